What follows belongs to an exercise in optimizing a design on an open flow for small area; a production flow would make more cautious choices. Function was checked by simulation only, so behaviour that the tests miss may differ from the original. Runs are listed by start time; runs that overlapped did not see each other's results, and the first one shown may already differ from the original design. The series may have gaps, and a smaller design here may also do less where the tests do not look. The clock port is modelled as an ideal driver; clocking choices that lean on that would not hold on a real chip.

### config.mk
export PLATFORM = sky130hd
export DESIGN_NAME = jesd204_tx_src_fifo
export DESIGN_NICKNAME = jesd204_tx_src_fifo
export VERILOG_FILES = /design/flow/design.v
export SDC_FILE = /design/flow/constraint.sdc
export NUM_CORES = 4
export LEC_CHECK = 0
export CAP_MARGIN = 20
export CORE_MARGIN = 2
export CORE_UTILIZATION = 40
export SLEW_MARGIN = 20
### constraint.sdc
create_clock -name core_clock -period 5.0 [get_ports {CLK}]
set_input_delay 1.0000 -clock core_clock [delete_from_list [all_inputs] [get_ports {CLK}]]
set_output_delay 1.0000 -clock core_clock [all_outputs]
set_load 0.01 [all_outputs]
### design.v
package jesd204_tx_pkg;
   typedef logic [31:0] lane_word_t;
   typedef enum logic [1:0] {
      IDLE,
      PRIME,
      RUN
   } src_fifo_state_t;
endpackage
module jesd204_tx_sdpram #(
   parameter int unsigned Lanes = 4,
   parameter int unsigned Depth = 16
) (
   input  logic                       clk_i,
   input  logic                       rst_ni,
   input  logic                       wr_en_i,
   input  logic [$clog2(Depth)-1:0]   wr_addr_i,
   input  jesd204_tx_pkg::lane_word_t [Lanes-1:0]     wr_data_i,
   input  logic                       rd_en_i,
   input  logic [$clog2(Depth)-1:0]   rd_addr_i,
   input  logic                       rd_clr_i,
   output jesd204_tx_pkg::lane_word_t [Lanes-1:0]     rd_data_o
);
   jesd204_tx_pkg::lane_word_t [Lanes-1:0] mem_q [Depth];
   jesd204_tx_pkg::lane_word_t [Lanes-1:0] rd_data_q;
   always_ff @(posedge clk_i) begin
      if (wr_en_i) begin
         mem_q[wr_addr_i] <= wr_data_i;
      end
   end
   always_ff @(posedge clk_i or negedge rst_ni) begin
      if (!rst_ni) begin
         rd_data_q <= '0;
      end else if (rd_clr_i) begin
         rd_data_q <= '0;
      end else if (rd_en_i) begin
         rd_data_q <= mem_q[rd_addr_i];
      end
   end
   assign rd_data_o = rd_data_q;
endmodule
module jesd204_tx_src_fifo #(
   parameter int unsigned LANES  = 4,
   parameter int unsigned DEPTH  = 16,
   parameter int unsigned THRESH = 8
) (
   input  logic                       CLK,
   input  logic                       RST_n,
   input  logic                       S_VALID,
   output logic                       S_READY,
   input  jesd204_tx_pkg::lane_word_t [LANES-1:0]     S_DATA,
   input  logic                       RDY,
   output jesd204_tx_pkg::lane_word_t [LANES-1:0]     DI,
   output logic [$clog2(DEPTH):0]     LEVEL,
   output logic                       UNDERFLOW,
   input  logic                       CLR_ERR
);
   localparam int unsigned AW = $clog2(DEPTH);
   localparam int unsigned PW = AW + 1;
   localparam logic [PW-1:0] THRESH_L = PW'(THRESH);
   jesd204_tx_pkg::src_fifo_state_t state_q, state_d;
   logic [PW-1:0]   wr_ptr_q, wr_ptr_d;
   logic [PW-1:0]   rd_ptr_q, rd_ptr_d;
   logic            underflow_q, underflow_d;
   logic            full, empty, push, wr_en, pop, flush, uf_set;
   logic [PW-1:0]   prime_fill;
   assign full  = (wr_ptr_q[AW] != rd_ptr_q[AW]) && (wr_ptr_q[AW-1:0] == rd_ptr_q[AW-1:0]);
   assign empty = (wr_ptr_q == rd_ptr_q);
   assign S_READY = !full || (state_q == jesd204_tx_pkg::IDLE);
   assign push    = S_VALID && S_READY;
   assign wr_en   = push && !flush;
   assign LEVEL   = wr_ptr_q - rd_ptr_q;
   assign prime_fill = LEVEL + PW'(push);
   always_comb begin
      state_d = state_q;
      pop     = 1'b0;
      flush   = 1'b0;
      uf_set  = 1'b0;
      unique case (state_q)
         jesd204_tx_pkg::IDLE: begin
            flush = 1'b1;
            state_d = jesd204_tx_pkg::PRIME;
         end
         jesd204_tx_pkg::PRIME: begin
            if (prime_fill >= THRESH_L) begin
               state_d = jesd204_tx_pkg::RUN;
            end
         end
         jesd204_tx_pkg::RUN: begin
            if (empty) begin
               uf_set  = 1'b1;
               state_d = jesd204_tx_pkg::PRIME;
            end else begin
               pop = 1'b1;
            end
         end
         default: state_d = jesd204_tx_pkg::IDLE;
      endcase
      if (!RDY) begin
         state_d = jesd204_tx_pkg::IDLE;
         pop     = 1'b0;
         uf_set  = 1'b0;
      end
   end
   always_comb begin
      wr_ptr_d = wr_ptr_q;
      rd_ptr_d = rd_ptr_q;
      if (flush) begin
         rd_ptr_d = wr_ptr_q;
      end else begin
         if (wr_en) begin
            wr_ptr_d = wr_ptr_q + 1'b1;
         end
         if (pop) begin
            rd_ptr_d = rd_ptr_q + 1'b1;
         end
      end
   end
   assign underflow_d = uf_set || (underflow_q && !CLR_ERR);
   always_ff @(posedge CLK or negedge RST_n) begin
      if (!RST_n) begin
         state_q     <= jesd204_tx_pkg::IDLE;
         wr_ptr_q    <= '0;
         rd_ptr_q    <= '0;
         underflow_q <= 1'b0;
      end else begin
         state_q     <= state_d;
         wr_ptr_q    <= wr_ptr_d;
         rd_ptr_q    <= rd_ptr_d;
         underflow_q <= underflow_d;
      end
   end
   assign UNDERFLOW = underflow_q;
   jesd204_tx_sdpram #(
      .Lanes (LANES),
      .Depth (DEPTH)
   ) u_ram (
      .clk_i     (CLK),
      .rst_ni    (RST_n),
      .wr_en_i   (wr_en),
      .wr_addr_i (wr_ptr_q[AW-1:0]),
      .wr_data_i (S_DATA),
      .rd_en_i   (pop),
      .rd_addr_i (rd_ptr_q[AW-1:0]),
      .rd_clr_i  (!pop),
      .rd_data_o (DI)
   );
endmodule
### run.sh
#!/bin/bash
# synth_recipe.tcl (not shown) runs the flow's synth.tcl, then flattens the netlist and writes it again
# the make line also repeats each setting of config.mk as NAME=value (left out here)
make -C /OpenROAD-flow-scripts/flow DESIGN_CONFIG=/design/flow/config.mk WORK_HOME=/design/flow/orfs CLKGATE_MAP_FILE= SYNTH_SCRIPT=/design/flow/synth_recipe.tcl finish
==> results of run 1 <==
-- per-layer routing --
layer	track usage	wire (um)	vias to the layer above
met5	0	185	-
li1	-	-	14700
met4	0.0449	3880	32
met2	0.287	91300	1043
met3	0.0346	10700	288
met1	0.260	82500	19700
-- worst max-delay path, cell delays in order (launching register included) --
cell	delay, ns
dfrtp_4	0.75
ha_1	0.25
inv_1	0.05
fa_1	0.39
nand3_1	0.13
a21oi_1	0.09
nor2_1	0.22
clkdlybuf4s50_1	0.58
-- worst min-delay path by stage --
| stage | end | cells after the start | slack [ns] | from |
|---|---|---|---|---|
| after floorplan | wr_ptr_q[4] | 1 | 0.52 | wr_ptr_q[4] |
| after global placement | underflow_q | 2 | 0.54 | underflow_q |
| after detailed placement | underflow_q | 2 | 0.55 | underflow_q |
| after CTS | u_ram.rd_data_q[22] | 1 | 0.20 | RST_n |
| after global routing | u_ram.rd_data_q[22] | 1 | 0.22 | RST_n |
| final | u_ram.rd_data_q[22] | 1 | 0.22 | RST_n |
-- stage by stage --
step           instance area [sq um]  setup WS, ns  setup TNS, ns  std cells  hold slack [ns]
6_report                       95500         0.693              0       6500            0.218
3_5_place_dp                   88300          1.23              0       6084            0.552
3_3_place_gp                   88300          1.19              0       6084            0.537
2_1_floorplan                  82000        -0.444        -565.44       3224            0.521
5_1_grt                        95500         0.436              0       6498            0.222
4_1_cts                        95500         0.573              0       6495            0.197
-- placed cells by master (no fill, tap or decap), types with 5 or more instances in the layout --
master	instances
edfxtp_1	2048
mux4_2	639
clkdlybuf4s50_1	266
clkbuf_16	225
dfrtp_1	138
and2_1	129
clkbuf_1	67
buf_12	45
clkinv_1	40
buf_4	35
clkinv_2	25
bufinv_16	20
clkbuf_8	19
nor2_4	11
nand2_1	10
xnor2_1	10
a21oi_1	9
ha_1	9
inv_1	7
nor2_1	7
inv_6	7
clkinvlp_4	7
diode_2	5
-- area by class of cell --
cell class	count	area [sq um]
diodes	5	12.5
clock buffers	310	6130
clock inverters	101	1030
fillers	16400	107000
inverters	10	62.6
multi-input cells	866	16000
flip-flops and latches	2189	65000
well taps	2672	3340
repair buffers	347	3840
-- flip-flops by register name (all words and copies together) (netlist names) --
register and cells:
u_ram.mem_q 2048, u_ram.rd_data_q 128, rd_ptr_q 5, wr_ptr_q 5
state_q 2, underflow_q 1
-- cell families (layout without fill, tap and decap cells) --
kind of cell | after synthesis | count (layout)
flops | 2189 | 2189
xor+xnor | 13 | 13
other cells | 0 | 5
simple gates | 182 | 182
compound gates | 19 | 19
buf+inv | 169 | 768
mux | 640 | 640
fa+ha+maj | 12 | 12
==> summary.txt, run 1 <==
Rel. slew slack 0.300; top_reg_cell synth edfxtp_1; most frequent cell after synthesis edfxtp_1; largest net degree at the start of global routing 150; synth warn 2; syn nets 3369; clk buf depth 3; critical path startpoint category flop; die height 456 um; htree depth 4; share of cells above drive strength 1 0.275; overall routing resource usage 0.181; row count 165; initial antenna violation count 35; CTS Root Cell clkbuf_16; critical path arrival 3.31 ns; worst r2r src wr_ptr_q[3]; DR iter-0 viols 3308; RSZ-0062 raised after global routing false; total congestion overflow 0; Detailed Routing Iterations Pass 1 5; max-cap viol count 0; clock sink total 2189; Die ar. 0.208 sq mm; final WL 189000 um; Initial Util 0.403; final net count 3777; Finished Core Util 0.471; WL/cell 29.0 um; Data required, critical path 4.00 ns; PostCTS Resize Cnt 0; Final setup viols 0; Syn Area/Cell 25.4 sq um; largest family of logic cells by synthesized area multiplexers; # IOs 268; via count 35700; synth unique cells 34; first-pass GRT wire length 273000 um; synthesized flop and latch total 2189; status timing/DRC/antenna clean; Final Hold Vio Count 0; Simple-Gate Fraction of Synth Area 0.0130; EDFF count, synth 2048; dpl hpwl 92300 um; GPL Wtd Cong 0.704; post-synth top area cell edfxtp_1; CP endpoint LEVEL[4]; DR DRC count 0; post-synthesis mux area share 0.176; hold buffers post-CTS 0; cells on worst reg2reg path 6; vias in the first global route 37500; Final min period 4.31 ns; clk slew on worst S/H paths 0.06 ns; vias per cell 5.49; XOR/XNOR Fraction of Synth Area 0.00139; Buffers on Ports 267; critical path type flop to primary output; Post-Syn Area 0.0818 sq mm; area share of the largest cell type after synthesis 0.752; CTS Buf Count 218; adder-cell share of the synthesized area 0.00193; CP Max Fanout 21; Fmax 0.232 GHz; setup bufs post-CTS 0; Die X 456 um; Final Slew Violations 0; CORE AREA 0.203 sq mm; post-synthesis compound-gate area fraction 0.00133; Syn Inst Count 3224; post-synthesis async set-or-reset flop share 0.0644; CTS tree built; P&R area growth vs syn 16.7%; Critical Path End Type primary output; CP Launch Point rd_ptr_q[0]; Final ANT Viol Nets 0; post-route clock period utilization 0.861; reg2reg end u_ram.mem_q[2][61]; top cells by area, synth edfxtp_1 (75%), mux4_2 (18%), dfrtp_1 (4.3%); clk latency of the worst-skew pair 0.83 ns; Clock Skew 0.0289 ns; Synth top cells by count edfxtp_1 (2048), mux4_2 (639), dfrtp_1 (141); Seq/Total Area, Yosys 0.795; reg-to-reg setup timing slack 1.41 ns; HP Class primary input to async pin; worst slew pin tran 1.05 ns
Power of run 1 is not shown: the default activity estimate is doubtful for this run.
==> run 2: changes to the inputs <==
--- a/design.v
+++ b/design.v
@@ -13,9 +13,5 @@
    input  logic                       clk_i,
-   input  logic                       rst_ni,
-   input  logic                       wr_en_i,
-   input  logic [$clog2(Depth)-1:0]   wr_addr_i,
+   input  logic [Depth-1:0]           wr_row_i,
    input  jesd204_tx_pkg::lane_word_t [Lanes-1:0]     wr_data_i,
-   input  logic                       rd_en_i,
-   input  logic [$clog2(Depth)-1:0]   rd_addr_i,
-   input  logic                       rd_clr_i,
+   input  logic [Depth-1:0]           rd_row_i,
    output jesd204_tx_pkg::lane_word_t [Lanes-1:0]     rd_data_o
@@ -23,18 +19,15 @@
    jesd204_tx_pkg::lane_word_t [Lanes-1:0] mem_q [Depth];
-   jesd204_tx_pkg::lane_word_t [Lanes-1:0] rd_data_q;
-   always_ff @(posedge clk_i) begin
-      if (wr_en_i) begin
-         mem_q[wr_addr_i] <= wr_data_i;
+   for (genvar i = 0; i < Depth; i++) begin : g_row
+      always_ff @(posedge clk_i) begin
+         if (wr_row_i[i]) begin
+            mem_q[i] <= wr_data_i;
+         end
       end
    end
-   always_ff @(posedge clk_i or negedge rst_ni) begin
-      if (!rst_ni) begin
-         rd_data_q <= '0;
-      end else if (rd_clr_i) begin
-         rd_data_q <= '0;
-      end else if (rd_en_i) begin
-         rd_data_q <= mem_q[rd_addr_i];
+   always_comb begin
+      rd_data_o = '0;
+      for (int i = 0; i < Depth; i++) begin
+         rd_data_o = rd_data_o | ({(Lanes*32){rd_row_i[i]}} & mem_q[i]);
       end
    end
-   assign rd_data_o = rd_data_q;
 endmodule
@@ -63,4 +56,6 @@
    logic            underflow_q, underflow_d;
+   logic [DEPTH-1:0] rd_row_q;
    logic            full, empty, push, wr_en, pop, flush, uf_set;
    logic [PW-1:0]   prime_fill;
+   logic [DEPTH-1:0] wr_row, rd_row;
    assign full  = (wr_ptr_q[AW] != rd_ptr_q[AW]) && (wr_ptr_q[AW-1:0] == rd_ptr_q[AW-1:0]);
@@ -124,2 +119,3 @@
          underflow_q <= 1'b0;
+         rd_row_q    <= '0;
       end else begin
@@ -129,2 +125,3 @@
          underflow_q <= underflow_d;
+         rd_row_q    <= rd_row;
       end
@@ -132,2 +129,6 @@
    assign UNDERFLOW = underflow_q;
+   for (genvar i = 0; i < DEPTH; i++) begin : g_dec
+      assign wr_row[i] = wr_en && (wr_ptr_q[AW-1:0] == AW'(i));
+      assign rd_row[i] = pop && (rd_ptr_q[AW-1:0] == AW'(i));
+   end
    jesd204_tx_sdpram #(
@@ -137,9 +138,5 @@
       .clk_i     (CLK),
-      .rst_ni    (RST_n),
-      .wr_en_i   (wr_en),
-      .wr_addr_i (wr_ptr_q[AW-1:0]),
+      .wr_row_i  (wr_row),
       .wr_data_i (S_DATA),
-      .rd_en_i   (pop),
-      .rd_addr_i (rd_ptr_q[AW-1:0]),
-      .rd_clr_i  (!pop),
+      .rd_row_i  (rd_row_q),
       .rd_data_o (DI)
==> summary.txt, run 2 <==
Data required, critical path 4.00 ns (about the same); Syn Area/Cell 20.5 sq um (was 25.4 sq um); Buffers on Ports 267 (unchanged); vias per cell 6.09 (was 5.49); Die X 433 um (was 456 um); via count 40300 (was 35700); P&R area growth vs syn 18.1% (was 16.7%); htree depth 4 (unchanged); synth unique cells 36 (was 34); synth warn 3 (was 2); first-pass GRT wire length 303000 um (was 273000 um); Die ar. 0.188 sq mm (was 0.208 sq mm); Final ANT Viol Nets 0 (unchanged); max-cap viol count 0 (unchanged); clk slew on worst S/H paths 0.06 ns (about the same); Final min period 4.56 ns (was 4.31 ns); PostCTS Resize Cnt 0 (unchanged); Final Slew Violations 0 (unchanged); Setup TNS Final 0 ns (unchanged); Synth top cells by count edfxtp_1 (2048), a221oi_1 (512), a22o_1 (512) (was edfxtp_1 (2048), mux4_2 (639), dfrtp_1 (141)); area share of the largest cell type after synthesis 0.835 (was 0.752); EDFF count, synth 2048 (unchanged); Rel. slew slack 0.287 (was 0.300); critical path type flop to primary output (unchanged); post-synthesis async set-or-reset flop share 0.0140 (was 0.0644); HP Class primary input to async pin (unchanged); status timing/DRC/antenna clean (unchanged); critical path startpoint category flop (unchanged); Finished Core Util 0.475 (was 0.471); placed cell count 6238 (was 6084); Seq/Total Area, Yosys 0.845 (was 0.795); Final WS setup 0.440 ns (was 0.693 ns); top cells by area, synth edfxtp_1 (83%), a221oi_1 (6.1%), a22o_1 (6.1%) (was edfxtp_1 (75%), mux4_2 (18%), dfrtp_1 (4.3%)); Final setup viols 0 (unchanged); commonest non-fill, non-tap cell in the layout edfxtp_1 (unchanged); DR DRC count 0 (unchanged); GPL Wtd Cong 0.755 (was 0.704); CTS tree built (unchanged); Layout Cells excl Fill 6611 (was 6500); CTS Root Cell clkbuf_16 (unchanged); final WL 216000 um (was 189000 um); die height 433 um (was 456 um); CP Max Fanout 40 (was 21); Clock Skew 0.0535 ns (was 0.0289 ns); Most flops, register u_ram.mem_q (unchanged); WL/cell 32.6 um (was 29.0 um); Final Hold Vio Count 0 (unchanged); Critical Path End Type primary output (unchanged); CORE AREA 0.183 sq mm (was 0.203 sq mm); dpl hpwl 112000 um (was 92300 um); RSZ-0062 raised after global routing false (unchanged); share of cells above drive strength 1 0.112 (was 0.275); row count 157 (was 165); clk latency of the worst-skew pair 0.86 ns (was 0.83 ns); clk buf depth 3 (unchanged); clock sink total 2077 (was 2189); most frequent cell after synthesis edfxtp_1 (unchanged); DR iter-0 viols 4791 (was 3308); Fmax 0.219 GHz (was 0.232 GHz); overall routing resource usage 0.226 (was 0.181); post-route clock period utilization 0.912 (was 0.861); Detailed Routing Iterations Pass 1 6 (was 5); hold buffers post-CTS 0 (unchanged); syn nets 3736 (was 3369); worst slew pin tran 1.07 ns (was 1.05 ns); CTS Buf Count 201 (was 218); Post-Syn Area 0.0737 sq mm (was 0.0818 sq mm); largest registers u_ram.mem_q x2048, rd_row_q x16 (was u_ram.mem_q x2048, u_ram.rd_data_q x128); Largest register FFs 2048 (unchanged); synthesized flop and latch total 2077 (was 2189); setup bufs post-CTS 0 (unchanged); Syn Inst Count 3588 (was 3224); largest net degree at the start of global routing 107 (was 150); # IOs 268 (unchanged); top_reg_cell synth edfxtp_1 (unchanged); dpl ws 0.997 ns (was 1.23 ns); most frequent cells in the layout edfxtp_1 (2048), a22o_1 (512), a221oi_1 (512) (was edfxtp_1 (2048), mux4_2 (639), clkdlybuf4s50_1 (266)); critical path arrival 3.56 ns (was 3.31 ns); Initial Util 0.402 (was 0.403); total congestion overflow 0 (unchanged); vias in the first global route 40000 (was 37500); final net count 4125 (was 3777); post-synth top area cell edfxtp_1 (unchanged); initial antenna violation count 26 (was 35); cells on worst reg2reg path 6 (unchanged)
run 2: logic make-up (layout without fill, tap and decap cells):
logic type,count (synthesis),in the layout,synth area share
buf+inv,240,792,0.0123
other cells,0,7,0
simple gates,201,201,0.0156
compound gates,1043,1043,0.123
fa+ha+maj,15,15,0.00265
xor+xnor,12,12,0.00143
flops,2077,2077,0.845
run 2: layout make-up:
type                       count  area (sq um)
sequential                  2077         62300
tap                         2464          3080
fill                       15200         96100
multi-input combinational   1271         10700
antenna                        7          17.5
clock buffer                 254          5270
inverter                      11          48.8
clock inverter               112           993
timing repair buffer         415          4570
run 2: layer usage:
metal | wire [um] | global-route usage | share of wire
met1 | 87300 | 0.307 | 0.40
met2 | 108000 | 0.380 | 0.50
met3 | 16000 | 0.0389 | 0.074
met4 | 4580 | 0.0584 | 0.021
met5 | 149 | 0 | 0.00069
run 2: final timing paths:
check | startpoint | endpoint | slack [ns]
max | rd_row_q[4] | DI[93] | 0.44
max in group asynchronous | RST_n | rd_row_q[14] | 4.27
min reg2reg | underflow_q | underflow_q | 0.55
min | RST_n | underflow_q | 0.18
min in group core_clock | underflow_q | underflow_q | 0.55
max reg2reg | wr_ptr_q[3] | u_ram.mem_q[5][37] | 1.27
run 2: critical path, stage by stage (launching register included):
cell and delay (ns):
dfrtp_4 0.79, buf_12 0.32, a22o_1 0.22, a221oi_1 0.47, nand4_1 0.29, clkdlybuf4s50_1 0.56
run 2: stage by stage:
stage	hold slack, ns	instance area [sq um]
2_1_floorplan	0.521	73800
5_1_grt	0.195	87000
3_3_place_gp	0.545	80700
6_report	0.185	87000
3_5_place_dp	0.544	80700
4_1_cts	0.147	87000
Power of run 2 is not shown: the default activity estimate is doubtful for this run.
==> run 3: changes to the inputs <==
--- a/config.mk
+++ b/config.mk
@@ -7,5 +7,8 @@
 export LEC_CHECK = 0
-export CAP_MARGIN = 20
+export CAP_MARGIN = 0
 export CORE_MARGIN = 2
-export CORE_UTILIZATION = 40
-export SLEW_MARGIN = 20
+export CORE_UTILIZATION = 60
+export CTS_BUF_LIST = sky130_fd_sc_hd__clkbuf_16
+export CTS_CLUSTER_DIAMETER = 60
+export CTS_CLUSTER_SIZE = 24
+export SLEW_MARGIN = 0
==> summary.txt, run 3 <==
CTS Buf Count 140 (was 201); CP Launch Point rd_row_q[1] (was rd_row_q[4]); clk slew on worst S/H paths 0.09 ns (was 0.06 ns); area share of the largest cell type after synthesis 0.835 (unchanged); HP Class flop to flop (was primary input to async pin); CP Max Fanout 56 (was 40); post-route clock period utilization 0.946 (was 0.912); largest net degree at the start of global routing 91 (was 107); top_reg_cell synth edfxtp_1 (unchanged); Data required, critical path 4.00 ns (about the same); Die X 354 um (was 433 um); die height 354 um (was 433 um); Syn Area/Cell 20.5 sq um (unchanged); RSZ-0062 raised after global routing false (unchanged); initial antenna violation count 14 (was 26); clock sink total 2077 (unchanged); Min-Delay Path Depth 2; Final Hold Vio Count 0 (unchanged); WL/cell 36.3 um (was 32.6 um); Fmax 0.211 GHz (was 0.219 GHz); PostCTS Resize Cnt 0 (unchanged); WHS Endpoint underflow_q; post-synthesis async set-or-reset flop share 0.0140 (unchanged); CTS tree built (unchanged); row count 128 (was 157); setup bufs post-CTS 0 (unchanged); Final min period 4.73 ns (was 4.56 ns); overall routing resource usage 0.323 (was 0.226); final net count 4036 (was 4125); first-pass GRT wire length 289000 um (was 303000 um); clk buf depth 3 (unchanged); top cells by area, synth edfxtp_1 (83%), a221oi_1 (6.1%), a22o_1 (6.1%) (unchanged); vias per cell 7.16 (was 6.09); worst slew pin tran 1.21 ns (was 1.07 ns); most frequent cell after synthesis edfxtp_1 (unchanged); worst r2r src wr_ptr_q[3] (unchanged); worst-path cell chain buf_4 -> a22o_1 -> a221oi_1 -> nand4_1 -> clkdlybuf4s50_1 (was buf_12 -> a22o_1 -> a221oi_1 -> nand4_1 -> clkdlybuf4s50_1); hold buffers post-CTS 0 (unchanged); Die ar. 0.126 sq mm (was 0.188 sq mm); CP peak stage delay 1.20 ns (was 0.79 ns); Clock Skew 0.0193 ns (was 0.0535 ns); vias in the first global route 40500 (was 40000); status timing/DRC/antenna clean (unchanged); Final Slew Violations 0 (unchanged); Buffers on Ports 267 (unchanged); Top delay family on crit path flip-flops (was buffers and inverters); share of cells above drive strength 1 0.0941 (was 0.112); post-synth top area cell edfxtp_1 (unchanged); # IOs 268 (unchanged); total congestion overflow 0 (unchanged); CORE AREA 0.122 sq mm (was 0.183 sq mm); Detailed Routing Iterations Pass 1 5 (was 6); synth warn 3 (unchanged); CTS Root Cell clkbuf_16 (unchanged); cells on worst reg2reg path 6 (unchanged); Syn Inst Count 3588 (unchanged); Rel. slew slack 0.195 (was 0.287); critical path arrival 3.73 ns (was 3.56 ns); EDFF count, synth 2048 (unchanged); dpl hpwl 102000 um (was 112000 um); Most flops, register u_ram.mem_q (unchanged); Synth top cells by count edfxtp_1 (2048), a221oi_1 (512), a22o_1 (512) (unchanged); P&R area growth vs syn 13.9% (was 18.1%); Initial Util 0.604 (was 0.402); DR DRC count 0 (unchanged); Final setup viols 0 (unchanged); CP max-delay cell dfrtp_4 (unchanged); synth unique cells 36 (unchanged); critical path type flop to primary output (unchanged); clk latency of the worst-skew pair 0.76 ns (was 0.86 ns); critical path startpoint category flop (unchanged); syn nets 3736 (unchanged); max-cap viol count 0 (unchanged); DR iter-0 viols 5049 (was 4791); Seq/Total Area, Yosys 0.845 (unchanged); placed cell count 5371 (was 6238); commonest non-fill, non-tap cell in the layout edfxtp_1 (unchanged); htree depth 4 (unchanged); GPL Wtd Cong 0.781 (was 0.755); synthesized flop and latch total 2077 (unchanged); Final ANT Viol Nets 0 (unchanged); largest registers u_ram.mem_q x2048, rd_row_q x16 (unchanged); reg2reg end u_ram.mem_q[13][102] (was u_ram.mem_q[5][37]); most frequent cells in the layout edfxtp_1 (2048), a22o_1 (512), a221oi_1 (512) (unchanged); Critical Path End Type primary output (unchanged); via count 40200 (was 40300); Largest register FFs 2048 (unchanged); hold path start underflow_q; final WL 204000 um (was 216000 um); reg-to-reg setup timing slack 1.32 ns (was 1.27 ns); critical path buffer and inverter count 2 (unchanged); Post-Syn Area 0.0737 sq mm (unchanged); Layout Cells excl Fill 5615 (was 6611)
[run 3: cell counts after synthesis]
No cell type changed its count.
[run 3: kinds of logic (layout without fill, tap and decap cells)]
logic type,after synthesis,in the layout,synth area share
flops,2077,2077,0.845
compound gates,1043,1043,0.123
buf+inv,240,636,0.0123
simple gates,201,201,0.0156
fa+ha+maj,15,15,0.00265
xor+xnor,12,12,0.00143
other cells,0,6,0
[run 3: final cells by class]
| cell class | count | area [sq um] |
|---|---|---|
| multi-input cells | 1271 | 10700 |
| flip-flops and latches | 2077 | 62300 |
| inverters | 11 | 46.3 |
| repair buffers | 387 | 4320 |
| diodes | 6 | 15.0 |
| clock buffers | 143 | 3580 |
| well taps | 1625 | 2030 |
| fillers | 7653 | 38000 |
| clock inverters | 95 | 880 |
[run 3: routing by layer]
metal  global-route usage  vias up  part of all wire
met3               0.0495      315             0.090
met5                    0        -           0.00073
met4               0.0777       22             0.022
met1                0.458    21400              0.39
li1                     -    16300                 -
met2                0.539     2225              0.50
[run 3: per-stage QoR]
| stage | instance area (sq um) | hold slack [ns] | TNS [ns] | utilization | setup slack, ns |
|---|---|---|---|---|---|
| 4_1_cts | 83900 | 0.546 | 0 | 0.688 | 0.237 |
| 5_1_grt | 83900 | 0.575 | 0 | 0.688 | 0.155 |
| 3_3_place_gp | 79400 | 0.522 | 0 | 0.652 | 1.10 |
| 2_1_floorplan | 73800 | 0.521 | -403.82 | - | -0.374 |
| 3_5_place_dp | 79400 | 0.538 | 0 | 0.652 | 1.10 |
| 6_report | 83900 | 0.542 | 0 | 0.688 | 0.271 |
[run 3: how the worst max path moves through the flow]
stage / endpoint / slack, ns / cells after the start
final: DI[38] / 0.27 / 5
after global routing: DI[38] / 0.16 / 5
after CTS: DI[38] / 0.24 / 5
after detailed placement: DI[38] / 1.10 / 5
after global placement: DI[38] / 1.10 / 5
after floorplan: u_ram.mem_q[10][0] / -0.37 / 8
[run 3: worst min-delay path, stage by stage (launching register included)]
cell,delay (ns)
dfrtp_1,0.38
inv_1,0.06
o22ai_1,0.07
Power of run 3 is not shown: the default activity estimate is doubtful for this run.
==> run 4: changes to the inputs <==
--- a/config.mk
+++ b/config.mk
@@ -10,5 +10,5 @@
 export CORE_UTILIZATION = 60
-export CTS_BUF_LIST = sky130_fd_sc_hd__clkbuf_16
-export CTS_CLUSTER_DIAMETER = 60
-export CTS_CLUSTER_SIZE = 24
+export CTS_BUF_LIST = sky130_fd_sc_hd__clkbuf_8
+export CTS_CLUSTER_DIAMETER = 40
+export CTS_CLUSTER_SIZE = 14
 export SLEW_MARGIN = 0
==> summary.txt, run 4 <==
most frequent cells in the layout edfxtp_1 (2048), a22o_1 (512), a221oi_1 (512) (unchanged); DR DRC count 0 (unchanged); design area 0.0842 sq mm (was 0.0839 sq mm); worst slew pin tran 1.22 ns (was 1.21 ns); Final Slew Violations 0 (unchanged); Syn Inst Count 3588 (unchanged); dpl hpwl 102000 um (unchanged); top_reg_cell synth edfxtp_1 (unchanged); CTS Root Cell clkbuf_8 (was clkbuf_16); CP Max Fanout 56 (unchanged); hold buffers post-CTS 0 (unchanged); post-route clock period utilization 0.975 (was 0.946); first-pass GRT wire length 292000 um (was 289000 um); largest net degree at the start of global routing 91 (unchanged); # IOs 268 (unchanged); Buffers on Ports 267 (unchanged); overall routing resource usage 0.327 (was 0.323); WL/cell 35.8 um (was 36.3 um); htree depth 4 (unchanged); Synth top cells by count edfxtp_1 (2048), a221oi_1 (512), a22o_1 (512) (unchanged); CTS tree built (unchanged); share of cells above drive strength 1 0.121 (was 0.0941); sequential cell area 0.0623 sq mm (unchanged); worst-path cell chain buf_4 -> a22o_1 -> a221oi_1 -> nand4_1 -> clkdlybuf4s50_1 (unchanged); Final setup viols 0 (unchanged); CP endpoint DI[38] (unchanged); die height 354 um (unchanged); synth warn 3 (unchanged); Post-Syn Area 0.0737 sq mm (unchanged); dpl ws 1.10 ns (unchanged); synthesized flop and latch total 2077 (unchanged); Initial Util 0.604 (unchanged); most frequent cell after synthesis edfxtp_1 (unchanged); filler instances 7648 (was 7653); reg-to-reg setup timing slack 1.28 ns (was 1.32 ns); Fmax 0.205 GHz (was 0.211 GHz); final net count 4107 (was 4036); Data required, critical path 4.00 ns (about the same); Most flops, register u_ram.mem_q (unchanged); GPL Wtd Cong 0.781 (unchanged); critical path arrival 3.88 ns (was 3.73 ns); Final WS setup 0.125 ns (was 0.271 ns); reg2reg end u_ram.mem_q[6][117] (was u_ram.mem_q[13][102]); Syn Area/Cell 20.5 sq um (unchanged); via count 40800 (was 40200); setup bufs post-CTS 0 (unchanged); synth unique cells 36 (unchanged); Die ar. 0.126 sq mm (unchanged); clk latency of the worst-skew pair 0.96 ns (was 0.76 ns); WHS 0.543 ns (was 0.542 ns); area occupied by multi-input gates 0.0107 sq mm (unchanged); vias per cell 7.08 (was 7.16); RSZ-0062 raised after global routing false (unchanged); post-synth top area cell edfxtp_1 (unchanged); Layout Cells excl Fill 5759 (was 5615); dpl cell area 0.0794 sq mm (unchanged); post-synthesis async set-or-reset flop share 0.0140 (unchanged); clk buf depth 3 (unchanged); clk slew on worst S/H paths 0.08 ns (was 0.09 ns); largest registers u_ram.mem_q x2048, rd_row_q x16 (unchanged); initial antenna violation count 17 (was 14); CTS Buf Count 211 (was 140); top cells by area, synth edfxtp_1 (83%), a221oi_1 (6.1%), a22o_1 (6.1%) (unchanged); row count 128 (unchanged); Final Hold Vio Count 0 (unchanged); CP peak stage delay 1.20 ns (about the same); critical path startpoint category flop (unchanged); vias in the first global route 41000 (was 40500); Clock Skew 0.0443 ns (was 0.0193 ns); HP Class flop to flop (unchanged); Critical Path End Type primary output (unchanged); CP Launch Point rd_row_q[1] (unchanged); CORE AREA 0.122 sq mm (unchanged); Seq/Total Area, Yosys 0.845 (unchanged); area share of the largest cell type after synthesis 0.835 (unchanged); DR iter-0 viols 5007 (was 5049); cells on worst reg2reg path 6 (unchanged); Final ANT Viol Nets 0 (unchanged); Detailed Routing Iterations Pass 1 6 (was 5); total congestion overflow 0 (unchanged); clock sink total 2077 (unchanged); PostCTS Resize Cnt 0 (unchanged); Final min period 4.88 ns (was 4.73 ns); EDFF count, synth 2048 (unchanged); max-cap viol count 0 (unchanged); status timing/DRC/antenna clean (unchanged); P&R area growth vs syn 14.2% (was 13.9%); commonest non-fill, non-tap cell in the layout edfxtp_1 (unchanged); CP max-delay cell dfrtp_4 (unchanged); final WL 206000 um (was 204000 um); placed cell count 5371 (unchanged); critical path type flop to primary output (unchanged); Largest register FFs 2048 (unchanged); syn nets 3736 (unchanged); Rel. slew slack 0.185 (was 0.195); Die X 354 um (unchanged); worst r2r src wr_ptr_q[3] (unchanged)
[run 4: cell count changes in the layout (fill, tap and decap cells not counted), sizes merged]
cell	change
inv	+1
bufinv	+17
clkinv	+31
clkbuf	+78
diode	+1
clkinvlp	+16
[run 4: area by class of cell]
cell class	count	area share
inverters	11	0.000550
repair buffers	387	0.0514
diodes	7	0.000208
flip-flops and latches	2077	0.740
clock buffers	221	0.0361
well taps	1625	0.0242
multi-input cells	1271	0.127
clock inverters	160	0.0199
[run 4: stage by stage]
step / TNS (ns) / utilization
2_1_floorplan: -403.82 / -
3_5_place_dp: 0 / 0.652
3_3_place_gp: 0 / 0.652
5_1_grt: 0 / 0.690
4_1_cts: 0 / 0.690
6_report: 0 / 0.690
[run 4: how the worst min path moves through the flow]
stage | start | end | slack [ns] | cells after the start
6_report | underflow_q | underflow_q | 0.54 | 2
3_3_place_gp | underflow_q | underflow_q | 0.52 | 2
2_1_floorplan | wr_ptr_q[4] | wr_ptr_q[4] | 0.52 | 1
5_1_grt | underflow_q | underflow_q | 0.58 | 2
3_5_place_dp | underflow_q | underflow_q | 0.54 | 2
4_1_cts | CLR_ERR | underflow_q | 0.52 | 2
[run 4: per-layer routing]
metal / track usage / up-vias / share of wire
met3: 0.0566 / 359 / 0.091
met5: 0 / - / 0.00069
met2: 0.538 / 2330 / 0.49
met1: 0.459 / 21600 / 0.39
li1: - / 16400 / -
met4: 0.0894 / 22 / 0.024
[run 4: logic make-up after synthesis]
| group | share of synthesized area |
|---|---|
| simple gates | 0.0156 |
| flops | 0.845 |
| buf+inv | 0.0123 |
| compound gates | 0.123 |
| xor+xnor | 0.00143 |
| fa+ha+maj | 0.00265 |
[run 4: worst max-delay path: cells and delay by family, from the launching register on]
family          cells  cell delay, ns
buf+inv             2            1.08
flops               1            1.20
compound gates      2            0.26
simple gates        1            0.36
Power of run 4 is not shown: the default activity estimate is doubtful for this run.
==> run 5: changes to the inputs <==
==> design.v (replaced) <==
package jesd204_tx_pkg;
   typedef logic [31:0] lane_word_t;
   typedef enum logic [1:0] {
      IDLE,
      PRIME,
      RUN
   } src_fifo_state_t;
endpackage
module jesd204_tx_sdpram #(
   parameter int unsigned Lanes = 4,
   parameter int unsigned Rows  = 16
) (
   input  logic                       clk_i,
   input  logic [Rows-1:0]            wr_row_i,
   input  logic [Rows-1:0]            hold_row_i,
   input  jesd204_tx_pkg::lane_word_t [Lanes-1:0]     wr_data_i,
   input  logic [Rows-1:0]            rd_row_i,
   output jesd204_tx_pkg::lane_word_t [Lanes-1:0]     rd_data_o
);
   localparam int unsigned W = Lanes * 32;
   logic [Rows-1:0][W-1:0] mem_q;
   logic [W-1:0]           wr_bits;
   logic [W-1:0]           rd_bits;
   assign wr_bits = wr_data_i;
   for (genvar i = 0; i < Rows; i++) begin : g_row
      always_ff @(posedge clk_i) begin
         mem_q[i] <= (wr_bits  & {W{wr_row_i[i]}})
                   | (mem_q[i] & {W{hold_row_i[i]}});
      end
   end
   always_comb begin
      rd_bits = '0;
      for (int i = 0; i < Rows; i++) begin
         rd_bits = rd_bits | ({W{rd_row_i[i]}} & mem_q[i]);
      end
   end
   assign rd_data_o = rd_bits;
endmodule
module jesd204_tx_src_fifo #(
   parameter int unsigned LANES  = 4,
   parameter int unsigned DEPTH  = 16,
   parameter int unsigned THRESH = 8
) (
   input  logic                       CLK,
   input  logic                       RST_n,
   input  logic                       S_VALID,
   output logic                       S_READY,
   input  jesd204_tx_pkg::lane_word_t [LANES-1:0]     S_DATA,
   input  logic                       RDY,
   output jesd204_tx_pkg::lane_word_t [LANES-1:0]     DI,
   output logic [$clog2(DEPTH):0]     LEVEL,
   output logic                       UNDERFLOW,
   input  logic                       CLR_ERR
);
   localparam int unsigned PW   = $clog2(DEPTH) + 1;
   localparam int unsigned ROWS = (THRESH + 1 < DEPTH) ? THRESH + 1 : DEPTH;
   localparam int unsigned MAXL = (THRESH + 1 < DEPTH) ? THRESH + 1 : DEPTH;
   localparam int unsigned LW   = $clog2(MAXL + 1);
   jesd204_tx_pkg::src_fifo_state_t state_q, state_d;
   logic [LW-1:0]   level_q, level_d;
   logic [ROWS-1:0] wr_oh_q, wr_oh_d;      
   logic [ROWS-1:0] wr_ohn_q;              
   logic [ROWS-1:0] rd_oh_q, rd_oh_d;      
   logic [ROWS-1:0] di_row_q;              
   logic            underflow_q, underflow_d;
   logic            full, empty, push, wr_en, pop, flush, uf_set, reach;
   logic [ROWS-1:0] wr_row, hold_row;
   assign full  = (LW'(DEPTH) == level_q) && (DEPTH <= MAXL);
   assign empty = (level_q == '0);
   assign S_READY = !full || (state_q == jesd204_tx_pkg::IDLE);
   assign push    = S_VALID && S_READY;
   assign wr_en   = push && !flush;
   assign LEVEL   = PW'(level_q);
   assign reach = ({1'b0, level_q} + (LW + 1)'(push)) >= (LW + 1)'(THRESH);
   always_comb begin
      state_d = state_q;
      pop     = 1'b0;
      flush   = 1'b0;
      uf_set  = 1'b0;
      unique case (state_q)
         jesd204_tx_pkg::IDLE: begin
            flush = 1'b1;
            state_d = jesd204_tx_pkg::PRIME;
         end
         jesd204_tx_pkg::PRIME: begin
            if (reach) begin
               state_d = jesd204_tx_pkg::RUN;
            end
         end
         jesd204_tx_pkg::RUN: begin
            if (empty) begin
               uf_set  = 1'b1;
               state_d = jesd204_tx_pkg::PRIME;
            end else begin
               pop = 1'b1;
            end
         end
         default: state_d = jesd204_tx_pkg::IDLE;
      endcase
      if (!RDY) begin
         state_d = jesd204_tx_pkg::IDLE;
         pop     = 1'b0;
         uf_set  = 1'b0;
      end
   end
   always_comb begin
      level_d = level_q;
      wr_oh_d = wr_oh_q;
      rd_oh_d = rd_oh_q;
      if (flush) begin
         level_d = '0;
         rd_oh_d = wr_oh_q;
      end else begin
         if (wr_en) begin
            wr_oh_d = {wr_oh_q[ROWS-2:0], wr_oh_q[ROWS-1]};
         end
         if (pop) begin
            rd_oh_d = {rd_oh_q[ROWS-2:0], rd_oh_q[ROWS-1]};
         end
         level_d = level_q + LW'(wr_en) - LW'(pop);
      end
   end
   assign underflow_d = uf_set || (underflow_q && !CLR_ERR);
   always_ff @(posedge CLK or negedge RST_n) begin
      if (!RST_n) begin
         state_q     <= jesd204_tx_pkg::IDLE;
         level_q     <= '0;
         wr_oh_q     <= ROWS'(1);
         wr_ohn_q    <= ~ROWS'(1);
         rd_oh_q     <= ROWS'(1);
         di_row_q    <= '0;
         underflow_q <= 1'b0;
      end else begin
         state_q     <= state_d;
         level_q     <= level_d;
         wr_oh_q     <= wr_oh_d;
         wr_ohn_q    <= ~wr_oh_d;
         rd_oh_q     <= rd_oh_d;
         di_row_q    <= pop ? rd_oh_q : '0;
         underflow_q <= underflow_d;
      end
   end
   assign UNDERFLOW = underflow_q;
   for (genvar i = 0; i < ROWS; i++) begin : g_row
      assign wr_row[i]   = wr_en && wr_oh_q[i];
      assign hold_row[i] = wr_ohn_q[i] || full;
   end
   jesd204_tx_sdpram #(
      .Lanes (LANES),
      .Rows  (ROWS)
   ) u_ram (
      .clk_i      (CLK),
      .wr_row_i   (wr_row),
      .hold_row_i (hold_row),
      .wr_data_i  (S_DATA),
      .rd_row_i   (di_row_q),
      .rd_data_o  (DI)
   );
endmodule
--- a/config.mk
+++ b/config.mk
@@ -10,5 +10,5 @@
 export CORE_UTILIZATION = 60
-export CTS_BUF_LIST = sky130_fd_sc_hd__clkbuf_8
-export CTS_CLUSTER_DIAMETER = 40
-export CTS_CLUSTER_SIZE = 14
+export CTS_BUF_LIST = sky130_fd_sc_hd__clkbuf_16
+export CTS_CLUSTER_DIAMETER = 60
+export CTS_CLUSTER_SIZE = 24
 export SLEW_MARGIN = 0
==> summary.txt, run 5 <==
placed cell count 4358 (was 5371); cells on worst reg2reg path 8 (was 6); total congestion overflow 0 (unchanged); synth warn 2 (was 3); DR iter-0 viols 4970 (was 5007); critical path buffer and inverter count 2 (unchanged); most frequent cell after synthesis a22o_1 (was edfxtp_1); Layout Cells excl Fill 4492 (was 5759); final net count 3634 (was 4107); overall routing resource usage 0.358 (was 0.327); Post-Syn Area 0.0426 sq mm (was 0.0737 sq mm); Clock Skew 0.0253 ns (was 0.0443 ns); share of cells above drive strength 1 0.0582 (was 0.121); PostCTS Resize Cnt 0 (unchanged); Buffers on Ports 265 (was 267); post-synth top area cell dfxtp_1 (was edfxtp_1); CTS Buf Count 71 (was 211); CTS Root Cell clkbuf_16 (was clkbuf_8); post-route clock period utilization 0.891 (was 0.975); Synth top cells by count a22o_1 (1289), dfxtp_1 (1152), clkbuf_1 (257) (was edfxtp_1 (2048), a221oi_1 (512), a22o_1 (512)); P&R area growth vs syn 10.4% (was 14.2%); die height 271 um (was 354 um); Final Slew Violations 0 (unchanged); Crit path depth 5 (unchanged); row count 97 (was 128); largest net degree at the start of global routing 99 (was 91); Finished Core Util 0.671 (was 0.690); Data required, critical path 4.00 ns (about the same); DR DRC count 0 (unchanged); Die ar. 0.0732 sq mm (was 0.126 sq mm); vias in the first global route 33300 (was 41000); critical path arrival 3.45 ns (was 3.88 ns); GPL Wtd Cong 0.838 (was 0.781); top cells by area, synth dfxtp_1 (54%), a22o_1 (26%), a222oi_1 (3.0%) (was edfxtp_1 (83%), a221oi_1 (6.1%), a22o_1 (6.1%)); Detailed Routing Iterations Pass 1 9 (was 6); RSZ-0062 raised after global routing false (unchanged); Final min period 4.45 ns (was 4.88 ns); Seq/Total Area, Yosys 0.566 (was 0.845); clk buf depth 3 (unchanged); Die X 271 um (was 354 um); max-cap viol count 0 (unchanged); initial antenna violation count 17 (unchanged); WHS 0.483 ns (was 0.543 ns); post-synthesis async set-or-reset flop share 0.0360 (was 0.0140); # IOs 268 (unchanged); dpl hpwl 72200 um (was 102000 um); Final setup viols 0 (unchanged); CTS tree built (unchanged); Largest register FFs 1152 (was 2048); worst-path cell chain buf_4 -> a22o_1 -> a221oi_1 -> nand3_1 -> clkdlybuf4s50_1 (was buf_4 -> a22o_1 -> a221oi_1 -> nand4_1 -> clkdlybuf4s50_1); CP peak stage delay 1.22 ns (was 1.20 ns); commonest non-fill, non-tap cell in the layout a22o_1 (was edfxtp_1); filler instances 5304 (was 7648); Critical Path End Type primary output (unchanged); synth unique cells 37 (was 36); Fmax 0.224 GHz (was 0.205 GHz); reg-to-reg setup timing slack 1.95 ns (was 1.28 ns); Initial Util 0.608 (was 0.604); Setup TNS Final 0 ns (unchanged); Syn Area/Cell 11.8 sq um (was 20.5 sq um); Top delay family on crit path flip-flops (unchanged); first-pass GRT wire length 206000 um (was 292000 um); HP Class primary input to async pin (was flop to flop); Most flops, register u_ram.mem_q (unchanged); htree depth 3 (was 4); area share of the largest cell type after synthesis 0.541 (was 0.835); Rel. slew slack 0.180 (was 0.185); clock sink total 1195 (was 2077); WL/cell 30.4 um (was 35.8 um); setup bufs post-CTS 0 (unchanged); clk slew on worst S/H paths 0.10 ns (was 0.08 ns); syn nets 3753 (was 3736); hold buffers post-CTS 0 (unchanged); clk latency of the worst-skew pair 0.65 ns (was 0.96 ns); CP Max Fanout 69 (was 56); synthesized flop and latch total 1195 (was 2077); Syn Inst Count 3610 (was 3588); worst slew pin tran 1.23 ns (was 1.22 ns); CORE AREA 0.0701 sq mm (was 0.122 sq mm); Final ANT Viol Nets 0 (unchanged); top_reg_cell synth dfxtp_1 (was edfxtp_1); final WL 137000 um (was 206000 um); Final Hold Vio Count 0 (unchanged); critical path type flop to primary output (unchanged); CP max-delay cell dfrtp_4 (unchanged); critical path startpoint category flop (unchanged); EDFF count, synth 0 (was 2048); most frequent cells in the layout a22o_1 (1289), dfxtp_1 (1152), clkdlybuf4s50_1 (264) (was edfxtp_1 (2048), a22o_1 (512), a221oi_1 (512)); via count 33700 (was 40800); status timing/DRC/antenna clean (unchanged); vias per cell 7.51 (was 7.08)
## run 5: cell count changes in the layout (fill, tap and decap cells not counted), sizes merged, moves of 131 or more
cell,before,now
a221oi,512,129
clkbuf,221,73
nand4,131,0
a22o,512,1289
edfxtp,2048,0
dfxtp,0,1152
## run 5: per-layer routing
| layer | wire length [um] | vias to the layer above | part of all wire | track usage |
|---|---|---|---|---|
| li1 | - | 14200 | - | - |
| met1 | 56000 | 17200 | 0.41 | 0.497 |
| met2 | 61800 | 2083 | 0.45 | 0.556 |
| met3 | 14800 | 260 | 0.11 | 0.0745 |
| met4 | 3840 | 10 | 0.028 | 0.124 |
| met5 | 62 | - | 0.00045 | 0 |
## run 5: layout make-up
type                    count  area, sq um  share of cell area
clock buffers              73         1830              0.0388
multi-input cells        1885        16000               0.339
well taps                 940         1180              0.0250
clock inverters            48          434             0.00922
repair buffers            332         3410              0.0725
diodes                     13         32.5            0.000691
inverters                   6         22.5            0.000478
flip-flops and latches   1195        24200               0.514
## run 5: logic make-up after synthesis
logic type,after synthesis,synth area share
fa+ha+maj,10,0.00311
flops,1195,0.566
simple gates,161,0.0197
xor+xnor,1,0.000205
compound gates,1711,0.350
buf+inv,530,0.0603
other cells,2,0.000176
## run 5: through the flow
step                      cell area (sq um)  setup WS [ns]
final                                 47100          0.545
after global routing                  47100          0.494
after CTS                             47100          0.590
after detailed placement              44800           1.30
after global placement                44800           1.34
after floorplan                       42600           2.21
## run 5: worst paths after layout
kind,from,end
min in group core_clock,u_ram.mem_q[757],u_ram.mem_q[757]
worst min-delay path,RST_n,underflow_q
worst max-delay path,di_row_q[0],DI[109]
worst max register to register,state_q[0],level_q[2]
max in group asynchronous,RST_n,wr_ohn_q[6]
worst min register to register,u_ram.mem_q[757],u_ram.mem_q[757]
Power of run 5 is not shown: the default activity estimate is doubtful for this run.
==> run 6: changes to the inputs <==
--- a/config.mk
+++ b/config.mk
@@ -9,6 +9,6 @@
 export CORE_MARGIN = 2
-export CORE_UTILIZATION = 60
+export CORE_UTILIZATION = 70
 export CTS_BUF_LIST = sky130_fd_sc_hd__clkbuf_16
-export CTS_CLUSTER_DIAMETER = 60
-export CTS_CLUSTER_SIZE = 24
+export CTS_CLUSTER_DIAMETER = 50
+export CTS_CLUSTER_SIZE = 30
 export SLEW_MARGIN = 0
==> summary.txt, run 6 <==
most frequent cells in the layout a22o_1 (1289), dfxtp_1 (1152), clkdlybuf4s50_1 (264) (unchanged); post-route clock period utilization 0.860 (was 0.891); most frequent cell after synthesis a22o_1 (unchanged); CTS Buf Count 89 (was 71); clk latency of the worst-skew pair 0.68 ns (was 0.65 ns); Final ANT Viol Nets 0 (unchanged); Syn Inst Count 3610 (unchanged); CTS Root Cell clkbuf_16 (unchanged); top_reg_cell synth dfxtp_1 (unchanged); # IOs 268 (unchanged); CP Max Fanout 63 (was 69); Buffers on Ports 265 (unchanged); Rel. slew slack 0.147 (was 0.180); Setup TNS Final 0 ns (unchanged); setup bufs post-CTS 0 (unchanged); Critical Path End Type primary output (unchanged); critical path type flop to primary output (unchanged); die height 251 um (was 271 um); vias in the first global route 34800 (was 33300); CTS tree built (unchanged); synth warn 2 (unchanged); synth unique cells 37 (unchanged); Synth top cells by count a22o_1 (1289), dfxtp_1 (1152), clkbuf_1 (257) (unchanged); share of cells above drive strength 1 0.0709 (was 0.0582); dpl cell area 0.0446 sq mm (was 0.0448 sq mm); placed cell count 4198 (was 4358); EDFF count, synth 0 (unchanged); DR iter-0 viols 5754 (was 4970); commonest non-fill, non-tap cell in the layout a22o_1 (unchanged); row count 90 (was 97); total congestion overflow 0 (unchanged); first-pass GRT wire length 206000 um (about the same); DR DRC count 0 (unchanged); GPL Wtd Cong 0.825 (was 0.838); overall routing resource usage 0.417 (was 0.358); CORE AREA 0.0602 sq mm (was 0.0701 sq mm); Clock Skew 0.0323 ns (was 0.0253 ns); critical path startpoint category flop (unchanged); sequential cell area 0.0242 sq mm (unchanged); max-cap viol count 0 (unchanged); P&R area growth vs syn 12.2% (was 10.4%); Post-Syn Area 0.0426 sq mm (unchanged); design area 0.0479 sq mm (was 0.0471 sq mm); Final setup viols 0 (unchanged); Syn Area/Cell 11.8 sq um (unchanged); initial antenna violation count 20 (was 17); Finished Core Util 0.794 (was 0.671); hold buffers post-CTS 0 (unchanged); synthesized flop and latch total 1195 (unchanged); top cells by area, synth dfxtp_1 (54%), a22o_1 (26%), a222oi_1 (3.0%) (unchanged); Data required, critical path 4.00 ns (about the same); htree depth 3 (unchanged); worst slew pin tran 1.28 ns (was 1.23 ns); PostCTS Resize Cnt 0 (unchanged); area occupied by multi-input gates 0.0160 sq mm (unchanged); Final Slew Violations 0 (unchanged); final WL 136000 um (was 137000 um); WL/cell 31.0 um (was 30.4 um); post-synth top area cell dfxtp_1 (unchanged); Detailed Routing Iterations Pass 1 10 (was 9); Most flops, register u_ram.mem_q (unchanged); Die X 251 um (was 271 um); RSZ-0062 raised after global routing false (unchanged); critical path arrival 3.30 ns (was 3.45 ns); Initial Util 0.708 (was 0.608); Seq/Total Area, Yosys 0.566 (unchanged); Final min period 4.30 ns (was 4.45 ns); dpl hpwl 69900 um (was 72200 um); clk slew on worst S/H paths 0.09 ns (was 0.10 ns); area share of the largest cell type after synthesis 0.541 (unchanged); Largest register FFs 1152 (unchanged); Die ar. 0.0629 sq mm (was 0.0732 sq mm); status timing/DRC/antenna clean (unchanged); Layout Cells excl Fill 4377 (was 4492); post-synthesis async set-or-reset flop share 0.0360 (unchanged); clock sink total 1195 (unchanged); vias per cell 7.93 (was 7.51); filler instances 3576 (was 5304); final net count 3650 (was 3634); HP Class primary input to async pin (unchanged); Final Hold Vio Count 0 (unchanged); Fmax 0.233 GHz (was 0.224 GHz); clk buf depth 3 (unchanged); syn nets 3753 (unchanged); largest net degree at the start of global routing 109 (was 99); via count 34700 (was 33700)
run 6: cell counts after synthesis:
Identical to the previous run, type by type.
run 6: area by class of cell:
cell class              count  share of cell area
flip-flops and latches   1195               0.506
clock buffers              89              0.0465
repair buffers            330              0.0713
multi-input cells        1885               0.334
clock inverters            79              0.0209
inverters                   6            0.000471
diodes                     11            0.000575
well taps                 782              0.0204
run 6: stage by stage:
| stage | hold slack (ns) | setup slack [ns] |
|---|---|---|
| global placement | 0.460 | 1.44 |
| finish | 0.460 | 0.702 |
| global route | 0.492 | 0.677 |
| CTS | 0.462 | 0.732 |
| floorplan | 0.448 | 2.21 |
| detailed placement | 0.463 | 1.31 |
run 6: worst paths after layout:
path                       cells after the start  slack [ns]          endpoint             start
setup / recovery                               5        0.70             DI[8]       di_row_q[6]
hold / removal                                 1        0.46        wr_oh_q[6]             RST_n
setup reg to reg                               8        1.93        level_q[2]        state_q[0]
hold reg to reg                                1        0.48  u_ram.mem_q[148]  u_ram.mem_q[148]
max in group asynchronous                      1        3.85       di_row_q[2]             RST_n
min in group core_clock                        1        0.48  u_ram.mem_q[148]  u_ram.mem_q[148]
run 6: layer usage:
layer	GRT usage	routed length, um	up-vias
met5	0	110	-
met4	0.177	5180	18
met3	0.0996	17100	413
li1	-	-	14200
met2	0.654	62000	2696
met1	0.554	51200	17400
run 6: critical path, cell delays in order (launching register included):
cell and delay [ns]:
dfrtp_4 1.07, buf_4 0.54, a22o_1 0.22, a221oi_1 0.06
nand3_1 0.18, clkdlybuf4s50_1 0.55
run 6: cell families after synthesis:
family                     synth area share
xor gates and xnor gates           0.000205
other                              0.000176
adders and majority gates           0.00311
buffers and inverters                0.0603
and+or+nand+nor                      0.0197
DFF                                   0.566
AOI/OAI and AO/OA                     0.350
Power of run 6 is not shown: the default activity estimate is doubtful for this run.
==> run 7: changes to the inputs <==
==> flow/run.sh (new file) <==
#!/bin/bash
# Own layout flow: the standard flow (standard.sh, unchanged synthesis) with two
# placement/CTS arguments changed:
#  - port buffers use the smallest buffer cell (buf_1) instead of the tool's default pick;
#  - CTS builds its tree without dummy loads, from clkbuf_16 leaf clusters.
# Everything else, including config.mk's settings in config.mk, is the standard flow.
set -euo pipefail
here=$(pwd)
{
  echo ""
  echo "export BUFFER_PORTS_ARGS = -buffer_cell sky130_fd_sc_hd__buf_1"
  echo "export CTS_ARGS = -sink_clustering_enable -repair_clock_nets -dont_use_dummy_load -buf_list sky130_fd_sc_hd__clkbuf_16 -sink_clustering_size 30 -sink_clustering_max_diameter 50"
} >> "$here/config.mk"
bash "$here/standard.sh" > "$here/standard_flow.log" 2>&1
==> standard.sh (new file) <==
#!/bin/bash
# synth_recipe.tcl (not shown) runs the flow's synth.tcl, then flattens the netlist and writes it again
# the make line also repeats each setting of config.mk as NAME=value (left out here)
make -C /OpenROAD-flow-scripts/flow DESIGN_CONFIG=/design/flow/config.mk WORK_HOME=/design/flow/orfs CLKGATE_MAP_FILE= SYNTH_SCRIPT=/design/flow/synth_recipe.tcl "${@:-finish}"
--- a/config.mk
+++ b/config.mk
@@ -9,6 +9,6 @@
 export CORE_MARGIN = 2
-export CORE_UTILIZATION = 70
-export CTS_BUF_LIST = sky130_fd_sc_hd__clkbuf_16
-export CTS_CLUSTER_DIAMETER = 50
-export CTS_CLUSTER_SIZE = 30
+export CORE_UTILIZATION = 60
 export SLEW_MARGIN = 0
+
+export BUFFER_PORTS_ARGS = -buffer_cell sky130_fd_sc_hd__buf_1
+export CTS_ARGS = -sink_clustering_enable -repair_clock_nets -dont_use_dummy_load -buf_list sky130_fd_sc_hd__clkbuf_16 -sink_clustering_size 30 -sink_clustering_max_diameter 50
removed: run.sh
==> summary.txt, run 7 <==
CP Max Fanout 60 (was 63); RSZ-0062 raised after global routing false (unchanged); CTS Buf Count 102 (was 89); dpl hpwl 71100 um (was 69900 um); CTS Root Cell clkbuf_16 (unchanged); Final min period 3.93 ns (was 4.30 ns); worst-path cell chain buf_4 -> a222oi_1 -> nand3_1 -> buf_1 (was buf_4 -> a22o_1 -> a221oi_1 -> nand3_1 -> clkdlybuf4s50_1); CORE AREA 0.0701 sq mm (was 0.0602 sq mm); Data required, critical path 4.00 ns (about the same); WHS Endpoint u_ram.mem_q[1047]; post-synthesis async set-or-reset flop share 0.0360 (unchanged); commonest non-fill, non-tap cell in the layout a22o_1 (unchanged); Final setup viols 0 (unchanged); Rel. slew slack 0.151 (was 0.147); Final Hold Vio Count 0 (unchanged); first-pass GRT wire length 210000 um (was 206000 um); final net count 3656 (was 3650); hold buffers post-CTS 0 (unchanged); dpl cell area 0.0431 sq mm (was 0.0446 sq mm); Layout Cells excl Fill 4463 (was 4377); Final ANT Viol Nets 0 (unchanged); Fmax 0.255 GHz (was 0.233 GHz); largest net degree at the start of global routing 90 (was 109); status timing/DRC/antenna clean (unchanged); via count 33900 (was 34700); Die ar. 0.0732 sq mm (was 0.0629 sq mm); Min-Delay Path Depth 1; share of cells above drive strength 1 0.0544 (was 0.0709); HP Class flop to flop (was primary input to async pin); post-synth top area cell dfxtp_1 (unchanged); most frequent cells in the layout a22o_1 (1289), dfxtp_1 (1152), buf_1 (264) (was a22o_1 (1289), dfxtp_1 (1152), clkdlybuf4s50_1 (264)); design area 0.0456 sq mm (was 0.0479 sq mm); hold path start u_ram.mem_q[1047]; clk slew on worst S/H paths 0.07 ns (was 0.09 ns); GPL Wtd Cong 0.813 (was 0.825); Largest register FFs 1152 (unchanged); # IOs 268 (unchanged); Syn Area/Cell 11.8 sq um (unchanged); CP peak stage delay 1.13 ns (was 1.07 ns); critical path type flop to primary output (unchanged); initial antenna violation count 20 (unchanged); setup bufs post-CTS 0 (unchanged); Detailed Routing Iterations Pass 1 8 (was 10); WL/cell 31.0 um (about the same); DR DRC count 0 (unchanged); die height 271 um (was 251 um); reg-to-reg setup timing slack 1.94 ns (was 1.93 ns); Clock Skew 0.0494 ns (was 0.0323 ns); clk buf depth 3 (unchanged); Critical Path End Type primary output (unchanged); top_reg_cell synth dfxtp_1 (unchanged); Setup TNS Final 0 ns (unchanged); Top delay family on crit path flip-flops (was buffers and inverters); Most flops, register u_ram.mem_q (unchanged); most frequent cell after synthesis a22o_1 (unchanged); total congestion overflow 0 (unchanged); filler instances 5429 (was 3576); synthesized flop and latch total 1195 (unchanged); worst r2r src state_q[0] (unchanged); htree depth 3 (unchanged); max-cap viol count 0 (unchanged); clk latency of the worst-skew pair 0.66 ns (was 0.68 ns); vias in the first global route 34100 (was 34800); row count 97 (was 90); area share of the largest cell type after synthesis 0.541 (unchanged); overall routing resource usage 0.364 (was 0.417); CTS tree built (unchanged); Synth top cells by count a22o_1 (1289), dfxtp_1 (1152), clkbuf_1 (257) (unchanged); Initial Util 0.608 (was 0.708); reg2reg end level_q[2] (unchanged); Buffers on Ports 265 (unchanged); Seq/Total Area, Yosys 0.566 (unchanged); Final Slew Violations 0 (unchanged); DR iter-0 viols 4689 (was 5754); EDFF count, synth 0 (unchanged); placed cell count 4349 (was 4198); PostCTS Resize Cnt 0 (unchanged); post-route clock period utilization 0.785 (was 0.860); P&R area growth vs syn 7.04% (was 12.2%); synth unique cells 37 (unchanged); Syn Inst Count 3610 (unchanged); final WL 139000 um (was 136000 um); Post-Syn Area 0.0426 sq mm (unchanged); clock sink total 1195 (unchanged); worst slew pin tran 1.27 ns (was 1.28 ns); top cells by area, synth dfxtp_1 (54%), a22o_1 (26%), a222oi_1 (3.0%) (unchanged); vias per cell 7.61 (was 7.93); cells on worst reg2reg path 8 (unchanged); critical path startpoint category flop (unchanged); critical path arrival 2.93 ns (was 3.30 ns); Die X 271 um (was 251 um); syn nets 3753 (unchanged); synth warn 2 (unchanged); CP max-delay cell dfrtp_4 (unchanged); critical path buffer and inverter count 2 (unchanged)
==> run 7: worst max-delay path by stage <==
stage                            from          to  cells after the start
after floorplan               S_VALID  level_q[3]                      9
after global placement        S_VALID  level_q[2]                      8
after detailed placement      S_VALID  level_q[2]                      8
after CTS                 di_row_q[6]       DI[0]                      5
after global routing      di_row_q[6]       DI[0]                      5
final                     di_row_q[4]      DI[11]                      4
==> run 7: final cells by class <==
type,count,area [sq um],share of cell area
Multi-Input combinational cell,1885,16000,0.350
Inverter,6,22.5,0.000493
Tap cell,940,1180,0.0258
Sequential cell,1195,24200,0.530
Timing Repair Buffer,323,1680,0.0368
Antenna cell,12,30.0,0.000658
Clock buffer,102,2550,0.0559
==> run 7: cells by family (layout without fill, tap and decap cells) <==
group                    Yosys count  count (layout)  share of synthesized area
AO/OA/AOI/OAI                   1711            1711                      0.350
flip-flops                      1195            1195                      0.566
buffers and inverters            530             431                     0.0603
AND/OR/NAND/NOR                  161             161                     0.0197
adder cells (fa/ha/maj)           10              10                    0.00311
other                              2              14                   0.000176
XOR/XNOR                           1               1                   0.000205
==> run 7: per-stage QoR <==
stage / utilization / setup slack (ns) / hold WS, ns
floorplan: - / 2.21 / 0.448
global placement: 0.614 / 1.72 / 0.461
detailed placement: 0.614 / 1.68 / 0.463
CTS: 0.650 / 1.06 / 0.480
global route: 0.651 / 0.996 / 0.487
finish: 0.651 / 1.07 / 0.480
==> run 7: layer usage <==
metal | up-vias | track usage | wire length (um)
met5 | - | 0 | 112
met4 | 18 | 0.126 | 3640
met3 | 275 | 0.0761 | 15100
met2 | 2100 | 0.589 | 64500
met1 | 17400 | 0.485 | 55200
li1 | 14200 | - | -
Power of run 7 is not shown: the default activity estimate is doubtful for this run.
==> run 8: changes to the inputs <==
--- a/flow/run.sh
+++ b/flow/run.sh
@@ -11,3 +11,3 @@
   echo "export BUFFER_PORTS_ARGS = -buffer_cell sky130_fd_sc_hd__buf_1"
-  echo "export CTS_ARGS = -sink_clustering_enable -repair_clock_nets -dont_use_dummy_load -buf_list sky130_fd_sc_hd__clkbuf_16 -sink_clustering_size 30 -sink_clustering_max_diameter 50"
+  echo "export CTS_ARGS = -sink_clustering_enable -repair_clock_nets -dont_use_dummy_load -buf_list sky130_fd_sc_hd__clkbuf_16 -sink_clustering_size 24 -sink_clustering_max_diameter 60"
 } >> "$here/config.mk"
--- a/config.mk
+++ b/config.mk
@@ -13,2 +13,2 @@
 export BUFFER_PORTS_ARGS = -buffer_cell sky130_fd_sc_hd__buf_1
-export CTS_ARGS = -sink_clustering_enable -repair_clock_nets -dont_use_dummy_load -buf_list sky130_fd_sc_hd__clkbuf_16 -sink_clustering_size 30 -sink_clustering_max_diameter 50
+export CTS_ARGS = -sink_clustering_enable -repair_clock_nets -dont_use_dummy_load -buf_list sky130_fd_sc_hd__clkbuf_16 -sink_clustering_size 24 -sink_clustering_max_diameter 60
==> summary.txt, run 8 <==
vias in the first global route 33900 (was 34100); reg2reg end level_q[2] (unchanged); Most flops, register u_ram.mem_q (unchanged); CTS Root Cell clkbuf_16 (unchanged); Post-Syn Area 0.0426 sq mm (unchanged); top cells by area, synth dfxtp_1 (54%), a22o_1 (26%), a222oi_1 (3.0%) (unchanged); Fmax 0.254 GHz (was 0.255 GHz); vias per cell 7.62 (was 7.61); setup bufs post-CTS 0 (unchanged); htree depth 3 (unchanged); overall routing resource usage 0.363 (was 0.364); most frequent cells in the layout a22o_1 (1289), dfxtp_1 (1152), buf_1 (264) (unchanged); Final Hold Vio Count 0 (unchanged); Min-Delay Path Depth 1 (unchanged); first-pass GRT wire length 209000 um (was 210000 um); Buffers on Ports 265 (unchanged); critical path startpoint category flop (unchanged); # IOs 268 (unchanged); critical path type flop to primary output (unchanged); Initial Util 0.608 (unchanged); status timing/DRC/antenna clean (unchanged); Die X 271 um (unchanged); Final setup viols 0 (unchanged); dpl hpwl 71100 um (unchanged); WHS Endpoint u_ram.mem_q[1047] (unchanged); Die ar. 0.0732 sq mm (unchanged); RSZ-0062 raised after global routing false (unchanged); Syn Area/Cell 11.8 sq um (unchanged); DR iter-0 viols 4649 (was 4689); Detailed Routing Iterations Pass 1 9 (was 8); max-cap viol count 0 (unchanged); worst r2r src state_q[0] (unchanged); clock sink total 1195 (unchanged); PostCTS Resize Cnt 0 (unchanged); Final min period 3.93 ns (about the same); final net count 3625 (was 3656); Largest register FFs 1152 (unchanged); P&R area growth vs syn 5.22% (was 7.04%); initial antenna violation count 21 (was 20); die height 271 um (unchanged); synth unique cells 37 (unchanged); largest net degree at the start of global routing 90 (unchanged); synth warn 2 (unchanged); hold buffers post-CTS 0 (unchanged); area occupied by multi-input gates 0.0160 sq mm (unchanged); row count 97 (unchanged); Seq/Total Area, Yosys 0.566 (unchanged); CTS Buf Count 71 (was 102); top_reg_cell synth dfxtp_1 (unchanged); CTS tree built (unchanged); DR DRC count 0 (unchanged); cells on worst reg2reg path 8 (unchanged); clk latency of the worst-skew pair 0.65 ns (was 0.66 ns); most frequent cell after synthesis a22o_1 (unchanged); filler instances 5508 (was 5429); Rel. slew slack 0.151 (about the same); synthesized flop and latch total 1195 (unchanged); Clock Skew 0.0568 ns (was 0.0494 ns); post-synth top area cell dfxtp_1 (unchanged); clk buf depth 3 (unchanged); Syn Inst Count 3610 (unchanged); GPL Wtd Cong 0.813 (unchanged); Synth top cells by count a22o_1 (1289), dfxtp_1 (1152), clkbuf_1 (257) (unchanged); sequential cell area 0.0242 sq mm (unchanged); commonest non-fill, non-tap cell in the layout a22o_1 (unchanged); WL/cell 31.2 um (was 31.0 um); post-synthesis async set-or-reset flop share 0.0360 (unchanged); total congestion overflow 0 (unchanged); HP Class flop to flop (unchanged); EDFF count, synth 0 (unchanged); Setup TNS Final 0 ns (unchanged); clk slew on worst S/H paths 0.08 ns (was 0.07 ns); reg-to-reg setup timing slack 1.91 ns (was 1.94 ns); Critical Path End Type primary output (unchanged); CP Max Fanout 52 (was 60); share of cells above drive strength 1 0.0460 (was 0.0544); Final ANT Viol Nets 0 (unchanged); hold path start u_ram.mem_q[1047] (unchanged); worst slew pin tran 1.27 ns (about the same); final WL 138000 um (was 139000 um); Data required, critical path 4.00 ns (about the same); CORE AREA 0.0701 sq mm (unchanged); Final Slew Violations 0 (unchanged); area share of the largest cell type after synthesis 0.541 (unchanged); post-route clock period utilization 0.786 (was 0.785); via count 33700 (was 33900); syn nets 3753 (unchanged); critical path arrival 2.93 ns (about the same)
==> run 8: cell counts after synthesis <==
Identical to the previous run, type by type.
==> run 8: how the worst max path moves through the flow <==
stage | from | end | slack (ns) | cells after the start
4_1_cts | di_row_q[6] | DI[0] | 1.08 | 5
3_3_place_gp | S_VALID | level_q[2] | 1.72 | 8
3_5_place_dp | S_VALID | level_q[2] | 1.68 | 8
2_1_floorplan | S_VALID | level_q[3] | 2.21 | 9
5_1_grt | di_row_q[8] | DI[121] | 1.01 | 4
6_report | di_row_q[8] | DI[121] | 1.07 | 4
==> run 8: metrics by stage <==
| stage | cells | hold slack (ns) | worst slack [ns] | instance area [sq um] | util |
|---|---|---|---|---|---|
| 3_5_place_dp | 4349 | 0.463 | 1.68 | 43100 | 0.614 |
| 3_3_place_gp | 4349 | 0.461 | 1.72 | 43100 | 0.614 |
| 2_1_floorplan | 3610 | 0.448 | 2.21 | 42600 | - |
| 4_1_cts | 4420 | 0.482 | 1.08 | 44800 | 0.639 |
| 6_report | 4431 | 0.479 | 1.07 | 44900 | 0.640 |
| 5_1_grt | 4431 | 0.497 | 1.01 | 44900 | 0.640 |
==> run 8: logic make-up (layout without fill, tap and decap cells) <==
family | Yosys count | in the layout | synth area share
compound gates | 1711 | 1711 | 0.350
flops | 1195 | 1195 | 0.566
buf+inv | 530 | 400 | 0.0603
simple gates | 161 | 161 | 0.0197
fa+ha+maj | 10 | 10 | 0.00311
other cells | 2 | 13 | 0.000176
xor+xnor | 1 | 1 | 0.000205
==> run 8: worst max-delay path, stage by stage, from the launching register on <==
cell	delay [ns]
dfrtp_4	1.04
buf_4	0.58
a221oi_1	0.17
nand3_1	0.24
buf_1	0.20
==> run 8: cell type report <==
class | instances | area share
antenna | 11 | 0.000613
inverter | 6 | 0.000502
sequential | 1195 | 0.540
timing repair buffer | 323 | 0.0375
multi-input combinational | 1885 | 0.356
clock buffer | 71 | 0.0396
tap | 940 | 0.0262
==> run 8: metal layers <==
metal  global-route usage  wire, um  part of all wire
met1                0.487     55500              0.40
met4                0.138      4240             0.031
met5                    0       130           0.00094
met3               0.0735     14500              0.11
met2                0.581     63900              0.46
Power of run 8 is not shown: the default activity estimate is doubtful for this run.
==> run 9: changes to the inputs <==
--- a/flow/run.sh
+++ b/flow/run.sh
@@ -11,3 +11,3 @@
   echo "export BUFFER_PORTS_ARGS = -buffer_cell sky130_fd_sc_hd__buf_1"
-  echo "export CTS_ARGS = -sink_clustering_enable -repair_clock_nets -dont_use_dummy_load -buf_list sky130_fd_sc_hd__clkbuf_16 -sink_clustering_size 24 -sink_clustering_max_diameter 60"
+  echo "export CTS_ARGS = -sink_clustering_enable -repair_clock_nets -dont_use_dummy_load -buf_list sky130_fd_sc_hd__clkbuf_16 -sink_clustering_size 30 -sink_clustering_max_diameter 90"
 } >> "$here/config.mk"
--- a/config.mk
+++ b/config.mk
@@ -13,2 +13,2 @@
 export BUFFER_PORTS_ARGS = -buffer_cell sky130_fd_sc_hd__buf_1
-export CTS_ARGS = -sink_clustering_enable -repair_clock_nets -dont_use_dummy_load -buf_list sky130_fd_sc_hd__clkbuf_16 -sink_clustering_size 24 -sink_clustering_max_diameter 60
+export CTS_ARGS = -sink_clustering_enable -repair_clock_nets -dont_use_dummy_load -buf_list sky130_fd_sc_hd__clkbuf_16 -sink_clustering_size 30 -sink_clustering_max_diameter 90
==> summary.txt, run 9 <==
PostCTS Resize Cnt 0 (unchanged); Critical Path End Type primary output (unchanged); CP max-delay cell dfrtp_4 (unchanged); Final min period 3.91 ns (was 3.93 ns); CTS tree built (unchanged); Detailed Routing Iterations Pass 1 8 (was 9); critical path buffer and inverter count 2 (unchanged); most frequent cell after synthesis a22o_1 (unchanged); Rel. slew slack 0.139 (was 0.151); clk slew on worst S/H paths 0.12 ns (was 0.08 ns); Most flops, register u_ram.mem_q (unchanged); htree depth 2 (was 3); EDFF count, synth 0 (unchanged); Seq/Total Area, Yosys 0.566 (unchanged); critical path type flop to primary output (unchanged); HP Class flop to flop (unchanged); vias in the first global route 33600 (was 33900); via count 33500 (was 33700); status timing/DRC/antenna clean (unchanged); P&R area growth vs syn 3.76% (was 5.22%); share of cells above drive strength 1 0.0391 (was 0.0460); top_reg_cell synth dfxtp_1 (unchanged); critical path startpoint category flop (unchanged); Initial Util 0.608 (unchanged); Final Hold Vio Count 0 (unchanged); overall routing resource usage 0.360 (was 0.363); dpl hpwl 71100 um (unchanged); CTS Root Cell clkbuf_16 (unchanged); initial antenna violation count 22 (was 21); Synth top cells by count a22o_1 (1289), dfxtp_1 (1152), clkbuf_1 (257) (unchanged); Largest register FFs 1152 (unchanged); clk latency of the worst-skew pair 0.65 ns (about the same); final WL 137000 um (was 138000 um); row count 97 (unchanged); Final Slew Violations 0 (unchanged); synthesized flop and latch total 1195 (unchanged); Syn Inst Count 3610 (unchanged); area share of the largest cell type after synthesis 0.541 (unchanged); worst-path cell chain buf_4 -> a22o_1 -> a221oi_1 -> nand3_1 -> buf_1 (was buf_4 -> a221oi_1 -> nand3_1 -> buf_1); setup bufs post-CTS 0 (unchanged); Setup TNS Final 0 ns (unchanged); CP Max Fanout 55 (was 52); clk buf depth 3 (unchanged); DR DRC count 0 (unchanged); GPL Wtd Cong 0.813 (unchanged); Buffers on Ports 265 (unchanged); hold buffers post-CTS 0 (unchanged); critical path arrival 2.91 ns (was 2.93 ns); Syn Area/Cell 11.8 sq um (unchanged); worst slew pin tran 1.29 ns (was 1.27 ns); # IOs 268 (unchanged); CORE AREA 0.0701 sq mm (unchanged); Die ar. 0.0732 sq mm (unchanged); vias per cell 7.59 (was 7.62); post-synth top area cell dfxtp_1 (unchanged); clock sink total 1195 (unchanged); Clock Skew 0.0755 ns (was 0.0568 ns); RSZ-0062 raised after global routing false (unchanged); Final setup viols 0 (unchanged); total congestion overflow 0 (unchanged); Post-Syn Area 0.0426 sq mm (unchanged); most frequent cells in the layout a22o_1 (1289), dfxtp_1 (1152), buf_1 (264) (unchanged); final net count 3600 (was 3625); WL/cell 31.2 um (about the same); Final ANT Viol Nets 0 (unchanged); Top delay family on crit path flip-flops (unchanged); Data required, critical path 4.00 ns (about the same); die height 271 um (unchanged); synth warn 2 (unchanged); post-route clock period utilization 0.782 (was 0.786); top cells by area, synth dfxtp_1 (54%), a22o_1 (26%), a222oi_1 (3.0%) (unchanged); Fmax 0.256 GHz (was 0.254 GHz); post-synthesis async set-or-reset flop share 0.0360 (unchanged); largest net degree at the start of global routing 90 (unchanged); syn nets 3753 (unchanged); Die X 271 um (unchanged); DR iter-0 viols 4780 (was 4649); synth unique cells 37 (unchanged); CP peak stage delay 1.04 ns (about the same); first-pass GRT wire length 208000 um (was 209000 um); max-cap viol count 0 (unchanged); commonest non-fill, non-tap cell in the layout a22o_1 (unchanged); CTS Buf Count 46 (was 71)
==> run 9: logic make-up after synthesis <==
group / after synthesis / share of synthesized area
other cells: 2 / 0.000176
flops: 1195 / 0.566
buf+inv: 530 / 0.0603
compound gates: 1711 / 0.350
xor+xnor: 1 / 0.000205
fa+ha+maj: 10 / 0.00311
simple gates: 161 / 0.0197
==> run 9: worst paths after layout <==
check / from / endpoint / slack, ns / cells past startpoint
setup / recovery: di_row_q[6] / DI[0] / 1.09 / 5
hold / removal: wr_oh_q[2] / wr_ohn_q[2] / 0.45 / 1
setup reg to reg: state_q[0] / level_q[3] / 1.85 / 8
hold reg to reg: wr_oh_q[2] / wr_ohn_q[2] / 0.45 / 1
max in group asynchronous: RST_n / wr_ohn_q[7] / 3.68 / 1
min in group asynchronous: RST_n / level_q[2] / 0.54 / 1
==> run 9: through the flow <==
| step | hold slack [ns] | setup slack, ns | utilization | area, sq um | instances |
|---|---|---|---|---|---|
| 2_1_floorplan | 0.448 | 2.21 | - | 42600 | 3610 |
| 3_3_place_gp | 0.461 | 1.72 | 0.614 | 43100 | 4349 |
| 3_5_place_dp | 0.463 | 1.68 | 0.614 | 43100 | 4349 |
| 4_1_cts | 0.457 | 1.07 | 0.630 | 44200 | 4395 |
| 5_1_grt | 0.481 | 1.01 | 0.631 | 44200 | 4408 |
| 6_report | 0.451 | 1.09 | 0.631 | 44200 | 4408 |
==> run 9: metal layers <==
layer / track usage / vias up / wire (um)
met1: 0.488 / 17100 / 55700
li1: - / 14000 / -
met4: 0.129 / 18 / 3790
met2: 0.580 / 2051 / 63800
met5: 0 / - / 101
met3: 0.0650 / 260 / 14000
==> run 9: worst register-to-register path, stage by stage (launching register included) <==
cell and delay [ns]:
dfrtp_1 0.67, or2_1 0.46, nand2_1 0.48, ha_1 0.47, inv_1 0.04, ha_1 0.21, a21o_1 0.20, a2111o_1 0.40
o21ai_0 0.08
==> run 9: area by class of cell <==
cell class              count  area, sq um
clock buffers              46         1150
flip-flops and latches   1195        24200
well taps                 940         1180
repair buffers            323         1680
inverters                   6         22.5
fillers                  5564        25900
diodes                     13         32.5
multi-input cells        1885        16000
Power of run 9 is not shown: the default activity estimate is doubtful for this run.
==> run 10: changes to the inputs <==
--- a/flow/run.sh
+++ b/flow/run.sh
@@ -11,3 +11,3 @@
   echo "export BUFFER_PORTS_ARGS = -buffer_cell sky130_fd_sc_hd__buf_1"
-  echo "export CTS_ARGS = -sink_clustering_enable -repair_clock_nets -dont_use_dummy_load -buf_list sky130_fd_sc_hd__clkbuf_16 -sink_clustering_size 30 -sink_clustering_max_diameter 90"
+  echo "export CTS_ARGS = -sink_clustering_enable -repair_clock_nets -dont_use_dummy_load -buf_list sky130_fd_sc_hd__clkbuf_16 -sink_clustering_size 28 -sink_clustering_max_diameter 75"
 } >> "$here/config.mk"
--- a/config.mk
+++ b/config.mk
@@ -13,2 +13,2 @@
 export BUFFER_PORTS_ARGS = -buffer_cell sky130_fd_sc_hd__buf_1
-export CTS_ARGS = -sink_clustering_enable -repair_clock_nets -dont_use_dummy_load -buf_list sky130_fd_sc_hd__clkbuf_16 -sink_clustering_size 30 -sink_clustering_max_diameter 90
+export CTS_ARGS = -sink_clustering_enable -repair_clock_nets -dont_use_dummy_load -buf_list sky130_fd_sc_hd__clkbuf_16 -sink_clustering_size 28 -sink_clustering_max_diameter 75
==> summary.txt, run 10 <==
dpl hpwl 71100 um (unchanged); GPL Wtd Cong 0.813 (unchanged); htree depth 2 (unchanged); CTS Buf Count 51 (was 46); CTS tree built (unchanged); via count 33600 (was 33500); WL/cell 31.2 um (about the same); setup bufs post-CTS 0 (unchanged); CTS Root Cell clkbuf_16 (unchanged); hold buffers post-CTS 0 (unchanged); DR DRC count 0 (unchanged); vias in the first global route 33600 (about the same); DR iter-0 viols 4781 (was 4780); syn nets 3753 (unchanged); filler instances 5553 (was 5564); synth unique cells 37 (unchanged); CP Max Fanout 52 (was 55); max-cap viol count 0 (unchanged); top cells by area, synth dfxtp_1 (54%), a22o_1 (26%), a222oi_1 (3.0%) (unchanged); final WL 137000 um (about the same); clk slew on worst S/H paths 0.10 ns (was 0.12 ns); first-pass GRT wire length 208000 um (about the same); commonest non-fill, non-tap cell in the layout a22o_1 (unchanged); most frequent cells in the layout a22o_1 (1289), dfxtp_1 (1152), buf_1 (264) (unchanged); final net count 3605 (was 3600); hold path start u_ram.mem_q[899] (was wr_oh_q[2]); Syn Inst Count 3610 (unchanged); RSZ-0062 raised after global routing false (unchanged); Die X 271 um (unchanged); post-synth top area cell dfxtp_1 (unchanged); Critical Path End Type primary output (unchanged); die height 271 um (unchanged); critical path type flop to primary output (unchanged); total congestion overflow 0 (unchanged); clk latency of the worst-skew pair 0.66 ns (was 0.65 ns); overall routing resource usage 0.360 (about the same); worst slew pin tran 1.29 ns (about the same); worst-path cell chain buf_4 -> a221oi_1 -> nand3_1 -> buf_1 (was buf_4 -> a22o_1 -> a221oi_1 -> nand3_1 -> buf_1); Final ANT Viol Nets 0 (unchanged); Die ar. 0.0732 sq mm (unchanged); Detailed Routing Iterations Pass 1 7 (was 8); P&R area growth vs syn 4.04% (was 3.76%); vias per cell 7.61 (was 7.59); post-route clock period utilization 0.786 (was 0.782); top_reg_cell synth dfxtp_1 (unchanged); Fmax 0.254 GHz (was 0.256 GHz); Clock Skew 0.0447 ns (was 0.0755 ns); critical path arrival 2.93 ns (was 2.91 ns); HP Class flop to flop (unchanged); Final min period 3.93 ns (was 3.91 ns); most frequent cell after synthesis a22o_1 (unchanged); Post-Syn Area 0.0426 sq mm (unchanged); synthesized flop and latch total 1195 (unchanged); area share of the largest cell type after synthesis 0.541 (unchanged); CP Launch Point di_row_q[8] (was di_row_q[6]); critical path startpoint category flop (unchanged); CORE AREA 0.0701 sq mm (unchanged); clk buf depth 3 (unchanged); Buffers on Ports 265 (unchanged); CP max-delay cell dfrtp_4 (unchanged); Synth top cells by count a22o_1 (1289), dfxtp_1 (1152), clkbuf_1 (257) (unchanged); largest net degree at the start of global routing 90 (unchanged); post-synthesis async set-or-reset flop share 0.0360 (unchanged); Setup TNS Final 0 ns (unchanged); # IOs 268 (unchanged); Final Slew Violations 0 (unchanged); CP peak stage delay 1.04 ns (about the same); Data required, critical path 4.00 ns (about the same); PostCTS Resize Cnt 0 (unchanged); Initial Util 0.608 (unchanged); Largest register FFs 1152 (unchanged); row count 97 (unchanged); clock sink total 1195 (unchanged); status timing/DRC/antenna clean (unchanged); Rel. slew slack 0.138 (was 0.139); synth warn 2 (unchanged); initial antenna violation count 21 (was 22); Syn Area/Cell 11.8 sq um (unchanged); EDFF count, synth 0 (unchanged); share of cells above drive strength 1 0.0405 (was 0.0391); worst r2r src state_q[0] (unchanged); Final Hold Vio Count 0 (unchanged); Most flops, register u_ram.mem_q (unchanged); Seq/Total Area, Yosys 0.566 (unchanged); Final setup viols 0 (unchanged)
run 10: cell counts after synthesis:
No cell type changed its count.
run 10: cells by family after synthesis:
logic type	after synthesis	share of synthesized area
AND/OR/NAND/NOR	161	0.0197
XOR/XNOR	1	0.000205
other	2	0.000176
flip-flops	1195	0.566
adder cells (fa/ha/maj)	10	0.00311
buffers and inverters	530	0.0603
AO/OA/AOI/OAI	1711	0.350
run 10: worst max-delay path: cells and delay by family (launching register included):
kind | cells | cell delay, ns
AO/OA/AOI/OAI | 1 | 0.17
buffers and inverters | 2 | 0.77
flip-flops | 1 | 1.04
AND/OR/NAND/NOR | 1 | 0.22
run 10: final timing paths:
| path | to | slack, ns | depth (start not counted) |
|---|---|---|---|
| max | DI[121] | 1.07 | 4 |
| min | u_ram.mem_q[899] | 0.48 | 1 |
| max reg2reg | level_q[3] | 1.89 | 8 |
| min reg2reg | u_ram.mem_q[899] | 0.48 | 1 |
| max in group asynchronous | wr_ohn_q[2] | 3.63 | 1 |
| min in group asynchronous | state_q[0] | 0.52 | 1 |
run 10: metrics by stage:
step | cells | setup WS, ns | area [sq um] | utilization | hold WS, ns
finish | 4411 | 1.07 | 44400 | 0.632 | 0.479
global route | 4411 | 1.00 | 44400 | 0.632 | 0.497
CTS | 4400 | 1.06 | 44300 | 0.632 | 0.484
detailed placement | 4349 | 1.68 | 43100 | 0.614 | 0.463
global placement | 4349 | 1.72 | 43100 | 0.614 | 0.461
floorplan | 3610 | 2.21 | 42600 | - | 0.448
run 10: layout make-up:
cell class | instances | area (sq um) | share of cell area
sequential | 1195 | 24200 | 0.546
multi-input combinational | 1885 | 16000 | 0.360
timing repair buffer | 323 | 1680 | 0.0379
clock buffer | 51 | 1280 | 0.0288
tap | 940 | 1180 | 0.0265
antenna | 11 | 27.5 | 0.000620
inverter | 6 | 22.5 | 0.000508
run 10: metal layers:
layer	wire [um]	track usage	part of all wire	vias to the layer above
met5	130	0	0.00095	-
met4	3640	0.125	0.026	20
met3	14300	0.0667	0.10	250
met2	63800	0.583	0.46	2068
met1	55600	0.485	0.40	17200
li1	-	-	-	14000
Power of run 10 is not shown: the default activity estimate is doubtful for this run.
==> run 11: changes to the inputs <==
--- a/design.v
+++ b/design.v
@@ -30,9 +30,32 @@
    end
-   always_comb begin
-      rd_bits = '0;
-      for (int i = 0; i < Rows; i++) begin
-         rd_bits = rd_bits | ({W{rd_row_i[i]}} & mem_q[i]);
+   localparam int unsigned G = (Rows + 2) / 3;
+   for (genvar b = 0; b < W; b++) begin : g_rd
+      logic [G-1:0] grp_n;
+      for (genvar g = 0; g < G; g++) begin : g_grp
+         logic [2:0] sel, dat;
+         for (genvar k = 0; k < 3; k++) begin : g_k
+            if (3 * g + k < Rows) begin : g_on
+               assign sel[k] = rd_row_i[3 * g + k];
+               assign dat[k] = mem_q[3 * g + k][b];
+            end else begin : g_off
+               assign sel[k] = 1'b0;
+               assign dat[k] = 1'b0;
+            end
+         end
+         jesd204_tx_aoi3 u_aoi (
+            .sel_i (sel),
+            .dat_i (dat),
+            .y_no  (grp_n[g])
+         );
       end
+      assign rd_bits[b] = ~&grp_n;
    end
    assign rd_data_o = rd_bits;
+endmodule
+module jesd204_tx_aoi3 (
+   input  logic [2:0] sel_i,
+   input  logic [2:0] dat_i,
+   output logic       y_no
+);
+   assign y_no = ~|(sel_i & dat_i);
 endmodule
@@ -61,5 +84,5 @@
    logic [ROWS-1:0] wr_oh_q, wr_oh_d;      
-   logic [ROWS-1:0] wr_ohn_q;              
    logic [ROWS-1:0] rd_oh_q, rd_oh_d;      
-   logic [ROWS-1:0] di_row_q;              
+   logic            popped_q;              
+   logic [ROWS-1:0] di_row;                
    logic            underflow_q, underflow_d;
@@ -128,5 +151,4 @@
          wr_oh_q     <= ROWS'(1);
-         wr_ohn_q    <= ~ROWS'(1);
          rd_oh_q     <= ROWS'(1);
-         di_row_q    <= '0;
+         popped_q    <= 1'b0;
          underflow_q <= 1'b0;
@@ -136,5 +158,4 @@
          wr_oh_q     <= wr_oh_d;
-         wr_ohn_q    <= ~wr_oh_d;
          rd_oh_q     <= rd_oh_d;
-         di_row_q    <= pop ? rd_oh_q : '0;
+         popped_q    <= pop;
          underflow_q <= underflow_d;
@@ -145,4 +166,5 @@
       assign wr_row[i]   = wr_en && wr_oh_q[i];
-      assign hold_row[i] = wr_ohn_q[i] || full;
+      assign hold_row[i] = !wr_oh_q[i] || full;
    end
+   assign di_row = {ROWS{popped_q}} & {rd_oh_q[0], rd_oh_q[ROWS-1:1]};
    jesd204_tx_sdpram #(
@@ -155,3 +177,3 @@
       .wr_data_i  (S_DATA),
-      .rd_row_i   (di_row_q),
+      .rd_row_i   (di_row),
       .rd_data_o  (DI)
--- a/config.mk
+++ b/config.mk
@@ -11,2 +11,3 @@
 export SLEW_MARGIN = 0
+export SYNTH_HIERARCHICAL = 1
 
==> summary.txt, run 11 <==
overall routing resource usage 0.372 (was 0.360); area share of the largest cell type after synthesis 0.555 (was 0.541); Critical Path End Type primary output (unchanged); Final setup viols 0 (unchanged); DR DRC count 0 (unchanged); PostCTS Resize Cnt 0 (unchanged); # IOs 268 (unchanged); Syn Inst Count 3339 (was 3610); Buffers on Ports 265 (unchanged); clock sink total 1178 (was 1195); Initial Util 0.606 (was 0.608); largest registers u_ram.mem_q x1152, rd_oh_q x9, wr_oh_q x9; top_reg_cell synth dfxtp_1 (unchanged); Detailed Routing Iterations Pass 1 9 (was 7); Data required, critical path 4.00 ns (about the same); dpl hpwl 70200 um (was 71100 um); Fmax 0.241 GHz (was 0.254 GHz); clk latency of the worst-skew pair 0.65 ns (was 0.66 ns); Final Hold Vio Count 0 (unchanged); placed cell count 4210 (was 4349); initial antenna violation count 22 (was 21); Die ar. 0.0714 sq mm (was 0.0732 sq mm); via count 33300 (was 33600); Rel. slew slack 0.241 (was 0.138); CTS tree built (unchanged); Final min period 4.15 ns (was 3.93 ns); reg-to-reg setup timing slack 1.98 ns (was 1.89 ns); syn nets 3482 (was 3753); EDFF count, synth 0 (unchanged); die height 267 um (was 271 um); RSZ-0062 raised after global routing false (unchanged); final net count 3475 (was 3605); Die X 267 um (was 271 um); synthesized flop and latch total 1178 (was 1195); Final ANT Viol Nets 0 (unchanged); post-synthesis async set-or-reset flop share 0.0221 (was 0.0360); Largest register FFs 1152 (unchanged); WL/cell 32.6 um (was 31.2 um); clk slew on worst S/H paths 0.10 ns (about the same); final WL 139000 um (was 137000 um); share of cells above drive strength 1 0.0468 (was 0.0405); vias per cell 7.79 (was 7.61); row count 96 (was 97); synth unique cells 36 (was 37); most frequent cells in the layout a22o_1 (1152), dfxtp_1 (1152), a222oi_1 (384) (was a22o_1 (1289), dfxtp_1 (1152), buf_1 (264)); clk buf depth 3 (unchanged); Final Slew Violations 0 (unchanged); synth warn 8 (was 2); Setup TNS Final 0 ns (unchanged); CTS Buf Count 51 (unchanged); cells on worst reg2reg path 4 (was 8); total congestion overflow 0 (unchanged); DR iter-0 viols 6272 (was 4781); critical path startpoint category flop (unchanged); Most flops, register u_ram.mem_q (unchanged); GPL Wtd Cong 0.839 (was 0.813); Clock Skew 0.0339 ns (was 0.0447 ns); Seq/Total Area, Yosys 0.571 (was 0.566); vias in the first global route 32700 (was 33600); Layout Cells excl Fill 4273 (was 4411); HP Class primary input to async pin (was flop to flop); CORE AREA 0.0686 sq mm (was 0.0701 sq mm); Syn Area/Cell 12.4 sq um (was 11.8 sq um); first-pass GRT wire length 206000 um (was 208000 um); critical path type flop to primary output (unchanged); reg2reg end u_ram.mem_q[1071] (was level_q[3]); CTS Root Cell clkbuf_16 (unchanged); CP Max Fanout 59 (was 52); critical path arrival 3.15 ns (was 2.93 ns); Post-Syn Area 0.0416 sq mm (was 0.0426 sq mm); worst slew pin tran 1.14 ns (was 1.29 ns); hold buffers post-CTS 0 (unchanged); setup bufs post-CTS 0 (unchanged); P&R area growth vs syn 4.30% (was 4.04%); status timing/DRC/antenna clean (unchanged); top cells by area, synth dfxtp_1 (55%), a22o_1 (24%), a222oi_1 (9.2%) (was dfxtp_1 (54%), a22o_1 (26%), a222oi_1 (3.0%)); post-route clock period utilization 0.830 (was 0.786); Synth top cells by count a22o_1 (1152), dfxtp_1 (1152), a222oi_1 (384) (was a22o_1 (1289), dfxtp_1 (1152), clkbuf_1 (257)); htree depth 2 (unchanged); worst r2r src state_q[1] (was state_q[0]); post-synth top area cell dfxtp_1 (unchanged); largest net degree at the start of global routing 95 (was 90); max-cap viol count 0 (unchanged); filler instances 5368 (was 5553)
[run 11: cell count changes in the layout (fill, tap and decap cells not counted), moves of 5 or more]
| cell | delta |
|---|---|
| a221o_1 | -9 |
| a22o_1 | -137 |
| a22oi_1 | -128 |
| and2_1 | -9 |
| and2_4 | +9 |
| a21oi_1 | -9 |
| dfrtp_4 | -17 |
| inv_6 | +9 |
| o21ai_0 | +18 |
| buf_4 | +5 |
| a222oi_1 | +256 |
| a221oi_1 | -129 |
| mux2_2 | +9 |
[run 11: logic make-up after synthesis]
family	Yosys count	synth area share
xor gates and xnor gates	1	0.000211
adders and majority gates	10	0.00319
other	2	0.000181
muxes	9	0.00244
and+or+nand+nor	163	0.0207
AOI/OAI and AO/OA	1572	0.341
DFF	1178	0.571
buffers and inverters	404	0.0616
[run 11: worst max-delay path: stages, from the launching register on]
cell and delay (ns):
dfrtp_1 0.52, and2_4 0.93, buf_4 0.47, a222oi_1 0.15, nand3_1 0.13, buf_1 0.28
[run 11: cell type report]
| cell class | instances | area, sq um | share of cell area |
|---|---|---|---|
| well taps | 931 | 1160 | 0.0269 |
| repair buffers | 327 | 1700 | 0.0392 |
| diodes | 12 | 30.0 | 0.000693 |
| clock buffers | 51 | 1280 | 0.0294 |
| flip-flops and latches | 1178 | 23700 | 0.547 |
| multi-input cells | 1757 | 15400 | 0.354 |
| inverters | 17 | 109 | 0.00251 |
[run 11: worst max-delay path by stage]
stage / cells past startpoint / startpoint / endpoint
2_1_floorplan: 3 / rd_oh_q[0] / DI[0]
3_3_place_gp: 5 / popped_q / DI[2]
3_5_place_dp: 5 / popped_q / DI[2]
4_1_cts: 5 / popped_q / DI[2]
5_1_grt: 5 / popped_q / DI[2]
6_report: 5 / popped_q / DI[2]
[run 11: metrics by stage]
| step | area [sq um] | hold WS (ns) | util | setup WS, ns |
|---|---|---|---|---|
| 6_report | 43300 | 0.328 | 0.632 | 0.849 |
| 5_1_grt | 43300 | 0.364 | 0.632 | 0.772 |
| 4_1_cts | 43300 | 0.314 | 0.632 | 0.915 |
| 3_5_place_dp | 42000 | 0.453 | 0.613 | 1.63 |
| 3_3_place_gp | 42000 | 0.451 | 0.613 | 1.63 |
| 2_1_floorplan | 41600 | 0.438 | - | 0.762 |
[run 11: per-layer routing]
| metal | track usage | part of all wire |
|---|---|---|
| met5 | 0 | 0.0010 |
| met4 | 0.130 | 0.029 |
| met3 | 0.0868 | 0.13 |
| met2 | 0.575 | 0.45 |
| met1 | 0.511 | 0.39 |
[run 11: Yosys stat by module (local to each module, per instance), a selection]
module	copies in the design	cell area, sq um	flops+latches
jesd204_tx_src_fifo	1	1460	26
jesd204_tx_aoi3	384	10.0	0
Power of run 11 is not shown: the default activity estimate is doubtful for this run.
==> run 12: changes to the inputs <==
==> flow/run.sh (replaced) <==
#!/bin/bash
# Own layout flow: the standard flow (standard.sh, unchanged synthesis) with two
# placement/CTS arguments changed:
#  - port buffers use the smallest buffer cell (buf_1) instead of the tool's default pick;
#  - CTS builds its tree without dummy loads, from clkbuf_8 leaf clusters.
# Everything else, including config.mk's settings in config.mk, is the standard flow.
set -euo pipefail
here=$(pwd)
{
  echo ""
  echo "export BUFFER_PORTS_ARGS = -buffer_cell sky130_fd_sc_hd__buf_1"
  echo "export CTS_ARGS = -sink_clustering_enable -repair_clock_nets -dont_use_dummy_load -buf_list sky130_fd_sc_hd__clkbuf_8 -sink_clustering_size 16 -sink_clustering_max_diameter 50"
} >> "$here/config.mk"
bash "$here/standard.sh" > "$here/standard_flow.log" 2>&1
--- a/config.mk
+++ b/config.mk
@@ -14,2 +14,2 @@
 export BUFFER_PORTS_ARGS = -buffer_cell sky130_fd_sc_hd__buf_1
-export CTS_ARGS = -sink_clustering_enable -repair_clock_nets -dont_use_dummy_load -buf_list sky130_fd_sc_hd__clkbuf_16 -sink_clustering_size 28 -sink_clustering_max_diameter 75
+export CTS_ARGS = -sink_clustering_enable -repair_clock_nets -dont_use_dummy_load -buf_list sky130_fd_sc_hd__clkbuf_8 -sink_clustering_size 16 -sink_clustering_max_diameter 50
==> summary.txt, run 12 <==
CTS tree built (unchanged); final net count 3529 (was 3475); total congestion overflow 0 (unchanged); share of cells above drive strength 1 0.0621 (was 0.0468); setup bufs post-CTS 0 (unchanged); WHS 0.227 ns (was 0.328 ns); Detailed Routing Iterations Pass 1 8 (was 9); critical path type flop to primary output (unchanged); Initial Util 0.606 (unchanged); Setup TNS Final 0 ns (unchanged); largest registers u_ram.mem_q x1152, rd_oh_q x9, wr_oh_q x9 (unchanged); largest net degree at the start of global routing 95 (unchanged); EDFF count, synth 0 (unchanged); final WL 140000 um (was 139000 um); die height 267 um (unchanged); top_reg_cell synth dfxtp_1 (unchanged); row count 96 (unchanged); Rel. slew slack 0.245 (was 0.241); clk latency of the worst-skew pair 0.75 ns (was 0.65 ns); Most flops, register u_ram.mem_q (unchanged); Syn Area/Cell 12.4 sq um (unchanged); hold buffers post-CTS 0 (unchanged); Post-Syn Area 0.0416 sq mm (unchanged); P&R area growth vs syn 4.72% (was 4.30%); Final ANT Viol Nets 0 (unchanged); Critical Path End Type primary output (unchanged); Data required, critical path 4.00 ns (about the same); reg2reg end u_ram.mem_q[1056] (was u_ram.mem_q[1071]); DR iter-0 viols 6337 (was 6272); Final Slew Violations 0 (unchanged); RSZ-0062 raised after global routing false (unchanged); top cells by area, synth dfxtp_1 (55%), a22o_1 (24%), a222oi_1 (9.2%) (unchanged); DR DRC count 0 (unchanged); post-route clock period utilization 0.856 (was 0.830); post-synthesis async set-or-reset flop share 0.0221 (unchanged); CORE AREA 0.0686 sq mm (unchanged); overall routing resource usage 0.376 (was 0.372); GPL Wtd Cong 0.839 (unchanged); worst-path cell chain and2_4 -> buf_4 -> a222oi_1 -> nand3_1 -> buf_1 (unchanged); Largest register FFs 1152 (unchanged); cells on worst reg2reg path 4 (unchanged); max-cap viol count 0 (unchanged); dpl cell area 0.0420 sq mm (unchanged); CTS Root Cell clkbuf_8 (was clkbuf_16); Final min period 4.28 ns (was 4.15 ns); via count 33600 (was 33300); Clock Skew 0.0678 ns (was 0.0339 ns); worst r2r src state_q[1] (unchanged); Syn Inst Count 3339 (unchanged); dpl hpwl 70200 um (unchanged); # IOs 268 (unchanged); clock sink total 1178 (unchanged); CP Max Fanout 59 (unchanged); CP peak stage delay 0.93 ns (about the same); clk slew on worst S/H paths 0.10 ns (about the same); WL/cell 32.4 um (was 32.6 um); Seq/Total Area, Yosys 0.571 (unchanged); synthesized flop and latch total 1178 (unchanged); vias per cell 7.77 (was 7.79); synth unique cells 36 (unchanged); CP max-delay cell and2_4 (unchanged); Die X 267 um (unchanged); critical path startpoint category flop (unchanged); status timing/DRC/antenna clean (unchanged); area share of the largest cell type after synthesis 0.555 (unchanged); Buffers on Ports 265 (unchanged); Die ar. 0.0714 sq mm (unchanged); first-pass GRT wire length 208000 um (was 206000 um); synth warn 8 (unchanged); PostCTS Resize Cnt 0 (unchanged); clk buf depth 3 (unchanged); most frequent cells in the layout a22o_1 (1152), dfxtp_1 (1152), a222oi_1 (384) (unchanged); design area 0.0435 sq mm (was 0.0433 sq mm); Top delay family on crit path simple AND/OR/NAND/NOR gates (unchanged); worst slew pin tran 1.13 ns (was 1.14 ns); critical path arrival 3.28 ns (was 3.15 ns); Final setup viols 0 (unchanged); initial antenna violation count 22 (unchanged); Fmax 0.234 GHz (was 0.241 GHz); post-synth top area cell dfxtp_1 (unchanged); critical path buffer and inverter count 2 (unchanged); vias in the first global route 33100 (was 32700); syn nets 3482 (unchanged); Final Hold Vio Count 0 (unchanged); CTS Buf Count 105 (was 51); reg-to-reg setup timing slack 1.91 ns (was 1.98 ns); htree depth 3 (was 2); HP Class primary input to async pin (unchanged); Synth top cells by count a22o_1 (1152), dfxtp_1 (1152), a222oi_1 (384) (unchanged)
[run 12: cell counts after synthesis]
Identical to the previous run, type by type.
[run 12: layout make-up]
type                            count  area (sq um)
Multi-Input combinational cell   1757         15400
Antenna cell                       14          35.0
Sequential cell                  1178         23700
Timing Repair Buffer              327          1700
Clock buffer                      105          1450
Tap cell                          931          1160
Inverter                           17           109
Fill cell                        5359         25100
[run 12: logic make-up after synthesis]
logic type      synth area share
buf+inv                   0.0616
simple gates              0.0207
fa+ha+maj                0.00319
compound gates             0.341
other cells             0.000181
flops                      0.571
xor+xnor                0.000211
mux                      0.00244
[run 12: worst register-to-register path: stages (launching register included)]
cell and delay, ns:
dfrtp_1 0.71, or2_2 0.49, and3_4 0.93, buf_4 0.60, a22o_1 0.26
[run 12: routing by layer]
metal,vias up,track usage,part of all wire
li1,13800,-,-
met1,16900,0.515,0.40
met2,2513,0.575,0.45
met3,341,0.0905,0.12
met4,20,0.140,0.033
met5,-,0,0.00083
[run 12: how the worst max path moves through the flow]
| stage | cells after the start | startpoint | slack [ns] | end |
|---|---|---|---|---|
| 5_1_grt | 5 | popped_q | 0.65 | DI[2] |
| 4_1_cts | 5 | popped_q | 0.81 | DI[2] |
| 3_3_place_gp | 5 | popped_q | 1.63 | DI[2] |
| 2_1_floorplan | 3 | rd_oh_q[0] | 0.76 | DI[0] |
| 6_report | 5 | popped_q | 0.72 | DI[2] |
| 3_5_place_dp | 5 | popped_q | 1.63 | DI[2] |
[run 12: through the flow]
stage / std cells / utilization / setup slack, ns
global route: 4326 / 0.634 / 0.647
detailed placement: 4210 / 0.613 / 1.63
finish: 4329 / 0.635 / 0.721
global placement: 4210 / 0.613 / 1.63
CTS: 4315 / 0.634 / 0.809
floorplan: 3339 / - / 0.762
[run 12: Yosys stat by module, one instance, submodules excluded, a selection]
module	flip-flops and latches	area, sq um
jesd204_tx_src_fifo	26	1460
jesd204_tx_aoi3	0	10.0
Power of run 12 is not shown: the default activity estimate is doubtful for this run.
==> run 13: changes to the inputs <==
==> flow/run.sh (replaced) <==
#!/bin/bash
# Own layout flow: the standard flow (standard.sh, unchanged synthesis) with two
# placement/CTS arguments changed:
#  - port buffers use the smallest buffer cell (buf_1) instead of the tool's default pick;
#  - CTS builds its tree without dummy loads, from clkbuf_16 leaf clusters.
# Everything else, including config.mk's settings in config.mk, is the standard flow.
set -euo pipefail
here=$(pwd)
{
  echo ""
  echo "export BUFFER_PORTS_ARGS = -buffer_cell sky130_fd_sc_hd__buf_1"
  echo "export CTS_ARGS = -sink_clustering_enable -repair_clock_nets -dont_use_dummy_load -buf_list sky130_fd_sc_hd__clkbuf_16 -sink_clustering_size 28 -sink_clustering_max_diameter 75"
} >> "$here/config.mk"
bash "$here/standard.sh" > "$here/standard_flow.log" 2>&1
--- a/config.mk
+++ b/config.mk
@@ -9,3 +9,3 @@
 export CORE_MARGIN = 2
-export CORE_UTILIZATION = 60
+export CORE_UTILIZATION = 50
 export SLEW_MARGIN = 0
@@ -14,2 +14,2 @@
 export BUFFER_PORTS_ARGS = -buffer_cell sky130_fd_sc_hd__buf_1
-export CTS_ARGS = -sink_clustering_enable -repair_clock_nets -dont_use_dummy_load -buf_list sky130_fd_sc_hd__clkbuf_8 -sink_clustering_size 16 -sink_clustering_max_diameter 50
+export CTS_ARGS = -sink_clustering_enable -repair_clock_nets -dont_use_dummy_load -buf_list sky130_fd_sc_hd__clkbuf_16 -sink_clustering_size 28 -sink_clustering_max_diameter 75
==> summary.txt, run 13 <==
Final Slew Violations 0 (unchanged); sequential cell area 0.0237 sq mm (unchanged); # IOs 268 (unchanged); status timing/DRC/antenna clean (unchanged); CP Launch Point popped_q (unchanged); Data required, critical path 4.00 ns (about the same); via count 33000 (was 33600); worst slew pin tran 1.21 ns (was 1.13 ns); WL/cell 32.5 um (was 32.4 um); largest net degree at the start of global routing 129 (was 95); Post-Syn Area 0.0416 sq mm (unchanged); filler instances 6944 (was 5359); synth warn 8 (unchanged); hold buffers post-CTS 0 (unchanged); reg2reg end u_ram.mem_q[199] (was u_ram.mem_q[1056]); P&R area growth vs syn 4.67% (was 4.72%); Setup TNS Final 0 ns (unchanged); RSZ-0062 raised after global routing false (unchanged); CP max-delay cell and2_4 (unchanged); post-synthesis async set-or-reset flop share 0.0221 (unchanged); GPL Wtd Cong 0.783 (was 0.839); critical path startpoint category flop (unchanged); initial antenna violation count 18 (was 22); EDFF count, synth 0 (unchanged); share of cells above drive strength 1 0.0454 (was 0.0621); Synth top cells by count a22o_1 (1152), dfxtp_1 (1152), a222oi_1 (384) (unchanged); cells on worst reg2reg path 4 (unchanged); DR iter-0 viols 5766 (was 6337); Largest register FFs 1152 (unchanged); Final ANT Viol Nets 0 (unchanged); most frequent cells in the layout a22o_1 (1152), dfxtp_1 (1152), a222oi_1 (384) (unchanged); setup bufs post-CTS 0 (unchanged); clk latency of the worst-skew pair 0.65 ns (was 0.75 ns); top_reg_cell synth dfxtp_1 (unchanged); clock sink total 1178 (unchanged); Fmax 0.240 GHz (was 0.234 GHz); CORE AREA 0.0822 sq mm (was 0.0686 sq mm); post-route clock period utilization 0.834 (was 0.856); row count 105 (was 96); Final setup viols 0 (unchanged); CP Max Fanout 56 (was 59); Most flops, register u_ram.mem_q (unchanged); CTS tree built (unchanged); die height 292 um (was 267 um); overall routing resource usage 0.320 (was 0.376); CP endpoint DI[79] (was DI[2]); syn nets 3482 (unchanged); Die ar. 0.0854 sq mm (was 0.0714 sq mm); Syn Area/Cell 12.4 sq um (unchanged); Detailed Routing Iterations Pass 1 10 (was 8); Syn Inst Count 3339 (unchanged); Rel. slew slack 0.191 (was 0.245); Seq/Total Area, Yosys 0.571 (unchanged); max-cap viol count 0 (unchanged); largest registers u_ram.mem_q x1152, rd_oh_q x9, wr_oh_q x9 (unchanged); final WL 143000 um (was 140000 um); synth unique cells 36 (unchanged); PostCTS Resize Cnt 0 (unchanged); post-synth top area cell dfxtp_1 (unchanged); top cells by area, synth dfxtp_1 (55%), a22o_1 (24%), a222oi_1 (9.2%) (unchanged); final net count 3470 (was 3529); reg-to-reg setup timing slack 2.07 ns (was 1.91 ns); Die X 292 um (was 267 um); Final min period 4.17 ns (was 4.28 ns); vias in the first global route 32900 (was 33100); clk buf depth 3 (unchanged); area share of the largest cell type after synthesis 0.555 (unchanged); CTS Buf Count 53 (was 105); total congestion overflow 0 (unchanged); worst-path cell chain and2_4 -> buf_4 -> a222oi_1 -> nand3_1 -> buf_1 (unchanged); first-pass GRT wire length 214000 um (was 208000 um); htree depth 2 (was 3); clk slew on worst S/H paths 0.10 ns (about the same); HP Class primary input to async pin (unchanged); Clock Skew 0.0405 ns (was 0.0678 ns); critical path type flop to primary output (unchanged); synthesized flop and latch total 1178 (unchanged); Critical Path End Type primary output (unchanged); critical path arrival 3.17 ns (was 3.28 ns); Final Hold Vio Count 0 (unchanged); vias per cell 7.48 (was 7.77); Buffers on Ports 265 (unchanged); DR DRC count 0 (unchanged); dpl hpwl 70800 um (was 70200 um); worst r2r src state_q[1] (unchanged); area occupied by multi-input gates 0.0154 sq mm (unchanged); CTS Root Cell clkbuf_16 (was clkbuf_8); CP peak stage delay 0.91 ns (was 0.93 ns); Initial Util 0.505 (was 0.606)
==> run 13: layout make-up <==
type,instances,area share
Tap cell,1070,0.0308
Timing Repair Buffer,320,0.0372
Sequential cell,1178,0.545
Multi-Input combinational cell,1757,0.353
Antenna cell,15,0.000863
Clock buffer,53,0.0305
Inverter,17,0.00250
==> run 13: per-module statistics from Yosys (local to each module, per instance), excerpt <==
module / cell area (sq um) / cells
jesd204_tx_src_fifo: 1460 / 143
jesd204_tx_aoi3: 10.0 / 1
==> run 13: per-stage QoR <==
step                hold slack [ns]  setup WS [ns]  utilization  instances  area, sq um
CTS                           0.316          0.855        0.528       4395        43500
detailed placement            0.452           1.56        0.512       4342        42100
global route                  0.360          0.735        0.529       4404        43500
finish                        0.346          0.832        0.529       4410        43500
global placement              0.451           1.63        0.512       4342        42100
floorplan                     0.438          0.762            -       3339        41600
==> run 13: cell families after synthesis <==
kind of cell / synth area share
compound gates: 0.341
xor+xnor: 0.000211
fa+ha+maj: 0.00319
buf+inv: 0.0616
flops: 0.571
mux: 0.00244
other cells: 0.000181
simple gates: 0.0207
==> run 13: worst max-delay path: cells and delay by family, from the launching register on <==
family                 cells  cell delay (ns)
AND/OR/NAND/NOR            2             1.14
buffers and inverters      2             0.66
flip-flops                 1             0.53
AO/OA/AOI/OAI              1             0.18
==> run 13: worst min path at each step <==
stage / from / endpoint / slack (ns) / depth (start not counted)
3_3_place_gp: u_ram.mem_q[1045] / u_ram.mem_q[1045] / 0.45 / 1
5_1_grt: RST_n / wr_oh_q[6] / 0.36 / 2
6_report: RST_n / level_q[3] / 0.35 / 2
2_1_floorplan: u_ram.mem_q[127] / u_ram.mem_q[127] / 0.44 / 1
3_5_place_dp: u_ram.mem_q[1030] / u_ram.mem_q[1030] / 0.45 / 1
4_1_cts: RST_n / rd_oh_q[7] / 0.32 / 2
==> run 13: routing by layer <==
| layer | up-vias | wire [um] | track usage |
|---|---|---|---|
| li1 | 13700 | - | - |
| met1 | 16800 | 60500 | 0.451 |
| met2 | 2152 | 64600 | 0.502 |
| met3 | 264 | 14000 | 0.0483 |
| met4 | 16 | 3860 | 0.110 |
| met5 | - | 99 | 0 |
Power of run 13 is not shown: the default activity estimate is doubtful for this run.

## port drivers added, routing unchanged
The results above use ideal ports. As a check the final layouts listed here were re-extracted and re-timed, cells and wires unchanged. Step 1: set_driving_cell puts a clkbuf_16 on CLK and a buf_2 on each other input, an assumption about the parent block. Step 2 also shifts input and output timing later by t, the mid clock arrival at the registers, as if the neighbouring blocks saw the same clock. Three values: no drivers, after step 1, after step 2; two values: the first two.
run	shift t [ns]	setup slack, ns	worst hold slack (ns)	worst setup path at the end	worst slew at a driven data input, ns
run 1	0.905	0.693 / 0.611 / 1.187	0.218 / 0.179 / 0.553	input to register	0.19
run 2	0.911	0.440 / 0.360 / 1.048	0.185 / 0.136 / 0.551	input to register	0.18
run 3	0.835	0.271 / 0.188 / 1.023	0.542 / 0.542 / 0.542	register to output	0.18
run 4	1.016	0.125 / 0.049 / 1.065	0.543 / 0.543 / 0.543	register to output	0.16
run 5	0.708	0.545 / 0.476 / 1.184	0.483 / 0.440 / 0.484	register to output	0.14
run 6	0.732	0.702 / 0.633 / 1.273	0.460 / 0.415 / 0.485	input to register	0.14
run 7	0.716	1.074 / 1.005 / 1.652	0.480 / 0.468 / 0.480	input to register	0.14
run 8	0.696	1.070 / 1.000 / 1.620	0.479 / 0.479 / 0.479	input to register	0.12
run 9	0.682	1.088 / 1.019 / 1.595	0.451 / 0.451 / 0.451	input to register	0.13
run 10	0.712	1.069 / 0.999 / 1.608	0.479 / 0.460 / 0.479	input to register	0.12
run 11	0.703	0.849 / 0.780 / 1.482	0.328 / 0.285 / 0.479	register to output	0.16
run 12	0.785	0.721 / 0.654 / 1.439	0.227 / 0.186 / 0.474	register to output	0.17
run 13	0.702	0.832 / 0.761 / 1.463	0.346 / 0.298 / 0.477	register to output	0.18
After both steps setup and hold are still met in every run listed.
